Background: an optimization exercise with open tools, aiming at small area and few clock cycles. Do not read the settings as production practice. Only simulation tests tie the RTL to the original design; equivalence was not proved. Runs are listed by start time; runs that overlapped did not see each other's results, and the first one shown may already differ from the original design. Not every run is shown, and edits may drop behaviour that the tests do not exercise. Power figures rest on the tool's default switching activity, not on a simulated workload.

[design.v]
package cpu_pkg;
    localparam int xlen = 32;
    localparam int reg_addr_width = 5;
    typedef logic [xlen-1:0] word_t;
    typedef logic [reg_addr_width-1:0] reg_addr_t;
    localparam logic [6:0] op_imm    = 7'b0010011;
    localparam logic [6:0] op_reg    = 7'b0110011;
    localparam logic [6:0] op_lui    = 7'b0110111;
    localparam logic [6:0] op_auipc  = 7'b0010111;
    localparam logic [6:0] op_jal    = 7'b1101111;
    localparam logic [6:0] op_branch = 7'b1100011;
endpackage
module register_file (
    input  logic [31:1] bits,
    input  logic [31:1] sel,
    output logic q
);
    assign q = |(bits & sel);
endmodule
module pipeline_cpu (
    input  logic clk,
    input  logic rst,
    output cpu_pkg::word_t imem_addr,
    input  cpu_pkg::word_t imem_data,
    output logic retire_valid,
    output cpu_pkg::word_t retire_pc,
    output cpu_pkg::reg_addr_t retire_rd,
    output cpu_pkg::word_t retire_data,
    output logic retire_illegal
);
    logic [29:0] pc_q;             
    cpu_pkg::word_t pc;
    logic [29:0] pc_inc;
    cpu_pkg::word_t instr;
    logic [6:0] opcode;
    logic [2:0] funct3;
    logic [4:0] rd, rs1_addr, rs2_addr;
    logic is_imm, is_reg, is_lui, is_auipc, is_jal, is_branch, is_alu;
    logic writes, illegal, sub;
    cpu_pkg::word_t imm_i, imm_u, imm_b, imm_j;
    assign pc = {pc_q, 2'b00};
    assign imem_addr = pc;
    assign pc_inc = pc_q + 30'd1;
    assign instr = imem_data;
    assign opcode = instr[6:0];
    assign rd = instr[11:7];
    assign funct3 = instr[14:12];
    assign rs1_addr = instr[19:15];
    assign rs2_addr = instr[24:20];
    assign is_imm = opcode == cpu_pkg::op_imm;
    assign is_reg = opcode == cpu_pkg::op_reg;
    assign is_lui = opcode == cpu_pkg::op_lui;
    assign is_auipc = opcode == cpu_pkg::op_auipc;
    assign is_jal = opcode == cpu_pkg::op_jal;
    assign is_branch = opcode == cpu_pkg::op_branch;
    assign is_alu = is_imm || is_reg;
    assign illegal = !(is_alu || is_lui || is_auipc || is_jal || is_branch);
    assign writes = (is_alu || is_lui || is_auipc || is_jal) && rd != 5'd0;
    assign imm_i = {{20{instr[31]}}, instr[31:20]};
    assign imm_u = {instr[31:12], 12'b0};
    assign imm_b = {{19{instr[31]}}, instr[31], instr[7], instr[30:25], instr[11:8], 1'b0};
    assign imm_j = {{11{instr[31]}}, instr[31], instr[19:12], instr[20], instr[30:21], 1'b0};
    cpu_pkg::word_t regs [1:31];
    logic [31:0] regs_t [32];      
    logic [31:1] sel1, sel2, wsel;
    cpu_pkg::word_t rs1_data, rs2_data, wdata;
    logic wen;
    always_comb begin
        for (int i = 1; i < 32; i++) begin
            sel1[i] = rs1_addr == 5'(i);
            sel2[i] = rs2_addr == 5'(i);
            wsel[i] = rst || (wen && rd == 5'(i));
        end
        for (int b = 0; b < 32; b++) begin
            regs_t[b][0] = 1'b0;
            for (int i = 1; i < 32; i++) regs_t[b][i] = regs[i][b];
        end
    end
    for (genvar b = 0; b < 32; b++) begin : g_read
        register_file u_rd1 (.bits(regs_t[b][31:1]), .sel(sel1), .q(rs1_data[b]));
        register_file u_rd2 (.bits(regs_t[b][31:1]), .sel(sel2), .q(rs2_data[b]));
    end
    always_ff @(posedge clk) begin
        for (int i = 1; i < 32; i++) begin
            if (wsel[i]) regs[i] <= wdata;
        end
    end
    cpu_pkg::word_t opb, add_b, sum, x_xor, sh_in, sh_out, sh_rev, result;
    logic slt, eq, taken;
    logic [4:0] shamt;
    function automatic cpu_pkg::word_t rev(input cpu_pkg::word_t v);
        for (int i = 0; i < 32; i++) rev[i] = v[31-i];
    endfunction
    assign opb = is_imm ? imm_i : rs2_data;
    assign sub = is_reg && (funct3 == 3'b010 || (funct3 == 3'b000 && instr[31:25] == 7'b0100000))
              || is_imm && funct3 == 3'b010;
    always_comb begin
        if (is_alu) add_b = opb;
        else if (is_jal) add_b = imm_j;
        else if (is_branch) add_b = imm_b;
        else add_b = imm_u;
    end
    assign sum = (is_alu ? rs1_data : pc) + (add_b ^ {32{sub}}) + 32'(sub);
    assign slt = (rs1_data[31] ^ opb[31]) ? rs1_data[31] : sum[31];
    assign x_xor = rs1_data ^ opb;
    assign eq = x_xor == '0;
    assign taken = is_jal || is_branch && (funct3 == 3'b000 && eq || funct3 == 3'b001 && !eq);
    assign shamt = opb[4:0];
    assign sh_in = (funct3 == 3'b001) ? rev(rs1_data) : rs1_data;
    assign sh_out = sh_in >> shamt;
    assign sh_rev = rev(sh_out);
    always_comb begin
        if (is_lui) result = imm_u;
        else if (is_jal) result = {pc_inc, 2'b00};
        else if (is_auipc) result = sum;
        else begin
            case (funct3)
                3'b001: result = sh_rev;
                3'b010: result = {31'b0, slt};
                3'b100: result = x_xor;
                3'b101: result = sh_out;
                3'b110: result = rs1_data | opb;
                3'b111: result = rs1_data & opb;
                default: result = sum;
            endcase
        end
    end
    assign wdata = (writes && !rst) ? result : '0;
    assign wen = writes;
    always_ff @(posedge clk) begin
        retire_valid <= !rst;
        if (rst) begin
            pc_q <= '0;
        end else begin
            pc_q <= taken ? sum[31:2] : pc_inc;
        end
        retire_pc <= pc;
        retire_rd <= writes ? rd : 5'd0;
        retire_data <= wdata;
        retire_illegal <= illegal;
    end
endmodule
[run.sh]
#!/bin/bash
# synth_recipe.tcl (not shown) runs the flow's synth.tcl, then flattens the netlist and writes it again
# the make line also repeats each setting of config.mk as NAME=value (left out here)
make -C /OpenROAD-flow-scripts/flow DESIGN_CONFIG=/design/flow/config.mk WORK_HOME=/design/flow/orfs CLKGATE_MAP_FILE= SYNTH_SCRIPT=/design/flow/synth_recipe.tcl finish
[config.mk]
export PLATFORM = sky130hd
export DESIGN_NAME = pipeline_cpu
export DESIGN_NICKNAME = pipeline_cpu
export VERILOG_FILES = /design/flow/design.v
export SDC_FILE = /design/flow/constraint.sdc
export NUM_CORES = 4
export LEC_CHECK = 0
export CAP_MARGIN = 20
export CORE_MARGIN = 2
export CORE_UTILIZATION = 40
export SLEW_MARGIN = 20
export SYNTH_HIERARCHICAL = 1
[constraint.sdc]
create_clock -name core_clock -period 8.5 [get_ports {clk}]
set_input_delay 1.7000 -clock core_clock [delete_from_list [all_inputs] [get_ports {clk}]]
set_output_delay 1.7000 -clock core_clock [all_outputs]
set_load 0.01 [all_outputs]
==> results of run 1 <==
per-layer routing:
metal,routed length (um),vias to the layer above,global-route usage (%)
li1,-,18093,-
met2,99800,3479,50.6
met4,16900,12,20.5
met1,89500,22224,46.9
met5,81,-,0
met3,29800,612,8.26
placed cells by master, fill, tap and decap left out, types with 14 or more instances in the layout:
cell type	count
edfxtp_1	992
a22oi_1	781
buf_4	340
nand3_1	222
nand2_1	196
o21ai_0	154
nand4_1	148
clkdlybuf4s50_1	130
a21oi_1	121
clkbuf_16	114
nor2_1	113
dfxtp_1	99
ha_1	95
inv_1	75
buf_12	71
a222oi_1	69
or4_1	66
mux2i_1	65
a22o_1	65
a221oi_2	65
xor2_1	46
xnor2_1	44
a211oi_1	32
clkinv_2	31
o21ai_4	28
nor2_4	27
a21o_1	23
nor3_1	20
a31oi_1	20
and2_1	20
o211ai_1	19
o221ai_1	19
nand2b_1	18
clkbuf_1	17
a221oi_1	16
nor2_2	15
bufinv_16	15
nor4_1	14
layout make-up:
type,count,area [sq um]
clock buffers,139,3030
well taps,1742,2180
flip-flops and latches,1091,31800
clock inverters,78,915
fillers,11234,65300
repair buffers,544,5310
diodes,10,25.0
multi-input cells,2740,20500
inverters,79,297
per-stage QoR:
stage / hold WS (ns) / setup WS [ns] / power (mW) / setup TNS [ns]
6_report: 0.380 / -0.00295 / 13.2 / -0.0168
5_1_grt: 0.391 / 0.0162 / 13.5 / 0
4_1_cts: 0.384 / 0.316 / 13.2 / 0
3_5_place_dp: 0.375 / -0.436 / 7.97 / -69.48
3_3_place_gp: 0.366 / -0.281 / 7.97 / -41.73
2_1_floorplan: 0.393 / 0.0229 / 7.05 / 0
sequential cells by signal, indices dropped and copies added (netlist names):
signal	count
retire_rd	5
retire_data	32
retire_pc	30
pc_q	30
regs	992
retire_illegal	1
retire_valid	1
critical path, cell delays in order:
cell and delay, ns:
clkdlybuf4s50_1 0.73, nand2b_1 0.46, buf_4 0.22, nor2_2 0.17, buf_4 0.24, a22oi_1 0.18, nand3_1 0.25, or4_1 0.75
mux2_2 0.37, a222oi_1 0.28, buf_4 0.19, xnor2_1 0.07, ha_1 0.32, o211ai_1 0.11, o211ai_1 0.30, nand4_1 0.26
a21boi_0 0.35, buf_4 0.18, buf_4 0.12, a31o_2 0.19, a31oi_1 0.10, xnor2_1 0.64, o2111ai_1 0.26, a31oi_4 0.30
buf_12 0.24
how the worst max path moves through the flow:
stage | startpoint | to | slack, ns
after floorplan | imem_data[17] | regs[10][0] | 0.02
final | imem_data[22] | regs[29][24] | -0.003
after global placement | imem_data[20] | regs[3][24] | -0.28
after global routing | imem_data[22] | regs[7][22] | 0.02
after detailed placement | imem_data[22] | regs[21][20] | -0.44
after CTS | imem_data[22] | regs[9][20] | 0.32
cell families (layout without fill, tap and decap cells):
logic type	after synthesis	count (layout)	synth area share (%)
flip-flops	1091	1091	61.1
multiplexers	87	87	1.91
XOR/XNOR	90	90	1.52
AND/OR/NAND/NOR	943	943	9.33
AO/OA/AOI/OAI	1519	1520	22.1
buffers and inverters	219	840	1.75
other	1	14	0.00721
adder cells (fa/ha/maj)	96	96	2.32
per-module statistics from Yosys, one instance, submodules excluded:
| module | flops+latches | copies in the design |
|---|---|---|
| pipeline_cpu | 1091 | 1 |
| register_file | 0 | 64 |
what timing repair did:
action                                  in CTS  in global routing
resized for setup                            0                  2
hold endpoints to repair                     0                  0
setup buffers                                0                  2
hold buffers                                 0                  0
endpoints found under the setup margin       0                 32
power by group through the flow:
stage                     clock network, mW  logic [mW]  registers (mW)
after floorplan                           0       0.805            6.25
after global placement                    0        1.72            6.25
after detailed placement                  0        1.71            6.26
after CTS                              5.29        1.72            6.15
after global routing                   5.49        1.84            6.17
final                                  5.24        1.81            6.15
==> key figures, run 1 <==
Run status
  • Status: finished with violations
  • Violated checks: setup timing

Synthesis
  • Top cell types by occurrence after synthesis: edfxtp_1, a22oi_1, nand3_1
  • Commonest register cell after synthesis: edfxtp_1
  • Main area contributors after synthesis: edfxtp_1, a22oi_1, dfxtp_1
  • Unique cell type count in the Yosys netlist: 89
  • Fraction of post-synthesis cell area in the top cell type by area: between 50% and 60%
  • Cell with the most instances after synthesis: edfxtp_1
  • Area of the mapped netlist: ~52,000 sq um
  • Gate count of the mapped netlist: between 4k and 5k
  • Proportion of synthesized chip area in sequential cells: approximately 60%
  • Count of flip-flops with a built-in enable after synthesis: about 990
  • Synth Warn #: 11
  • Syn_area_per_cell: roughly 13 sq um
  • #FFs+latches synth: between 1k and 1.5k
  • Share of synthesized flip-flops with an asynchronous set or reset: 0%
  • Cell accounting for the most synthesized area: edfxtp_1

Worst hold path
  • Startpoint of the tightest hold check path: pc_q[10]
  • Number of instances on the worst hold path: 0
  • Worst Hold Class: reg2reg
  • End of the worst hold path: retire_pc[12]

GRT
  • First-pass GRT wire length: between 300 and 400 mm
  • Number of antenna violations at the first check in global routing: 17
  • Number of global-route vias before repair: around 40k
  • Global-route usage over all layers: between 30% and 40%
  • Global route overflow: 0
  • Maximum number of pins on one net before global-route repair: 56

Drt
  • Post-DR wirelength/cell: about 37 um
  • Initial DRT Pass Iterations: 8
  • Count of antenna-violating nets left after detailed routing: 0
  • Wirelength, routed: approximately 240 mm
  • Drt drc: 0
  • Violation count after the first detailed-routing iteration: approximately 8k
  • Via density per instance: approximately 6.9
  • Via total after detailed routing: between 40k and 50k

Clock network
  • Clock Latency Late Sink: just under 0.8 ns
  • Clock tree from TritonCTS: built
  • Clock buffer count from CTS: around 110
  • Maximum level of the CTS H-tree: 3
  • Clock net sink count: 1,091
  • Cell chosen for the clock root: clkbuf_16
  • Maximum buffer depth of the clock tree: 3
  • Clock slew seen by the registers of the worst setup and hold paths: about 0.060 ns

Place
  • Hpwl dp: between 150 and 200 mm
  • Placed instance count: about 6.2k
  • Gpl congestion: 1.05
  • Post-Place Cell Area: between 60,000 and 70,000 sq um
  • # port buffers: approximately 130

Worst setup path
  • Reg2reg start: regs[5][4]
  • Worst R2R End: regs[29][24]
  • Worst setup path class: in2reg
  • Depth of the most critical reg-to-reg path: 21
  • Maximum net fanout on the critical path: 32
  • Worst setup SP type: primary input
  • R2R setup slack: approximately 2.1 ns
  • Endpoint type of the worst setup path: flop
  • Critical path data required time: about 9.1 ns
  • Data arrival, critical path: 9.08 ns

Pwr
  • Pwr dens: 206 nW/um^2
  • Clock network fraction of total power: about two fifths
  • Share of total power in sequential cells: between 40% and 50%
  • Worst VDD drop: 0.000167 V
  • Fraction of power spent switching nets: a little over a quarter
  • Switching power summed over all nets: between 3 and 4 mW
  • Internal Pwr Total: around 9.6 mW
  • Fraction of power consumed by combinational cells: between 10% and 20%
  • Reported leakage power: 23.0 nW

Timing
  • Worst max-slew margin expressed relative to the limit: between 20% and 30%
  • Number of pins exceeding their max-slew limit in the final report: 0
  • Time the final worst path needs with I/O delays and setup: 8.50 ns
  • Transition time of the tightest slew-check pin: about 1.2 ns
  • Setup WS post-layout: -0.00295 ns
  • Number of failing setup endpoints in the final timing report: 9
  • Post-Route Skew: about 0.08 ns
  • Number of hold violations in the final report: 0
  • Setup repair after global routing missed its margin: no
  • Upper clock frequency limit: between 100 and 150 MHz
  • Final worst path period share: 100%

Die
  • Placeable core region: 129,000 sq um
  • # rows: approximately 130
  • DIE WIDTH: ~360 um
  • Num ports: between 100 and 150
  • Height of the chip: between 300 and 400 um
  • Die Area: roughly 130,000 sq um
  • Initial standard-cell utilization of the core: between 40% and 50%

Final layout
  • Fraction of layout cells with a size suffix above 1: 18.0%
  • Synthesis-to-layout area growth: 23.2%
  • Summed area of non-filler cells in the final layout: approximately 64,000 sq um
  • Utilization after layout: 49.5%
  • Finished Layout Cells: about 6.4k
  • Nets: around 4.7k

Job
  • Max Cap Viol: 0
Testbench counts, summed over its fixed seeds: cycles 80,008.
==> inputs of run 2 (changes only) <==
--- a/design.v
+++ b/design.v
@@ -13,7 +13,99 @@
 module register_file (
-    input  logic [31:1] bits,
-    input  logic [31:1] sel,
+    input  logic [31:0] bits,
+    input  logic [31:0] sel,
     output logic q
 );
-    assign q = |(bits & sel);
+    logic [10:0] t;                
+    for (genvar k = 0; k < 10; k++) begin : g_aoi
+        rf_aoi3 u_aoi (
+            .a1(bits[3*k]), .b1(sel[3*k]), .a2(bits[3*k+1]), .b2(sel[3*k+1]),
+            .a3(bits[3*k+2]), .b3(sel[3*k+2]), .y(t[k])
+        );
+    end
+    rf_aoi2 u_last (.a1(bits[30]), .b1(sel[30]), .a2(bits[31]), .b2(sel[31]), .y(t[10]));
+    rf_or_low u_or (.t(t), .q(q));
+endmodule
+module rf_aoi3 (
+    input  logic a1, b1, a2, b2, a3, b3,
+    output logic y
+);
+    assign y = !((a1 && b1) || (a2 && b2) || (a3 && b3));
+endmodule
+module rf_aoi2 (
+    input  logic a1, b1, a2, b2,
+    output logic y
+);
+    assign y = !((a1 && b1) || (a2 && b2));
+endmodule
+module rf_or_low (
+    input  logic [10:0] t,
+    output logic q
+);
+    assign q = !(&t);
+endmodule
+module adder (
+    input  logic [31:0] a,
+    input  logic [31:0] b,
+    input  logic cin,
+    output logic [31:0] s
+);
+    logic [31:0] g, p, h;
+    always_comb begin
+        g = a & b;
+        p = a ^ b;
+        h = p;
+        g[0] = g[0] | (p[0] & cin);
+        for (int l = 0; l < 5; l++) begin
+            for (int i = 0; i < 32; i++) begin
+                if (((i >> l) & 1) == 1) begin
+                    g[i] = g[i] | (p[i] & g[((i >> l) << l) - 1]);
+                    p[i] = p[i] & p[((i >> l) << l) - 1];
+                end
+            end
+        end
+        s = h ^ {g[30:0], cin};
+    end
+endmodule
+module sh_mux (
+    input  logic a, b, s,
+    output logic y
+);
+    assign y = !(s ? b : a);
+endmodule
+module sh_zero_n (
+    input  logic a, s,
+    output logic y
+);
+    assign y = !(s || a);
+endmodule
+module sh_zero_p (
+    input  logic a, s,
+    output logic y
+);
+    assign y = s || !a;
+endmodule
+module shifter (
+    input  logic [31:0] v,
+    input  logic [4:0] n,
+    input  logic left,
+    output logic [31:0] y
+);
+    logic [31:0] lv [6];
+    for (genvar i = 0; i < 32; i++) begin : g_in
+        sh_mux u (.a(v[i]), .b(v[31-i]), .s(left), .y(lv[0][i]));
+    end
+    for (genvar k = 0; k < 5; k++) begin : g_lvl
+        for (genvar i = 0; i < 32; i++) begin : g_bit
+            if (i + (1 << k) < 32) begin : g_m
+                sh_mux u (.a(lv[k][i]), .b(lv[k][i + (1 << k)]), .s(n[k]), .y(lv[k+1][i]));
+            end else begin : g_z
+                if (k % 2 == 0) begin : g_n
+                    sh_zero_n u (.a(lv[k][i]), .s(n[k]), .y(lv[k+1][i]));
+                end else begin : g_p
+                    sh_zero_p u (.a(lv[k][i]), .s(n[k]), .y(lv[k+1][i]));
+                end
+            end
+        end
+    end
+    assign y = lv[5];
 endmodule
@@ -64,14 +156,17 @@
     logic [31:0] regs_t [32];      
-    logic [31:1] sel1, sel2, wsel;
+    logic [31:1] wdec, sel1, sel2, wsel;
+    logic byp1, byp2;
     cpu_pkg::word_t rs1_data, rs2_data, wdata;
-    logic wen;
     always_comb begin
         for (int i = 1; i < 32; i++) begin
-            sel1[i] = rs1_addr == 5'(i);
-            sel2[i] = rs2_addr == 5'(i);
-            wsel[i] = rst || (wen && rd == 5'(i));
-        end
+            wdec[i] = retire_rd == 5'(i);
+            sel1[i] = rs1_addr == 5'(i) && !wdec[i];
+            sel2[i] = rs2_addr == 5'(i) && !wdec[i];
+            wsel[i] = rst || wdec[i];
+        end
+        byp1 = rs1_addr == retire_rd && retire_rd != 5'd0;
+        byp2 = rs2_addr == retire_rd && retire_rd != 5'd0;
         for (int b = 0; b < 32; b++) begin
-            regs_t[b][0] = 1'b0;
             for (int i = 1; i < 32; i++) regs_t[b][i] = regs[i][b];
+            regs_t[b][0] = retire_data[b];
         end
@@ -79,5 +174,6 @@
     for (genvar b = 0; b < 32; b++) begin : g_read
-        register_file u_rd1 (.bits(regs_t[b][31:1]), .sel(sel1), .q(rs1_data[b]));
-        register_file u_rd2 (.bits(regs_t[b][31:1]), .sel(sel2), .q(rs2_data[b]));
-    end
+        register_file u_rd1 (.bits(regs_t[b]), .sel({sel1, byp1}), .q(rs1_data[b]));
+        register_file u_rd2 (.bits(regs_t[b]), .sel({sel2, byp2}), .q(rs2_data[b]));
+    end
+    assign wdata = rst ? '0 : retire_data;
     always_ff @(posedge clk) begin
@@ -87,3 +183,3 @@
     end
-    cpu_pkg::word_t opb, add_b, sum, x_xor, sh_in, sh_out, sh_rev, result;
+    cpu_pkg::word_t opb, add_a, add_b, sum, x_xor, sh_out, sh_rev, result;
     logic slt, eq, taken;
@@ -102,3 +198,4 @@
     end
-    assign sum = (is_alu ? rs1_data : pc) + (add_b ^ {32{sub}}) + 32'(sub);
+    assign add_a = (is_alu ? rs1_data : '0) | (is_lui || is_alu ? '0 : pc);
+    adder u_add (.a(add_a), .b(add_b ^ {32{sub}}), .cin(sub), .s(sum));
     assign slt = (rs1_data[31] ^ opb[31]) ? rs1_data[31] : sum[31];
@@ -108,9 +205,7 @@
     assign shamt = opb[4:0];
-    assign sh_in = (funct3 == 3'b001) ? rev(rs1_data) : rs1_data;
-    assign sh_out = sh_in >> shamt;
+    shifter u_shift (.v(rs1_data), .n(shamt), .left(funct3 == 3'b001), .y(sh_out));
     assign sh_rev = rev(sh_out);
     always_comb begin
-        if (is_lui) result = imm_u;
-        else if (is_jal) result = {pc_inc, 2'b00};
-        else if (is_auipc) result = sum;
+        if (is_jal) result = {pc_inc, 2'b00};
+        else if (!is_alu) result = sum;
         else begin
@@ -127,4 +222,2 @@
     end
-    assign wdata = (writes && !rst) ? result : '0;
-    assign wen = writes;
     always_ff @(posedge clk) begin
@@ -137,4 +230,4 @@
         retire_pc <= pc;
-        retire_rd <= writes ? rd : 5'd0;
-        retire_data <= wdata;
+        retire_rd <= (writes && !rst) ? rd : 5'd0;
+        retire_data <= writes ? result : '0;
         retire_illegal <= illegal;
--- a/config.mk
+++ b/config.mk
@@ -9,3 +9,4 @@
 export CORE_MARGIN = 2
-export CORE_UTILIZATION = 40
+export CORE_UTILIZATION = 50
+export SETUP_SLACK_MARGIN = 0.3
 export SLEW_MARGIN = 20
==> run 2 against run 1 <==
Compared with the run above: now clean on timing, DRC and antenna; largest power group unchanged; wire length is 4.0% lower; sequential share of layout area rose by 2.9 points; register-to-register slack lost 1.2 ns; setup slack improved by 0.46 ns.
==> key figures, run 2 <==
Run status
  • Status: no timing/DRC/antenna violations

Clock network
  • Maximum buffer depth of the clock tree: 3 (unchanged)
  • Total of cells resized after clock tree synthesis: 0 (unchanged)
  • Clock net sink count: 1,091 (unchanged)
  • Maximum level of the CTS H-tree: 3 (unchanged)
  • Cell chosen for the clock root: clkbuf_16
  • Clock slew seen by the registers of the worst setup and hold paths: 0.07 ns (about the same)
  • Hold-fix buffers at CTS: 0 (unchanged)
  • Clock tree from TritonCTS: built
  • Clock Latency Late Sink: 0.73 ns (-0.06 ns)
  • Post-CTS Setup Bufs: 0 (unchanged)
  • Clock buffer count from CTS: 111 (-2.6%)

Worst setup path
  • Endpoint type of the worst setup path: flop
  • Data arrival, critical path: 8.66 ns (-0.42 ns)
  • CP Buf/Inv Count: 6 (-1)
  • Top cell by count, worst path: buf_4
  • Delay contributed by the slowest stage of the critical path: 0.77 ns (+0.02 ns)
  • Worst setup SP type: primary input
  • Worst setup path class: in2reg
  • Critical path data required time: 9.11 ns (+0.03 ns)
  • Worst-path cell with the longest stage delay: clkdlybuf4s50_1
  • R2R setup slack: 0.93 ns (-1.18 ns)
  • Kind of cell with the highest combined delay on the critical path: compound AO/OA/AOI/OAI gates
  • Maximum net fanout on the critical path: 13 (-59%)

Pwr
  • Fraction of power spent switching nets: 26.9% (-0.52 points)
  • Switching power summed over all nets: 3.36 mW (-6.9%)
  • Share of total power in sequential cells: 49.2% (+2.6 points)
  • Power Total: 12.5 mW (-5.1%)
  • Clock network fraction of total power: 37.6% (-2.1 points)
  • Worst VDD drop: 0.000177 V (+6.5%)
  • Reported leakage power: 21.1 nW (-7.9%)
  • Internal Pwr Total: 9.16 mW (-4.4%)
  • Fraction of power consumed by combinational cells: 13.3% (-0.4 points)
  • Pwr dens: 207 nW/um^2 (+0.50%)

Final layout
  • Fraction of layout cells with a size suffix above 1: 18.2% (+0.18 points)
  • Register containing the most flip-flops in the final layout: regs
  • Leading cell type in the layout, fill and taps excluded: edfxtp_1
  • Summed area of non-filler cells in the final layout: 60,500 sq um (-5.6%)
  • Registers with the highest flip-flop counts: regs (992), retire_data (32)
  • Nets: 4,047 (-14%)
  • Number of flip-flops under the largest register name: 992 (unchanged)
  • Synthesis-to-layout area growth: 19.4%
  • Most used cells in the layout excluding fill and tap cells: edfxtp_1, a222oi_1, buf_4, mux2i_1, nand4_1
  • Utilization after layout: 60.3% (+11 points)

Synthesis
  • Cell accounting for the most synthesized area: edfxtp_1
  • Share of synthesized flip-flops with an asynchronous set or reset: 0% (unchanged)
  • Count of flip-flops with a built-in enable after synthesis: 992 (unchanged)
  • #FFs+latches synth: 1,091 (unchanged)
  • Unique cell type count in the Yosys netlist: 84 (-5.6%)
  • Cell with the most instances after synthesis: edfxtp_1
  • Area of the mapped netlist: 50,700 sq um (-2.6%)
  • Commonest register cell after synthesis: edfxtp_1
  • Fraction of post-synthesis cell area in the top cell type by area: 58.8% (+1.5 points)
  • Synth Warn #: 14 (+3)
  • Top cell types by occurrence after synthesis: edfxtp_1, a222oi_1, mux2i_1
  • Syn_area_per_cell: 14.6 sq um (+14%)
  • Main area contributors after synthesis: edfxtp_1, a222oi_1, dfxtp_1
  • Proportion of synthesized chip area in sequential cells: 62.7% (+1.6 points)
  • Gate count of the mapped netlist: 3,466 (-14%)

Timing
  • Sum of negative setup slack: 0 ns (+0.0168 ns)
  • Time the final worst path needs with I/O delays and setup: 8.05 ns (-0.455 ns)
  • Final worst path period share: 94.7% (-5.4 points)
  • Transition time of the tightest slew-check pin: 1.29 ns (+0.0978 ns)
  • Upper clock frequency limit: 124 MHz (+5.7%)
  • Final hold slack: 0.438 ns (+0.0588 ns)
  • Number of hold violations in the final report: 0 (unchanged)
  • Setup repair after global routing missed its margin: no
  • Number of pins exceeding their max-slew limit in the final report: 0 (unchanged)
  • Post-Route Skew: 0.0566 ns (-0.0242 ns)
  • Worst max-slew margin expressed relative to the limit: 13.6% (-6.7 points)
  • Number of failing setup endpoints in the final timing report: 0 (-9)

Place
  • Post-Place Cell Area: 57,000 sq um (-5.1%)
  • Gpl congestion: 1.02 (-2.9%)
  • # port buffers: 132 (unchanged)
  • Hpwl dp: 151 mm (-9.2%)

Drt
  • Post-DR wirelength/cell: 42.2 um (+15%)
  • Wirelength, routed: 227 mm (-4.0%)
  • Count of antenna-violating nets left after detailed routing: 0 (unchanged)
  • Via total after detailed routing: 41.6k (-6.3%)
  • Initial DRT Pass Iterations: 15 (+7)
  • Via density per instance: 7.76 (+12%)
  • Drt drc: 0 (unchanged)
  • Violation count after the first detailed-routing iteration: 10.1k (+27%)

Job
  • Max Cap Viol: 0 (unchanged)

GRT
  • Maximum number of pins on one net before global-route repair: 46 (-18%)
  • Global-route usage over all layers: 42.8% (+8.1 points)
  • First-pass GRT wire length: 310 mm (-4.2%)
  • Global route overflow: 0 (unchanged)
  • Number of global-route vias before repair: 39.8k (-2.7%)
  • Number of antenna violations at the first check in global routing: 20 (+3)

Die
  • DIE WIDTH: 322 um (-12%)
  • Height of the chip: 322 um (-12%)
  • Initial standard-cell utilization of the core: 50.5% (+10 points)
  • Placeable core region: 100,000 sq um (-22%)
  • Die Area: 104,000 sq um (-22%)
  • # rows: 116 (-12%)
  • Num ports: 137 (unchanged)

Worst hold path
  • Worst Hold Class: reg2reg
==> run 2: cell types whose count changed after synthesis, sizes merged, moves of 61 or more <==
| cell | before | now |
|---|---|---|
| a22oi | 781 | 74 |
| a222oi | 69 | 640 |
| nand3 | 222 | 83 |
| nand2 | 201 | 73 |
| mux2i | 65 | 167 |
| o21ai | 186 | 88 |
| a21oi | 129 | 44 |
| or3 | 7 | 72 |
| or4 | 66 | 3 |
| a22o | 65 | 4 |
==> run 2: per-module statistics from Yosys, one instance, submodules excluded, a selection <==
module / area, sq um / flops+latches / cells inside / copies in the design
adder: 1280 / 0 / 155 / 1
pipeline_cpu: 38900 / 1091 / 2159 / 1
rf_aoi2: 12.5 / 0 / 1 / 64
rf_aoi3: 10.0 / 0 / 1 / 640
rf_or_low: 23.8 / 0 / 4 / 64
sh_mux: 10.0 / 0 / 1 / 161
sh_zero_n: 3.75 / 0 / 1 / 21
sh_zero_p: 6.26 / 0 / 1 / 10
==> run 2: worst paths after layout <==
check	start	to	cells after the start
hold reg to reg	pc_q[15]	retire_pc[17]	0
hold / removal	pc_q[15]	retire_pc[17]	0
setup reg to reg	retire_rd[1]	pc_q[28]	23
setup / recovery	imem_data[24]	retire_data[31]	25
==> run 2: logic make-up (layout without fill, tap and decap cells) <==
group	count (synthesis)	after routing	share of synthesized area [%]
multiplexers	215	215	4.92
XOR/XNOR	93	93	1.61
flip-flops	1091	1091	62.7
AO/OA/AOI/OAI	1017	1017	18.6
adder cells (fa/ha/maj)	100	100	2.56
other	1	14	0.00740
buffers and inverters	217	748	1.73
AND/OR/NAND/NOR	732	732	7.88
==> run 2: final cells by class <==
| cell class | instances | area (sq um) |
|---|---|---|
| clock inverters | 61 | 513 |
| repair buffers | 434 | 4150 |
| multi-input cells | 2161 | 19000 |
| inverters | 114 | 429 |
| fillers | 7640 | 39800 |
| flip-flops and latches | 1091 | 31800 |
| well taps | 1357 | 1700 |
| diodes | 10 | 25.0 |
| clock buffers | 139 | 2940 |
==> run 2: worst register-to-register path: cells and delay by family, from the launching register on <==
kind            cells  cell delay (ns)
compound gates     12             2.31
buf+inv             3             0.95
fa+ha+maj           1             0.37
simple gates        6             2.77
flops               1             0.84
xor+xnor            1             0.25
==> run 2: through the flow <==
| stage | instances | setup WS, ns |
|---|---|---|
| 6_report | 5367 | 0.452 |
| 3_5_place_dp | 5157 | 0.0189 |
| 5_1_grt | 5359 | 0.467 |
| 3_3_place_gp | 5157 | 0.0236 |
| 4_1_cts | 5357 | 0.705 |
| 2_1_floorplan | 3469 | 0.339 |
==> run 2: power by group through the flow <==
| stage | logic (mW) | registers [mW] | clock network, mW |
|---|---|---|---|
| 5_1_grt | 1.69 | 6.17 | 4.92 |
| 3_5_place_dp | 1.59 | 6.26 | 0 |
| 6_report | 1.66 | 6.16 | 4.70 |
| 2_1_floorplan | 0.761 | 6.24 | 0 |
| 3_3_place_gp | 1.59 | 6.24 | 0 |
| 4_1_cts | 1.60 | 6.15 | 4.72 |
==> run 2: layer usage <==
layer / vias to the layer above / share of wire (%) / GRT usage, %
met5: - / 0.12 / 1.20
met4: 16 / 9.1 / 31.0
met3: 847 / 14 / 12.9
met2: 3854 / 43 / 64.0
met1: 20442 / 34 / 52.7
li1: 16484 / - / -
Testbench counts for the RTL of run 2, summed over its fixed seeds: cycles 80,008.
==> inputs of run 3 (changes only) <==
--- a/config.mk
+++ b/config.mk
@@ -10,2 +10,4 @@
 export CORE_UTILIZATION = 50
+export CTS_CLUSTER_DIAMETER = 100
+export CTS_CLUSTER_SIZE = 30
 export SETUP_SLACK_MARGIN = 0.3
==> run 3 against run 2 <==
Compared with the run above: first-iteration DRC count is 1.3% higher; setup slack worse by 0.013 ns; register-to-register slack better by 0.14 ns; combinational power hardly changed; largest cell class unchanged; largest power group unchanged.
==> key figures, run 3 <==
Run status
  • Status: no timing/DRC/antenna violations

Die
  • Height of the chip: 322 um (unchanged)
  • DIE WIDTH: 322 um (unchanged)
  • # rows: 116 (unchanged)
  • Num ports: 137 (unchanged)
  • Die Area: 104,000 sq um (unchanged)
  • Placeable core region: 100,000 sq um (unchanged)
  • Initial standard-cell utilization of the core: 50.5% (unchanged)

Timing
  • Upper clock frequency limit: 124 MHz (-0.16%)
  • Setup WS post-layout: 0.439 ns (-0.0133 ns)
  • Setup repair after global routing missed its margin: no
  • Worst max-slew margin expressed relative to the limit: 13.6% (about the same)
  • Number of pins exceeding their max-slew limit in the final report: 0 (unchanged)
  • Time the final worst path needs with I/O delays and setup: 8.06 ns (+0.0133 ns)
  • Transition time of the tightest slew-check pin: 1.29 ns (+0.000171 ns)
  • Final worst path period share: 94.8% (+0.16 points)
  • Final hold slack: 0.403 ns (-0.0357 ns)
  • Number of hold violations in the final report: 0 (unchanged)
  • Sum of negative setup slack: 0 ns (unchanged)
  • Post-Route Skew: 0.0851 ns (+0.0286 ns)
  • Number of failing setup endpoints in the final timing report: 0 (unchanged)

Place
  • Place WS: 0.0189 ns (unchanged)
  • Hpwl dp: 151 mm (unchanged)
  • Gpl congestion: 1.02 (unchanged)
  • # port buffers: 132 (unchanged)
  • Post-Place Cell Area: 57,000 sq um (unchanged)

Final layout
  • Summed area of non-filler cells in the final layout: 58,600 sq um (-3.2%)
  • Registers with the highest flip-flop counts: regs (992), retire_data (32)
  • Number of flip-flops under the largest register name: 992 (unchanged)
  • Synthesis-to-layout area growth: 15.6%
  • Fraction of layout cells with a size suffix above 1: 16.6% (-1.6 points)
  • Nets: 3,983 (-1.6%)
  • Leading cell type in the layout, fill and taps excluded: edfxtp_1
  • Most used cells in the layout excluding fill and tap cells: edfxtp_1, a222oi_1, buf_4, mux2i_1, nand4_1
  • Register containing the most flip-flops in the final layout: regs

Clock network
  • Post-CTS Setup Bufs: 0 (unchanged)
  • Clock tree from TritonCTS: built
  • Clock slew seen by the registers of the worst setup and hold paths: 0.11 ns (+0.04 ns)
  • Clock buffer count from CTS: 47 (-58%)
  • Total of cells resized after clock tree synthesis: 0 (unchanged)
  • Clock net sink count: 1,091 (unchanged)
  • Maximum level of the CTS H-tree: 2 (-1)
  • Maximum buffer depth of the clock tree: 3 (unchanged)
  • Clock Latency Late Sink: 0.74 ns (about the same)
  • Hold-fix buffers at CTS: 0 (unchanged)
  • Cell chosen for the clock root: clkbuf_16

Synthesis
  • Cell with the most instances after synthesis: edfxtp_1
  • Unique cell type count in the Yosys netlist: 84 (unchanged)
  • Main area contributors after synthesis: edfxtp_1, a222oi_1, dfxtp_1
  • #FFs+latches synth: 1,091 (unchanged)
  • Commonest register cell after synthesis: edfxtp_1
  • Synth Warn #: 14 (unchanged)
  • Proportion of synthesized chip area in sequential cells: 62.7% (unchanged)
  • Count of flip-flops with a built-in enable after synthesis: 992 (unchanged)
  • Share of synthesized flip-flops with an asynchronous set or reset: 0% (unchanged)
  • Cell accounting for the most synthesized area: edfxtp_1
  • Area of the mapped netlist: 50,700 sq um (unchanged)
  • Gate count of the mapped netlist: 3,466 (unchanged)
  • Top cell types by occurrence after synthesis: edfxtp_1, a222oi_1, mux2i_1
  • Fraction of post-synthesis cell area in the top cell type by area: 58.8% (unchanged)
  • Syn_area_per_cell: 14.6 sq um (unchanged)

Drt
  • Violation count after the first detailed-routing iteration: 10.2k (+1.3%)
  • Wirelength, routed: 225 mm (-0.77%)
  • Initial DRT Pass Iterations: 17 (+2)
  • Via total after detailed routing: 41.2k (-1.1%)
  • Drt drc: 0 (unchanged)
  • Count of antenna-violating nets left after detailed routing: 0 (unchanged)
  • Via density per instance: 7.85 (+1.2%)
  • Post-DR wirelength/cell: 42.8 um (+1.5%)

Worst setup path
  • Maximum net fanout on the critical path: 13 (unchanged)
  • Worst-path cell with the longest stage delay: clkdlybuf4s50_1
  • Endpoint type of the worst setup path: flop
  • Worst setup path class: in2reg
  • Top cell by count, worst path: buf_4
  • Critical path data required time: 9.15 ns (+0.04 ns)
  • Delay contributed by the slowest stage of the critical path: 0.77 ns (about the same)
  • Worst setup SP type: primary input
  • Data arrival, critical path: 8.71 ns (+0.05 ns)

GRT
  • Maximum number of pins on one net before global-route repair: 46 (unchanged)
  • Number of antenna violations at the first check in global routing: 18 (-10%)
  • Global route overflow: 0 (unchanged)
  • Number of global-route vias before repair: 39.1k (-1.8%)
  • First-pass GRT wire length: 307 mm (-0.96%)
  • Global-route usage over all layers: 42.4% (-0.38 points)

Pwr
  • Worst VDD drop: 0.000208 V (+17%)
  • Internal Pwr Total: 7.65 mW (-16%)
  • Switching power summed over all nets: 3.05 mW (-9.3%)
  • Power Total: 10.7 mW (-15%)
  • Fraction of power spent switching nets: 28.5% (+1.6 points)
  • Clock network fraction of total power: 27.0% (-11 points)
  • Fraction of power consumed by combinational cells: 15.6% (+2.3 points)
  • Reported leakage power: 20.2 nW (-4.5%)
  • Share of total power in sequential cells: 57.4% (+8.2 points)
  • Pwr dens: 183 nW/um^2 (-12%)

Worst hold path
  • Worst Hold Class: reg2reg

Job
  • Max Cap Viol: 0 (unchanged)
[run 3: cell counts after synthesis]
Identical to the previous run, type by type.
[run 3: critical path: cells and delay by family]
family          cells  cell delay (ns)
xor+xnor            2             0.36
fa+ha+maj           1             0.32
compound gates     10             2.49
simple gates        6             1.79
buf+inv             6             2.01
[run 3: worst paths after layout]
check | from | endpoint | slack [ns] | cells after the start
hold reg to reg | pc_q[14] | retire_pc[16] | 0.40 | 0
setup / recovery | imem_data[24] | retire_data[31] | 0.44 | 25
setup reg to reg | retire_rd[2] | retire_data[31] | 1.07 | 24
hold / removal | pc_q[14] | retire_pc[16] | 0.40 | 0
[run 3: power groups by stage]
stage	clock [mW]	combinational (mW)	sequential (mW)
final	2.89	1.67	6.14
after detailed placement	0	1.59	6.26
after global routing	3.07	1.69	6.16
after floorplan	0	0.761	6.24
after CTS	2.90	1.60	6.14
after global placement	0	1.59	6.24
[run 3: stage by stage]
stage / utilization (%) / std cells
global placement: 56.8 / 5157
global route: 58.4 / 5237
finish: 58.4 / 5248
detailed placement: 56.8 / 5157
floorplan: - / 3469
CTS: 58.3 / 5235
[run 3: modules after synthesis, one instance, submodules excluded, excerpt]
module / times used / area [sq um] / flip-flops and latches / cells inside
rf_aoi2: 64 / 12.5 / 0 / 1
sh_mux: 161 / 10.0 / 0 / 1
sh_zero_n: 21 / 3.75 / 0 / 1
adder: 1 / 1280 / 0 / 155
pipeline_cpu: 1 / 38900 / 1091 / 2159
rf_or_low: 64 / 23.8 / 0 / 4
rf_aoi3: 640 / 10.0 / 0 / 1
sh_zero_p: 10 / 6.26 / 0 / 1
[run 3: cell families after synthesis]
kind of cell	synth area share (%)
AO/OA/AOI/OAI	18.6
XOR/XNOR	1.61
adder cells (fa/ha/maj)	2.56
buffers and inverters	1.73
flip-flops	62.7
multiplexers	4.92
other	0.00740
AND/OR/NAND/NOR	7.88
[run 3: area by class of cell]
cell class / count / area [sq um]
multi-input combinational: 2161 / 19000
sequential: 1091 / 31800
tap: 1357 / 1700
timing repair buffer: 434 / 4150
inverter: 114 / 429
antenna: 13 / 32.5
fill: 7789 / 41700
clock inverter: 13 / 289
clock buffer: 65 / 1240
[run 3: per-layer routing]
metal  vias up  share of wire (%)  global-route usage (%)
li1      16268                  -                       -
met1     20340                 34                    53.4
met2      3845                 44                    64.1
met3       729                 14                    11.3
met4        10                8.6                    29.1
met5         -              0.027                       0
==> inputs of run 4 (changes only) <==
--- a/config.mk
+++ b/config.mk
@@ -10,5 +10,3 @@
 export CORE_UTILIZATION = 50
-export CTS_CLUSTER_DIAMETER = 100
-export CTS_CLUSTER_SIZE = 30
-export SETUP_SLACK_MARGIN = 0.3
+export SETUP_SLACK_MARGIN = 0.15
 export SLEW_MARGIN = 20
==> run 4 against run 3 <==
Compared with the run above: critical endpoint is now retire_data[16]; sequential share of layout area down 1.7 points; sequential power about the same; setup slack improved by 0.39 ns; combinational power hardly changed; utilization increased by 1.9 points; largest power group unchanged; wire length increased by 3.1%; cell area grew 3.3%; critical path depth shrank 6; area after synthesis is the same.
==> key figures, run 4 <==
Run status
  • Status: no timing/DRC/antenna violations

Drt
  • Wirelength, routed: 232 mm (+3.1%)
  • Drt drc: 0 (unchanged)
  • Via total after detailed routing: 42.3k (+2.6%)
  • Initial DRT Pass Iterations: 15 (-2)
  • Violation count after the first detailed-routing iteration: 11.0k (+7.3%)
  • Count of antenna-violating nets left after detailed routing: 0 (unchanged)
  • Post-DR wirelength/cell: 43.2 um (+0.73%)
  • Via density per instance: 7.87 (+0.23%)

Die
  • Die Area: 104,000 sq um (unchanged)
  • Initial standard-cell utilization of the core: 50.5% (unchanged)
  • Num ports: 137 (unchanged)
  • DIE WIDTH: 322 um (unchanged)
  • Height of the chip: 322 um (unchanged)
  • Placeable core region: 100,000 sq um (unchanged)
  • # rows: 116 (unchanged)

GRT
  • Global-route usage over all layers: 43.9% (+1.6 points)
  • Number of antenna violations at the first check in global routing: 33 (+15)
  • Number of global-route vias before repair: 39.8k (+1.8%)
  • Layer with the highest usage: met2
  • First-pass GRT wire length: 317 mm (+3.4%)
  • Met3 usage: 11.7% (+0.39 points)
  • Global route overflow: 0 (unchanged)
  • GR Util met1: 55.2% (+1.9 points)
  • Maximum number of pins on one net before global-route repair: 56 (+22%)
  • Met2 usage: 66.1% (+2.0 points)

Worst setup path
  • Maximum net fanout on the critical path: 18 (+5)
  • Reg2reg start: retire_rd[3]
  • Data arrival, critical path: 8.29 ns (-0.42 ns)
  • Critical path data required time: 9.12 ns (-0.03 ns)
  • Worst Setup SP: imem_data[19]
  • Endpoint type of the worst setup path: flop
  • Worst setup SP type: primary input
  • Worst setup path class: in2reg

Synthesis
  • Main area contributors after synthesis: edfxtp_1, a222oi_1, dfxtp_1
  • Main combinational cell family by area after synthesis: compound AO/OA/AOI/OAI gates
  • Cell with the most instances after synthesis: edfxtp_1
  • #FFs+latches synth: 1,091 (unchanged)
  • Proportion of synthesized chip area in sequential cells: 62.7% (unchanged)
  • Area of the mapped netlist: 50,700 sq um (unchanged)
  • Unique cell type count in the Yosys netlist: 84 (unchanged)
  • XOR/XNOR Fraction of Synth Area: 1.61% (unchanged)
  • Count of flip-flops with a built-in enable after synthesis: 992 (unchanged)
  • Top cell types by occurrence after synthesis: edfxtp_1, a222oi_1, mux2i_1
  • Compound-cell area share of the yosys netlist: 18.6% (unchanged)
  • Synth Warn #: 14 (unchanged)
  • Area share of and/or/nand/nor cells after synthesis: 7.88% (unchanged)
  • Gate count of the mapped netlist: 3,466 (unchanged)
  • Commonest register cell after synthesis: edfxtp_1
  • Syn_area_per_cell: 14.6 sq um (unchanged)
  • Cell accounting for the most synthesized area: edfxtp_1
  • Multiplexer area fraction after synthesis: 4.92% (unchanged)
  • Share of synthesized flip-flops with an asynchronous set or reset: 0% (unchanged)
  • Adder-cell area share of the yosys netlist: 2.56% (unchanged)
  • Fraction of post-synthesis cell area in the top cell type by area: 58.8% (unchanged)

Clock network
  • Maximum level of the CTS H-tree: 3 (+1)
  • Maximum buffer depth of the clock tree: 3 (unchanged)
  • Clock tree from TritonCTS: built
  • Clock slew seen by the registers of the worst setup and hold paths: 0.06 ns (-0.05 ns)
  • Clock net sink count: 1,091 (unchanged)
  • Clock Latency Late Sink: 0.75 ns (about the same)
  • Total of cells resized after clock tree synthesis: 0 (unchanged)
  • Cell chosen for the clock root: clkbuf_16
  • Post-CTS Setup Bufs: 0 (unchanged)
  • Clock buffer count from CTS: 109 (+130%)
  • Hold-fix buffers at CTS: 0 (unchanged)

Place
  • Gpl congestion: 1.07 (+4.7%)
  • Placed instance count: 5,151 (-0.12%)
  • # port buffers: 132 (unchanged)
  • Hpwl dp: 156 mm (+3.4%)

Worst hold path
  • Startpoint of the tightest hold check path: pc_q[18]
  • Worst Hold Class: reg2reg

Final layout
  • Register containing the most flip-flops in the final layout: regs
  • Synthesis-to-layout area growth: 19.4%
  • Most used cells in the layout excluding fill and tap cells: edfxtp_1, a222oi_1, buf_4, mux2i_1, nand4_1
  • Registers with the highest flip-flop counts: regs (992), retire_data (32)
  • Utilization after layout: 60.3% (+1.9 points)
  • Leading cell type in the layout, fill and taps excluded: edfxtp_1
  • Finished Layout Cells: 5,371 (+2.3%)
  • Number of flip-flops under the largest register name: 992 (unchanged)
  • Nets: 4,039 (+1.4%)
  • Fraction of layout cells with a size suffix above 1: 18.2% (+1.7 points)

Timing
  • Final worst path period share: 90.2% (-4.6 points)
  • Upper clock frequency limit: 130 MHz (+5.1%)
  • Time the final worst path needs with I/O delays and setup: 7.67 ns (-0.392 ns)
  • Worst max-slew margin expressed relative to the limit: 22.8% (+9.1 points)
  • Post-Route Skew: 0.0534 ns (-0.0317 ns)
  • Setup repair after global routing missed its margin: no
  • Number of failing setup endpoints in the final timing report: 0 (unchanged)
  • Sum of negative setup slack: 0 ns (unchanged)
  • Number of hold violations in the final report: 0 (unchanged)
  • Number of pins exceeding their max-slew limit in the final report: 0 (unchanged)
  • Transition time of the tightest slew-check pin: 1.15 ns (-0.136 ns)

Pwr
  • Worst VDD drop: 0.000192 V (-7.8%)
  • Share of total power in sequential cells: 49.5% (-7.9 points)
  • Switching power summed over all nets: 3.40 mW (+11%)
  • Internal Pwr Total: 9.05 mW (+18%)
  • Reported leakage power: 21.1 nW (+4.6%)
  • Pwr dens: 206 nW/um^2 (+13%)
  • Power Total: 12.4 mW (+16%)
  • Fraction of power consumed by combinational cells: 13.3% (-2.3 points)
  • Fraction of power spent switching nets: 27.3% (-1.2 points)
  • Clock network fraction of total power: 37.3% (+10 points)

Job
  • Max Cap Viol: 0 (unchanged)
-- run 4: cell counts after synthesis --
No cell type changed its count.
-- run 4: Yosys stat by module (local to each module, per instance), excerpt --
| module | times used | cells inside |
|---|---|---|
| adder | 1 | 155 |
| rf_aoi3 | 640 | 1 |
| sh_zero_n | 21 | 1 |
| pipeline_cpu | 1 | 2159 |
| rf_aoi2 | 64 | 1 |
| rf_or_low | 64 | 4 |
| sh_mux | 161 | 1 |
| sh_zero_p | 10 | 1 |
-- run 4: critical path, stage by stage --
cell,delay (ns)
clkdlybuf4s50_1,0.75
buf_4,0.34
nand3b_1,0.24
nor3_2,0.11
buf_12,0.18
buf_4,0.23
a222oi_1,0.34
nand3_1,0.45
or3_1,0.71
mux2i_1,0.45
mux2i_1,0.17
mux2i_1,0.41
mux2i_1,0.18
mux2i_1,0.22
nor2_1,0.15
mux4_2,0.52
a221oi_1,0.64
o32ai_1,0.22
buf_4,0.23
-- run 4: worst paths after layout --
path / endpoint / slack [ns] / depth (start not counted)
worst min register to register: retire_pc[20] / 0.45 / 0
worst max-delay path: retire_data[16] / 0.83 / 19
worst min-delay path: retire_pc[20] / 0.45 / 0
worst max register to register: retire_data[23] / 1.02 / 24
-- run 4: stage by stage --
step,setup slack [ns],hold slack [ns],cell area [sq um]
after global placement,0.150,0.434,57000
final,0.831,0.450,60500
after global routing,0.713,0.473,60500
after CTS,1.08,0.453,60400
after detailed placement,0.335,0.444,57000
after floorplan,0.222,0.392,50700
-- run 4: power by group through the flow --
stage          logic [mW]  registers [mW]  clock network [mW]
2_1_floorplan       0.761            6.24                   0
5_1_grt              1.67            6.17                4.85
3_5_place_dp         1.56            6.26                   0
3_3_place_gp         1.56            6.25                   0
6_report             1.65            6.16                4.64
4_1_cts              1.57            6.15                4.64
-- run 4: logic make-up (layout without fill, tap and decap cells) --
kind of cell,after synthesis,count (layout)
flip-flops,1091,1091
AO/OA/AOI/OAI,1017,1017
AND/OR/NAND/NOR,732,732
buffers and inverters,217,743
multiplexers,215,215
adder cells (fa/ha/maj),100,100
XOR/XNOR,93,93
other,1,23
-- run 4: routing by layer --
layer | vias to the layer above | wire [um]
met2 | 4129 | 101000
met3 | 827 | 32900
met5 | - | 88
li1 | 16460 | -
met1 | 20821 | 76700
met4 | 16 | 21100
-- run 4: cell type report --
cell class                      instances  area (sq um)
Tap cell                             1357          1700
Clock inverter                         64           472
Timing Repair Buffer                  428          4130
Inverter                              114           429
Fill cell                            7675         39800
Antenna cell                           19          47.5
Sequential cell                      1091         31800
Clock buffer                          137          2900
Multi-Input combinational cell       2161         19000
==> inputs of run 5 (changes only) <==
--- a/design.v
+++ b/design.v
@@ -110,2 +110,11 @@
     assign y = lv[5];
+endmodule
+module result_bit (
+    input  logic d1, k1, d2, k2, d3, k3, d4, k4, d5, k5, d6, k6,
+    output logic y
+);
+    logic t1, t2;
+    assign t1 = !(d1 && k1 || d2 && k2 || d3 && k3);
+    assign t2 = !(d4 && k4 || d5 && k5 || d6 && k6);
+    assign y = !(t1 && t2);
 endmodule
@@ -207,15 +216,23 @@
     assign sh_rev = rev(sh_out);
-    always_comb begin
-        if (is_jal) result = {pc_inc, 2'b00};
-        else if (!is_alu) result = sum;
-        else begin
-            case (funct3)
-                3'b001: result = sh_rev;
-                3'b010: result = {31'b0, slt};
-                3'b100: result = x_xor;
-                3'b101: result = sh_out;
-                3'b110: result = rs1_data | opb;
-                3'b111: result = rs1_data & opb;
-                default: result = sum;
-            endcase
+    logic k_sum, k_sll, k_slt, k_xor, k_srl, k_and, k_jal;
+    cpu_pkg::word_t x_and;
+    assign x_and = rs1_data & opb;
+    assign k_jal = writes && is_jal;
+    assign k_sum = writes && (!is_alu && !is_jal || is_alu && (funct3 == 3'b000 || funct3 == 3'b011));
+    assign k_sll = writes && is_alu && funct3 == 3'b001;
+    assign k_slt = writes && is_alu && funct3 == 3'b010;
+    assign k_xor = writes && is_alu && (funct3 == 3'b100 || funct3 == 3'b110);
+    assign k_srl = writes && is_alu && funct3 == 3'b101;
+    assign k_and = writes && is_alu && (funct3 == 3'b110 || funct3 == 3'b111);
+    for (genvar b = 0; b < 32; b++) begin : g_res
+        if (b < 2) begin : g_lo
+            assign result[b] = sum[b] && k_sum || sh_rev[b] && k_sll || sh_out[b] && k_srl
+                            || x_xor[b] && k_xor || x_and[b] && k_and
+                            || (b == 0 ? slt && k_slt : 1'b0);
+        end else begin : g_hi
+            result_bit u_res (
+                .d1(sum[b]), .k1(k_sum), .d2(sh_rev[b]), .k2(k_sll), .d3(sh_out[b]), .k3(k_srl),
+                .d4(x_xor[b]), .k4(k_xor), .d5(x_and[b]), .k5(k_and), .d6(pc_inc[b-2]), .k6(k_jal),
+                .y(result[b])
+            );
         end
@@ -231,3 +248,3 @@
         retire_rd <= (writes && !rst) ? rd : 5'd0;
-        retire_data <= writes ? result : '0;
+        retire_data <= result;
         retire_illegal <= illegal;
--- a/config.mk
+++ b/config.mk
@@ -9,4 +9,6 @@
 export CORE_MARGIN = 2
-export CORE_UTILIZATION = 50
-export SETUP_SLACK_MARGIN = 0.15
+export CORE_UTILIZATION = 45
+export CTS_CLUSTER_DIAMETER = 90
+export CTS_CLUSTER_SIZE = 25
+export SETUP_SLACK_MARGIN = 0.3
 export SLEW_MARGIN = 20
==> run 5 against run 4 <==
Compared with the run above: clock power fell by 35%; largest power group unchanged; register-to-register slack gained 0.04 ns; still clean; largest cell class unchanged; area after synthesis down 2.8%; non-clock buffer count is 37 lower; highest routed layer unchanged; total power decreased by 15%.
==> key figures, run 5 <==
Synthesis
  • Top cell types by occurrence after synthesis: edfxtp_1, a222oi_1, mux2i_1
  • Unique cell type count in the Yosys netlist: 79 (-6.0%)
  • Area of the mapped netlist: 49,200 sq um (-2.8%)
  • Gate count of the mapped netlist: 3,246 (-6.3%)
  • Share of synthesized flip-flops with an asynchronous set or reset: 0% (unchanged)
  • #FFs+latches synth: 1,091 (unchanged)
  • Main area contributors after synthesis: edfxtp_1, a222oi_1, dfxtp_1
  • Syn_area_per_cell: 15.2 sq um (+3.8%)
  • Synth Warn #: 14 (unchanged)
  • Cell accounting for the most synthesized area: edfxtp_1
  • Commonest register cell after synthesis: edfxtp_1
  • Fraction of post-synthesis cell area in the top cell type by area: 60.5% (+1.7 points)
  • Proportion of synthesized chip area in sequential cells: 64.5% (+1.8 points)
  • Count of flip-flops with a built-in enable after synthesis: 992 (unchanged)
  • Cell with the most instances after synthesis: edfxtp_1

Pwr
  • Switching power summed over all nets: 2.89 mW (-15%)
  • Reported leakage power: 19.7 nW (-6.6%)
  • Clock network fraction of total power: 28.5% (-8.8 points)
  • Fraction of power spent switching nets: 27.4% (+0.12 points)
  • Pwr dens: 185 nW/um^2 (-10%)
  • Fraction of power consumed by combinational cells: 13.2% (about the same)
  • Worst VDD drop: 0.000158 V (-18%)
  • Internal Pwr Total: 7.64 mW (-16%)
  • Share of total power in sequential cells: 58.3% (+8.8 points)

Worst setup path
  • Depth of the most critical reg-to-reg path: 23 (-4.2%)
  • Data arrival, critical path: 8.16 ns (-0.13 ns)
  • Worst-path cell chain: clkdlybuf4s50_1 -> nand3b_1 -> nor3_2 -> buf_12 -> a222oi_1 -> nand4_1 -> or3_1 -> and3_1 -> fa_1 -> a211oi_1 -> o211ai_1 -> a32oi_1 -> o21ai_2 -> a21boi_2 -> o21ai_2 -> a211oi_2 -> xnor2_1 -> mux2i_1 -> nor3b_1 -> a211oi_1 -> a21oi_1 -> a22o_1
  • Kind of cell with the highest combined delay on the critical path: compound AO/OA/AOI/OAI gates
  • Worst R2R End: retire_data[0]
  • R2R setup slack: 1.06 ns (+0.04 ns)
  • CP Buf/Inv Count: 2 (-3)
  • Reg2reg start: retire_rd[4]
  • Maximum net fanout on the critical path: 32 (+14)
  • Worst Setup SP: imem_data[17]
  • Worst setup path class: in2reg
  • Worst setup endpoint: retire_data[0]
  • Delay contributed by the slowest stage of the critical path: 0.84 ns (+0.09 ns)
  • Endpoint type of the worst setup path: flop
  • Worst-path cell with the longest stage delay: clkdlybuf4s50_1
  • Critical path data required time: 9.12 ns (about the same)
  • Number of stages on the worst setup path: 22 (+3)
  • Worst setup SP type: primary input

Timing
  • Setup WS post-layout: 0.957 ns (+0.126 ns)
  • Final worst path period share: 88.7% (-1.5 points)
  • Sum of negative setup slack: 0 ns (unchanged)
  • Number of pins exceeding their max-slew limit in the final report: 0 (unchanged)
  • Transition time of the tightest slew-check pin: 1.21 ns (+0.0601 ns)
  • Time the final worst path needs with I/O delays and setup: 7.54 ns (-0.126 ns)
  • Worst max-slew margin expressed relative to the limit: 19.2% (-3.6 points)
  • Upper clock frequency limit: 133 MHz (+1.7%)
  • Setup repair after global routing missed its margin: no
  • Post-Route Skew: 0.0300 ns (-0.0234 ns)
  • Number of failing setup endpoints in the final timing report: 0 (unchanged)
  • Number of hold violations in the final report: 0 (unchanged)

Final layout
  • Finished Layout Cells: 5,067 (-5.7%)
  • Nets: 3,720 (-7.9%)
  • Leading cell type in the layout, fill and taps excluded: edfxtp_1
  • Register containing the most flip-flops in the final layout: regs
  • Fraction of layout cells with a size suffix above 1: 15.5% (-2.8 points)
  • Number of flip-flops under the largest register name: 992 (unchanged)
  • Most used cells in the layout excluding fill and tap cells: edfxtp_1, a222oi_1, buf_4, mux2i_1, nand4_1
  • Registers with the highest flip-flop counts: regs (992), retire_data (32)
  • Summed area of non-filler cells in the final layout: 57,000 sq um (-5.7%)
  • Synthesis-to-layout area growth: 15.8%

GRT
  • Number of global-route vias before repair: 37.1k (-6.8%)
  • Global route overflow: 0 (unchanged)
  • Number of antenna violations at the first check in global routing: 12 (-64%)
  • Global-route usage over all layers: 35.8% (-8.2 points)
  • First-pass GRT wire length: 285 mm (-10%)
  • Maximum number of pins on one net before global-route repair: 65 (+16%)

Drt
  • Violation count after the first detailed-routing iteration: 9,699 (-12%)
  • Via total after detailed routing: 39.2k (-7.2%)
  • Count of antenna-violating nets left after detailed routing: 0 (unchanged)
  • Drt drc: 0 (unchanged)
  • Initial DRT Pass Iterations: 13 (-2)
  • Via density per instance: 7.74 (-1.6%)
  • Wirelength, routed: 207 mm (-11%)
  • Post-DR wirelength/cell: 40.8 um (-5.6%)

Clock network
  • Clock net sink count: 1,091 (unchanged)
  • Post-CTS Setup Bufs: 0 (unchanged)
  • Maximum level of the CTS H-tree: 2 (-1)
  • Hold-fix buffers at CTS: 0 (unchanged)
  • Clock Latency Late Sink: 0.72 ns (-0.03 ns)
  • Clock slew seen by the registers of the worst setup and hold paths: 0.09 ns (+0.03 ns)
  • Maximum buffer depth of the clock tree: 3 (unchanged)
  • Total of cells resized after clock tree synthesis: 0 (unchanged)
  • Cell chosen for the clock root: clkbuf_16
  • Clock tree from TritonCTS: built
  • Clock buffer count from CTS: 53 (-51%)

Job
  • Max Cap Viol: 0 (unchanged)

Die
  • Placeable core region: 109,000 sq um (+8.4%)
  • Num ports: 137 (unchanged)
  • DIE WIDTH: 335 um (+3.9%)
  • Height of the chip: 335 um (+3.9%)
  • # rows: 121 (+4.3%)
  • Initial standard-cell utilization of the core: 45.3% (-5.2 points)
  • Die Area: 112,000 sq um (+7.9%)

Run status
  • Status: no timing/DRC/antenna violations

Place
  • Gpl congestion: 1.05 (-1.8%)
  • Place WS: 0.444 ns (+0.109 ns)
  • Hpwl dp: 143 mm (-8.5%)
  • # port buffers: 132 (unchanged)
  • Post-Place Cell Area: 55,300 sq um (-3.0%)
  • Placed instance count: 4,977 (-3.4%)

Worst hold path
  • Worst Hold Class: reg2reg
  • Number of instances on the worst hold path: 0 (unchanged)
run 5: cell count changes after synthesis, sizes merged, moves of 32 or more:
| cell | before | now |
|---|---|---|
| ha | 94 | 62 |
| clkbuf | 83 | 50 |
| a22oi | 74 | 155 |
| o21ai | 88 | 53 |
| inv | 113 | 23 |
| nor2 | 128 | 85 |
run 5: worst min path at each step:
stage              from            end  slack [ns]
4_1_cts        pc_q[29]  retire_pc[31]        0.44
2_1_floorplan  pc_q[25]  retire_pc[27]        0.41
5_1_grt        pc_q[29]  retire_pc[31]        0.45
6_report       pc_q[29]  retire_pc[31]        0.44
3_5_place_dp    pc_q[5]   retire_pc[7]        0.43
3_3_place_gp   pc_q[29]  retire_pc[31]        0.43
run 5: layout make-up:
type                            instances  area, sq um
Clock buffer                           73         1420
Timing Repair Buffer                  391         3670
Multi-Input combinational cell       2058        18100
Tap cell                             1414         1770
Inverter                               23         88.8
Fill cell                            8962        51700
Sequential cell                      1091        31800
Antenna cell                            2         5.00
Clock inverter                         15          201
run 5: per-layer routing:
| layer | GRT usage, % | wire length, um | vias up |
|---|---|---|---|
| li1 | - | - | 15666 |
| met1 | 48.0 | 76100 | 19591 |
| met2 | 55.3 | 91700 | 3449 |
| met3 | 10.0 | 29300 | 505 |
| met4 | 13.5 | 9460 | 8 |
| met5 | 0 | 57 | - |
run 5: worst reg2reg max path, stage by stage (launching register included):
cell and delay, ns:
dfxtp_1 0.85, nand3b_1 0.80, nor2_1 0.44, nor3_2 0.11, buf_12 0.18, a222oi_1 0.65, nand4_1 0.31, or3_1 0.54
a222oi_1 0.40, xnor2_1 0.15, fa_1 0.47, a211oi_1 0.37, o211ai_1 0.19, a32oi_1 0.26, o21ai_2 0.14, a21boi_2 0.18
o21ai_2 0.08, a211oi_2 0.30, xnor2_1 0.15, mux2i_1 0.15, nor3b_1 0.07, a211oi_1 0.25, a21oi_1 0.08, a22o_1 0.21
run 5: power by group through the flow:
stage	Sequential, mW	Combinational (mW)	Clock [mW]
final	6.14	1.39	3.00
after CTS	6.13	1.33	3.02
after global routing	6.16	1.41	3.20
after floorplan	6.24	0.652	0
after global placement	6.24	1.33	0
after detailed placement	6.25	1.33	0
run 5: cells by family (layout without fill, tap and decap cells):
logic type / count (synthesis) / after routing / synth area share (%)
xor+xnor: 93 / 93 / 1.65
fa+ha+maj: 68 / 68 / 1.82
flops: 1091 / 1091 / 64.5
buf+inv: 100 / 502 / 0.915
mux: 179 / 179 / 3.65
other cells: 1 / 6 / 0.00762
simple gates: 678 / 678 / 7.63
compound gates: 1036 / 1036 / 19.8
run 5: per-module statistics from Yosys, one instance, submodules excluded, a selection:
module | flip-flops and latches | cells | times used
rf_aoi3 | 0 | 1 | 640
sh_zero_p | 0 | 1 | 10
rf_or_low | 0 | 4 | 64
adder | 0 | 155 | 1
pipeline_cpu | 1091 | 1819 | 1
rf_aoi2 | 0 | 1 | 64
result_bit | 0 | 4 | 30
run 5: metrics by stage:
step           hold slack (ns)  util, %  total power, mW
3_5_place_dp             0.435     50.9             7.58
4_1_cts                  0.438     52.4             10.5
2_1_floorplan            0.412        -             6.89
3_3_place_gp             0.426     50.9             7.57
6_report                 0.436     52.4             10.5
5_1_grt                  0.454     52.4             10.8
Testbench counts for the RTL of run 5, summed over its fixed seeds: cycles 80,008.
==> inputs of run 6 (changes only) <==
==> flow/run.sh (new file) <==
#!/bin/bash
set -euo pipefail
bash standard.sh "BUFFER_PORTS_ARGS=-buffer_cell sky130_fd_sc_hd__buf_1" finish > standard.log 2>&1
==> standard.sh (new file) <==
#!/bin/bash
# synth_recipe.tcl (not shown) runs the flow's synth.tcl, then flattens the netlist and writes it again
# the make line also repeats each setting of config.mk as NAME=value (left out here)
make -C /OpenROAD-flow-scripts/flow DESIGN_CONFIG=/design/flow/config.mk WORK_HOME=/design/flow/orfs CLKGATE_MAP_FILE= SYNTH_SCRIPT=/design/flow/synth_recipe.tcl "${@:-finish}"
--- a/config.mk
+++ b/config.mk
@@ -8,2 +8,3 @@
 export CAP_MARGIN = 20
+export CELL_PAD_IN_SITES_DETAIL_PLACEMENT = 1
 export CORE_MARGIN = 2
removed: run.sh
==> run 6 against run 5 <==
Compared with the run above: sequential power about the same; still clean on timing, DRC and antenna; setup slack got worse by 0.094 ns; critical endpoint unchanged; global-route usage increased by 1.5 points; utilization decreased by 1.1 points.
==> key figures, run 6 <==
Run status
  • Status: no timing/DRC/antenna violations

Clock network
  • Clock Latency Late Sink: 0.72 ns (about the same)
  • Clock buffer count from CTS: 56 (+5.7%)
  • Maximum level of the CTS H-tree: 2 (unchanged)
  • Clock tree from TritonCTS: built
  • Cell chosen for the clock root: clkbuf_16
  • Total of cells resized after clock tree synthesis: 0 (unchanged)
  • Clock net sink count: 1,091 (unchanged)
  • Clock slew seen by the registers of the worst setup and hold paths: 0.09 ns (about the same)
  • Post-CTS Setup Bufs: 0 (unchanged)
  • Hold-fix buffers at CTS: 0 (unchanged)
  • Maximum buffer depth of the clock tree: 3 (unchanged)

Worst setup path
  • Maximum net fanout on the critical path: 19 (-41%)
  • Depth of the most critical reg-to-reg path: 23 (unchanged)
  • Worst setup path class: in2reg
  • Endpoint type of the worst setup path: flop
  • Critical path data required time: 9.09 ns (-0.03 ns)
  • Worst setup SP type: primary input
  • Data arrival, critical path: 8.22 ns (+0.06 ns)
  • Worst R2R End: retire_data[0]
  • R2R setup slack: 1.17 ns (+0.11 ns)
  • Reg2reg start: retire_rd[4]

GRT
  • Global-route usage over all layers: 37.3% (+1.5 points)
  • Number of global-route vias before repair: 38.8k (+4.7%)
  • First-pass GRT wire length: 298 mm (+4.7%)
  • Number of antenna violations at the first check in global routing: 25 (+13)
  • Maximum number of pins on one net before global-route repair: 70 (+7.7%)
  • Global route overflow: 0 (unchanged)

Place
  • Gpl congestion: 1.02 (-3.0%)
  • Hpwl dp: 148 mm (+3.5%)
  • # port buffers: 132 (unchanged)

Timing
  • Number of failing setup endpoints in the final timing report: 0 (unchanged)
  • Number of hold violations in the final report: 0 (unchanged)
  • Upper clock frequency limit: 131 MHz (-1.2%)
  • Final hold slack: 0.434 ns (-0.00234 ns)
  • Worst max-slew margin expressed relative to the limit: 22.5% (+3.3 points)
  • Sum of negative setup slack: 0 ns (unchanged)
  • Post-Route Skew: 0.0462 ns (+0.0162 ns)
  • Time the final worst path needs with I/O delays and setup: 7.64 ns (+0.0940 ns)
  • Setup repair after global routing missed its margin: no
  • Transition time of the tightest slew-check pin: 1.16 ns (-0.0492 ns)
  • Final worst path period share: 89.8% (+1.1 points)
  • Number of pins exceeding their max-slew limit in the final report: 0 (unchanged)

Drt
  • Post-DR wirelength/cell: 42.5 um (+4.2%)
  • Via total after detailed routing: 39.4k (+0.39%)
  • Violation count after the first detailed-routing iteration: 8,696 (-10%)
  • Count of antenna-violating nets left after detailed routing: 0 (unchanged)
  • Wirelength, routed: 214 mm (+3.8%)
  • Drt drc: 0 (unchanged)
  • Initial DRT Pass Iterations: 14 (+1)
  • Via density per instance: 7.80 (+0.79%)

Pwr
  • Reported leakage power: 19.3 nW (-2.4%)
  • Worst VDD drop: 0.000201 V (+27%)
  • Pwr dens: 193 nW/um^2 (+4.5%)
  • Power Total: 10.8 mW (+2.3%)

Final layout
  • Fraction of layout cells with a size suffix above 1: 14.9% (-0.60 points)
  • Registers with the highest flip-flop counts: regs (992), retire_data (32)
  • Most used cells in the layout excluding fill and tap cells: edfxtp_1, a222oi_1, buf_4, mux2i_1, nand4_1
  • Synthesis-to-layout area growth: 13.4%
  • # fillers: 10.4k (+16%)
  • Number of flip-flops under the largest register name: 992 (unchanged)
  • Nets: 3,691 (-0.78%)
  • Register containing the most flip-flops in the final layout: regs
  • Utilization after layout: 51.3% (-1.1 points)
  • Leading cell type in the layout, fill and taps excluded: edfxtp_1

Synthesis
  • Share of synthesized flip-flops with an asynchronous set or reset: 0% (unchanged)
  • Multiplexer area fraction after synthesis: 3.65% (unchanged)
  • Fraction of post-synthesis cell area in the top cell type by area: 60.5% (unchanged)
  • Unique cell type count in the Yosys netlist: 79 (unchanged)
  • Top cell types by occurrence after synthesis: edfxtp_1, a222oi_1, mux2i_1
  • Cell with the most instances after synthesis: edfxtp_1
  • Syn_area_per_cell: 15.2 sq um (unchanged)
  • Cell accounting for the most synthesized area: edfxtp_1
  • Area share of and/or/nand/nor cells after synthesis: 7.63% (unchanged)
  • #FFs+latches synth: 1,091 (unchanged)
  • Synth Warn #: 14 (unchanged)
  • Commonest register cell after synthesis: edfxtp_1
  • Main area contributors after synthesis: edfxtp_1, a222oi_1, dfxtp_1
  • Proportion of synthesized chip area in sequential cells: 64.5% (unchanged)
  • Adder-cell area share of the yosys netlist: 1.82% (unchanged)
  • Gate count of the mapped netlist: 3,246 (unchanged)
  • Compound-cell area share of the yosys netlist: 19.8% (unchanged)
  • XOR/XNOR Fraction of Synth Area: 1.65% (unchanged)
  • Area of the mapped netlist: 49,200 sq um (unchanged)
  • Main combinational cell family by area after synthesis: compound AO/OA/AOI/OAI gates
  • Count of flip-flops with a built-in enable after synthesis: 992 (unchanged)

Worst hold path
  • Startpoint of the tightest hold check path: pc_q[29]
  • Number of instances on the worst hold path: 0 (unchanged)
  • End of the worst hold path: retire_pc[31]
  • Worst Hold Class: reg2reg

Die
  • Initial standard-cell utilization of the core: 45.3% (unchanged)
  • Placeable core region: 109,000 sq um (unchanged)
  • # rows: 121 (unchanged)
  • Die Area: 112,000 sq um (unchanged)
  • Height of the chip: 335 um (unchanged)
  • DIE WIDTH: 335 um (unchanged)
  • Num ports: 137 (unchanged)

Job
  • Max Cap Viol: 0 (unchanged)
==> run 6: cell types whose count changed in the layout (fill, tap and decap cells not counted), moves of 4 or more <==
cell             delta
diode_2             +7
buf_1             +131
nor2b_2             +8
buf_4               -7
clkdlybuf4s50_1   -131
nor3_2              -4
nor3_4              +4
buf_12             -26
nor2b_4             -8
==> run 6: routing by layer <==
metal	vias to the layer above	GRT usage, %	share of wire (%)
li1	15603	-	-
met1	20041	48.1	36
met2	3176	58.7	45
met3	536	9.27	13
met4	16	18.5	6.0
met5	-	0	0.051
==> run 6: how the worst max path moves through the flow <==
stage / from / endpoint / slack [ns] / cells after the start
global placement: imem_data[22] / retire_data[0] / 0.57 / 24
floorplan: imem_data[20] / retire_data[0] / 0.32 / 26
CTS: imem_data[22] / retire_data[0] / 1.10 / 24
global route: imem_data[22] / retire_data[0] / 0.72 / 24
finish: imem_data[15] / retire_data[0] / 0.86 / 23
detailed placement: imem_data[22] / retire_data[0] / 0.43 / 24
==> run 6: modules after synthesis, one instance, submodules excluded, excerpt <==
module        flip-flops and latches  area [sq um]  copies in the design
adder                              0          1280                     1
rf_or_low                          0          23.8                    64
sh_mux                             0          10.0                   161
sh_zero_n                          0          3.75                    21
sh_zero_p                          0          6.26                    10
pipeline_cpu                    1091         36600                     1
rf_aoi3                            0          10.0                   640
rf_aoi2                            0          12.5                    64
result_bit                         0          27.5                    30
==> run 6: final cells by class <==
| cell class | instances | area (sq um) | area share (%) |
|---|---|---|---|
| tap | 1414 | 1770 | 3.17 |
| antenna | 9 | 22.5 | 0.0404 |
| clock buffer | 76 | 1500 | 2.68 |
| clock inverter | 17 | 295 | 0.529 |
| inverter | 23 | 88.8 | 0.159 |
| sequential | 1091 | 31800 | 56.9 |
| multi-input combinational | 2058 | 18100 | 32.4 |
| timing repair buffer | 359 | 2290 | 4.11 |
==> run 6: logic make-up after synthesis <==
group | count (synthesis)
flops | 1091
compound gates | 1036
simple gates | 678
mux | 179
buf+inv | 100
xor+xnor | 93
fa+ha+maj | 68
other cells | 1
==> run 6: worst max-delay path, cell delays in order <==
cell	delay (ns)
buf_1	0.43
nand2b_1	0.40
or2_2	0.47
nor3_2	0.92
buf_4	0.46
a222oi_1	0.17
nand3_1	0.12
or3_1	0.35
a22o_1	0.25
ha_1	0.25
a211oi_1	0.38
o211ai_1	0.24
a32oi_1	0.29
o21ai_2	0.17
a21boi_2	0.20
o21ai_2	0.10
a211oi_2	0.33
xnor2_1	0.18
mux2i_1	0.16
nor3b_1	0.07
a211oi_1	0.23
a21oi_1	0.07
a22o_1	0.24
==> run 6: report_power, final <==
| part | internal, mW | switching (mW) |
|---|---|---|
| combinational | 0.386 | 1.05 |
| sequential | 6.02 | 0.124 |
| clock | 1.35 | 1.83 |
| total | 7.76 | 3.00 |
==> run 6: stage by stage <==
stage                     cells  worst slack [ns]  instance area (sq um)
after CTS                  5037              1.10                  55700
final                      5047             0.863                  55800
after detailed placement   4944             0.425                  53900
after floorplan            3249             0.319                  49300
after global routing       5039             0.721                  55800
after global placement     4944             0.568                  53900
==> inputs of run 7 (changes only) <==
--- a/design.v
+++ b/design.v
@@ -44,2 +44,13 @@
     assign q = !(&t);
+endmodule
+module rf_cell (
+    input  logic clk,
+    input  logic we,
+    input  logic we_n,
+    input  logic d,
+    output logic q
+);
+    always_ff @(posedge clk) begin
+        q <= (we && d) || (we_n && q);
+    end
 endmodule
@@ -165,3 +176,3 @@
     logic [31:0] regs_t [32];      
-    logic [31:1] wdec, sel1, sel2, wsel;
+    logic [31:1] wdec, sel1, sel2, wsel, wsel_n;
     logic byp1, byp2;
@@ -174,2 +185,3 @@
             wsel[i] = rst || wdec[i];
+            wsel_n[i] = !wsel[i];
         end
@@ -187,5 +199,7 @@
     assign wdata = rst ? '0 : retire_data;
-    always_ff @(posedge clk) begin
-        for (int i = 1; i < 32; i++) begin
-            if (wsel[i]) regs[i] <= wdata;
+    for (genvar i = 1; i < 32; i++) begin : g_reg
+        for (genvar b = 0; b < 32; b++) begin : g_bit
+            rf_cell u_cell (
+                .clk(clk), .we(wsel[i]), .we_n(wsel_n[i]), .d(wdata[b]), .q(regs[i][b])
+            );
         end
==> run 7 against run 6 <==
Compared with the run above: sequential power fell by 16%; critical path depth is 1 lower; die area shrank 2.7%; final cell count rose by 19%; non-clock buffer count shrank 21; critical endpoint unchanged; largest power group unchanged.
==> key figures, run 7 <==
Run status
  • Status: no timing/DRC/antenna violations

Synthesis
  • Commonest register cell after synthesis: dfxtp_1
  • Cell accounting for the most synthesized area: dfxtp_1
  • Main area contributors after synthesis: dfxtp_1, a22o_1, a222oi_1
  • Cell with the most instances after synthesis: dfxtp_1
  • Synth Warn #: 14 (unchanged)
  • Share of synthesized flip-flops with an asynchronous set or reset: 0% (unchanged)
  • Gate count of the mapped netlist: 4,262 (+31%)
  • Count of flip-flops with a built-in enable after synthesis: 0 (-100%)
  • Proportion of synthesized chip area in sequential cells: 45.6% (-19 points)
  • Fraction of post-synthesis cell area in the top cell type by area: 45.6% (-15 points)
  • Unique cell type count in the Yosys netlist: 74 (-6.3%)
  • Area of the mapped netlist: 47,900 sq um (-2.7%)
  • Top cell types by occurrence after synthesis: dfxtp_1, a22o_1, a222oi_1
  • Syn_area_per_cell: 11.2 sq um (-26%)
  • #FFs+latches synth: 1,091 (unchanged)

Die
  • Placeable core region: 105,000 sq um (-3.0%)
  • Initial standard-cell utilization of the core: 45.4% (+0.15 points)
  • Height of the chip: 330 um (-1.3%)
  • DIE WIDTH: 330 um (-1.3%)
  • # rows: 119 (-1.7%)
  • Die Area: 109,000 sq um (-2.7%)
  • Num ports: 137 (unchanged)

Final layout
  • Finished Layout Cells: 6,012 (+19%)
  • Synthesis-to-layout area growth: 12.7%
  • Most used cells in the layout excluding fill and tap cells: dfxtp_1, a22o_1, a222oi_1, buf_4, mux2i_1
  • Leading cell type in the layout, fill and taps excluded: dfxtp_1
  • FF+latch area: 21,800 sq um (-31%)
  • Area used by multi-input combinational logic: 26,500 sq um (+47%)
  • Number of flip-flops under the largest register name: 992 (unchanged)
  • Fraction of layout cells with a size suffix above 1: 11.7% (-3.2 points)
  • Register containing the most flip-flops in the final layout: g.g_bit.u_cell.q
  • # fillers: 11.3k (+8.0%)
  • Registers with the highest flip-flop counts: g.g_bit.u_cell.q (992), retire_data (32)
  • Nets: 4,696 (+27%)

Drt
  • Wirelength, routed: 250 mm (+17%)
  • Count of antenna-violating nets left after detailed routing: 0 (unchanged)
  • Violation count after the first detailed-routing iteration: 10.4k (+20%)
  • Initial DRT Pass Iterations: 22 (+8)
  • Drt drc: 0 (unchanged)
  • Post-DR wirelength/cell: 41.6 um (-2.0%)
  • Via density per instance: 8.16 (+4.7%)
  • Via total after detailed routing: 49.1k (+25%)

Place
  • # port buffers: 132 (unchanged)
  • Hpwl dp: 160 mm (+8.2%)
  • Gpl congestion: 1.06 (+3.7%)
  • Placed instance count: 5,929 (+20%)

GRT
  • Number of global-route vias before repair: 46.7k (+20%)
  • First-pass GRT wire length: 352 mm (+18%)
  • Number of antenna violations at the first check in global routing: 21 (-16%)
  • Maximum number of pins on one net before global-route repair: 37 (-47%)
  • Global-route usage over all layers: 44.2% (+6.9 points)
  • Global route overflow: 0 (unchanged)

Clock network
  • Clock tree from TritonCTS: built
  • Maximum buffer depth of the clock tree: 3 (unchanged)
  • Clock buffer count from CTS: 54 (-3.6%)
  • Total of cells resized after clock tree synthesis: 0 (unchanged)
  • Clock slew seen by the registers of the worst setup and hold paths: 0.10 ns (about the same)
  • Clock Latency Late Sink: 0.75 ns (+0.03 ns)
  • Cell chosen for the clock root: clkbuf_16
  • Clock net sink count: 1,091 (unchanged)
  • Hold-fix buffers at CTS: 0 (unchanged)
  • Post-CTS Setup Bufs: 0 (unchanged)
  • Maximum level of the CTS H-tree: 2 (unchanged)

Worst setup path
  • Depth of the most critical reg-to-reg path: 21 (-8.7%)
  • R2R setup slack: 1.09 ns (-0.08 ns)
  • Critical path data required time: 9.11 ns (+0.02 ns)
  • Worst setup path class: in2reg
  • Data arrival, critical path: 8.16 ns (-0.06 ns)
  • Worst setup SP type: primary input
  • Maximum net fanout on the critical path: 12 (-7)
  • Reg2reg start: retire_rd[0]
  • Worst R2R End: retire_data[0]
  • Endpoint type of the worst setup path: flop

Pwr
  • Pwr dens: 165 nW/um^2 (-15%)
  • Worst VDD drop: 0.000183 V (-9.1%)
  • Power Total: 8.90 mW (-17%)
  • Reported leakage power: 19.4 nW (+0.93%)

Timing
  • Setup repair after global routing missed its margin: no
  • Time the final worst path needs with I/O delays and setup: 7.55 ns (-0.0837 ns)
  • Upper clock frequency limit: 132 MHz (+1.1%)
  • Number of hold violations in the final report: 0 (unchanged)
  • Final worst path period share: 88.9% (-0.98 points)
  • Transition time of the tightest slew-check pin: 1.28 ns (+0.119 ns)
  • Sum of negative setup slack: 0 ns (unchanged)
  • Worst max-slew margin expressed relative to the limit: 13.7% (-8.7 points)
  • Post-Route Skew: 0.0544 ns (+0.00822 ns)
  • Number of pins exceeding their max-slew limit in the final report: 0 (unchanged)
  • Number of failing setup endpoints in the final timing report: 0 (unchanged)

Worst hold path
  • Number of instances on the worst hold path: 0 (unchanged)
  • Worst Hold Class: reg2reg
  • End of the worst hold path: retire_pc[10]
  • Startpoint of the tightest hold check path: pc_q[8]

Job
  • Max Cap Viol: 0 (unchanged)
-- run 7: critical path, cell delays in order --
cell,delay [ns]
buf_1,0.42
buf_4,0.28
nand2b_1,0.30
nor3_2,0.06
buf_4,0.22
a222oi_1,0.57
nand4_1,0.63
or3_1,0.57
a222oi_1,0.43
xnor2_1,0.24
ha_1,0.35
o211ai_1,0.09
o211ai_1,0.44
a32oi_1,0.20
o21ai_2,0.24
a21boi_2,0.19
o21ai_2,0.23
a211oi_2,0.10
xnor2_1,0.16
mux2_2,0.28
a221oi_1,0.28
o21ai_0,0.13
-- run 7: through the flow --
stage                     setup slack, ns  cell area, sq um  utilization, %  hold WS [ns]
after global routing                0.833             54000            51.2         0.466
final                               0.947             54000            51.2         0.460
after floorplan                     0.348             48000               -         0.390
after CTS                            1.31             54000            51.2         0.455
after global placement              0.583             52400            49.7         0.437
after detailed placement            0.591             52400            49.7         0.438
-- run 7: cell type report --
class	instances	area share (%)
Clock buffer	58	2.57
Timing Repair Buffer	338	3.93
Inverter	53	0.371
Sequential cell	1091	40.5
Clock inverter	14	0.338
Tap cell	1391	3.22
Antenna cell	11	0.0510
Multi-Input combinational cell	3056	49.1
-- run 7: kinds of logic (layout without fill, tap and decap cells) --
group | after synthesis | in the layout | share of synthesized area, %
other | 1 | 15 | 0.00783
AOI/OAI and AO/OA | 2007 | 2007 | 37.9
DFF | 1091 | 1091 | 45.6
buffers and inverters | 118 | 463 | 1.08
and+or+nand+nor | 705 | 705 | 8.01
xor gates and xnor gates | 94 | 94 | 1.72
muxes | 178 | 178 | 3.78
adders and majority gates | 68 | 68 | 1.87
-- run 7: where the power goes --
group	internal (mW)	total, mW	switching, mW
Clock	1.21	3.08	1.86
Sequential	5.14	5.18	0.0349
Combinational	0.126	0.651	0.525
Total	6.48	8.90	2.42
-- run 7: per-module statistics from Yosys (local to each module, per instance), excerpt --
module        cells inside  copies in the design  cell area, sq um  flip-flops and latches
rf_aoi2                  1                    64              12.5                       0
sh_zero_n                1                    21              3.75                       0
adder                  155                     1              1280                       0
result_bit               4                    30              27.5                       0
sh_zero_p                1                    10              6.26                       0
rf_aoi3                  1                   640              10.0                       0
rf_or_low                4                    64              23.8                       0
pipeline_cpu           851                     1              6770                      99
rf_cell                  2                   992              28.8                       1
sh_mux                   1                   161              10.0                       0
-- run 7: how the worst max path moves through the flow --
stage | from | endpoint | slack [ns] | depth (start not counted)
2_1_floorplan | imem_data[20] | retire_data[0] | 0.35 | 24
3_3_place_gp | imem_data[24] | retire_data[0] | 0.58 | 21
3_5_place_dp | imem_data[20] | retire_data[0] | 0.59 | 26
4_1_cts | imem_data[20] | retire_data[0] | 1.31 | 24
5_1_grt | imem_data[23] | retire_data[0] | 0.83 | 22
6_report | imem_data[23] | retire_data[0] | 0.95 | 22
-- run 7: routing by layer --
layer	routed length (um)	vias up	global-route usage, %
met5	106	-	0.174
met4	22000	16	33.0
met3	35300	937	15.1
met2	103000	4069	63.3
met1	89700	24512	54.8
li1	-	19548	-
Testbench counts for the RTL of run 7, summed over its fixed seeds: cycles 80,008.
==> inputs of run 8 (changes only) <==
==> run.sh (new file) <==
#!/bin/bash
# synth_recipe.tcl (not shown) runs the flow's synth.tcl, then flattens the netlist and writes it again
# the make line also repeats each setting of config.mk as NAME=value (left out here)
make -C /OpenROAD-flow-scripts/flow DESIGN_CONFIG=/design/flow/config.mk WORK_HOME=/design/flow/orfs CLKGATE_MAP_FILE= SYNTH_SCRIPT=/design/flow/synth_recipe.tcl finish
--- a/config.mk
+++ b/config.mk
@@ -8,3 +8,2 @@
 export CAP_MARGIN = 20
-export CELL_PAD_IN_SITES_DETAIL_PLACEMENT = 1
 export CORE_MARGIN = 2
removed: flow/run.sh
removed: standard.sh
==> run 8 against run 7 <==
Compared with the run above: total power shrank 0.13%; cell area grew 2.1%; global-route usage shrank 1.8 points; utilization grew 1.1 points; first-iteration DRC count grew 15%; via count shrank 1.7%; sequential power is essentially flat; maximum frequency shrank 3.4%; wire length shrank 3.5%; combinational power grew 2%; sequential share of layout area shrank 0.82 points; sequential cell count is the same; critical path type unchanged; highest routed layer unchanged.
==> key figures, run 8 <==
Worst setup path
  • Worst-path cell with the longest stage delay: clkdlybuf4s50_1
  • Endpoint type of the worst setup path: flop
  • Critical path data required time: 9.08 ns (-0.03 ns)
  • Worst setup path class: in2reg
  • Worst setup SP type: primary input
  • Data arrival, critical path: 8.39 ns (+0.23 ns)
  • Delay contributed by the slowest stage of the critical path: 0.83 ns (+0.20 ns)
  • Maximum net fanout on the critical path: 27 (+15)

Timing
  • Upper clock frequency limit: 128 MHz (-3.4%)
  • Number of failing setup endpoints in the final timing report: 0 (unchanged)
  • Setup repair after global routing missed its margin: no
  • Number of pins exceeding their max-slew limit in the final report: 0 (unchanged)
  • Sum of negative setup slack: 0 ns (unchanged)
  • Final hold slack: 0.449 ns (-0.0115 ns)
  • Time the final worst path needs with I/O delays and setup: 7.82 ns (+0.263 ns)
  • Number of hold violations in the final report: 0 (unchanged)
  • Worst max-slew margin expressed relative to the limit: 21.3% (+7.5 points)
  • Post-Route Skew: 0.0737 ns (+0.0193 ns)
  • Final worst path period share: 92.0% (+3.1 points)
  • Transition time of the tightest slew-check pin: 1.17 ns (-0.108 ns)

Clock network
  • Clock slew seen by the registers of the worst setup and hold paths: 0.10 ns (about the same)
  • Hold-fix buffers at CTS: 0 (unchanged)
  • Clock net sink count: 1,091 (unchanged)
  • Maximum buffer depth of the clock tree: 3 (unchanged)
  • Cell chosen for the clock root: clkbuf_16
  • Clock buffer count from CTS: 53 (-1.9%)
  • Total of cells resized after clock tree synthesis: 0 (unchanged)
  • Post-CTS Setup Bufs: 0 (unchanged)
  • Maximum level of the CTS H-tree: 2 (unchanged)
  • Clock Latency Late Sink: 0.74 ns (about the same)
  • Clock tree from TritonCTS: built

Synthesis
  • Fraction of post-synthesis cell area in the top cell type by area: 45.6% (unchanged)
  • Cell accounting for the most synthesized area: dfxtp_1
  • Share of synthesized flip-flops with an asynchronous set or reset: 0% (unchanged)
  • Main area contributors after synthesis: dfxtp_1, a22o_1, a222oi_1
  • Cell with the most instances after synthesis: dfxtp_1
  • #FFs+latches synth: 1,091 (unchanged)
  • Syn_area_per_cell: 11.2 sq um (unchanged)
  • Commonest register cell after synthesis: dfxtp_1
  • Gate count of the mapped netlist: 4,262 (unchanged)
  • Count of flip-flops with a built-in enable after synthesis: 0 (unchanged)
  • Top cell types by occurrence after synthesis: dfxtp_1, a22o_1, a222oi_1
  • Synth Warn #: 14 (unchanged)
  • Area of the mapped netlist: 47,900 sq um (unchanged)
  • Unique cell type count in the Yosys netlist: 74 (unchanged)
  • Proportion of synthesized chip area in sequential cells: 45.6% (unchanged)

Die
  • # rows: 119 (unchanged)
  • Num ports: 137 (unchanged)
  • Height of the chip: 330 um (unchanged)
  • Initial standard-cell utilization of the core: 45.4% (unchanged)
  • DIE WIDTH: 330 um (unchanged)
  • Die Area: 109,000 sq um (unchanged)
  • Placeable core region: 105,000 sq um (unchanged)

GRT
  • Number of antenna violations at the first check in global routing: 13 (-38%)
  • Global route overflow: 0 (unchanged)
  • Maximum number of pins on one net before global-route repair: 36 (-2.7%)
  • First-pass GRT wire length: 338 mm (-4.0%)
  • Number of global-route vias before repair: 44.2k (-5.5%)
  • Global-route usage over all layers: 42.4% (-1.8 points)

Pwr
  • Pwr dens: 161 nW/um^2 (-2.2%)
  • Power Total: 8.89 mW (-0.13%)
  • Worst VDD drop: 0.000167 V (-8.7%)
  • Reported leakage power: 19.9 nW (+2.3%)

Final layout
  • Synthesis-to-layout area growth: 15.0%
  • Summed area of non-filler cells in the final layout: 55,100 sq um (+2.1%)
  • Registers with the highest flip-flop counts: g.g_bit.u_cell.q (992), retire_data (32)
  • Register containing the most flip-flops in the final layout: g.g_bit.u_cell.q
  • # fillers: 9,352 (-17%)
  • Fraction of layout cells with a size suffix above 1: 12.2% (+0.46 points)
  • Number of flip-flops under the largest register name: 992 (unchanged)
  • Nets: 4,720 (+0.51%)
  • Utilization after layout: 52.3% (+1.1 points)
  • Leading cell type in the layout, fill and taps excluded: dfxtp_1
  • Most used cells in the layout excluding fill and tap cells: dfxtp_1, a22o_1, a222oi_1, buf_4, mux2i_1

Drt
  • Via density per instance: 8.00 (-2.0%)
  • Wirelength, routed: 241 mm (-3.5%)
  • Initial DRT Pass Iterations: 22 (unchanged)
  • Drt drc: 0 (unchanged)
  • Via total after detailed routing: 48.3k (-1.7%)
  • Count of antenna-violating nets left after detailed routing: 0 (unchanged)
  • Violation count after the first detailed-routing iteration: 12.0k (+15%)
  • Post-DR wirelength/cell: 40.0 um (-3.9%)

Place
  • Post-Place Cell Area: 53,500 sq um (+2.1%)
  • Hpwl dp: 158 mm (-1.1%)
  • # port buffers: 132 (unchanged)
  • Gpl congestion: 1.04 (-1.8%)

Worst hold path
  • Worst Hold Class: reg2reg

Run status
  • Status: no timing/DRC/antenna violations

Job
  • Max Cap Viol: 0 (unchanged)
-- run 8: changes by cell type in the layout (fill, tap and decap cells not counted), moves of 3 or more --
cell	change
inv_1	-3
clkinv_2	-3
buf_12	+10
buf_1	-131
clkdlybuf4s50_1	+131
inv_12	-3
buf_4	+15
-- run 8: layer usage --
layer / GRT usage (%) / share of wire, % / wire length [um]
met4: 29.8 / 8.7 / 20900
met5: 0.130 / 0.034 / 83
met2: 60.6 / 41 / 98100
met1: 55.1 / 37 / 89000
met3: 11.6 / 14 / 33200
-- run 8: per-module statistics from Yosys, one instance, submodules excluded, excerpt --
module,flip-flops and latches,times used,cells,area [sq um]
adder,0,1,155,1280
pipeline_cpu,99,1,851,6770
result_bit,0,30,4,27.5
rf_aoi2,0,64,1,12.5
rf_aoi3,0,640,1,10.0
rf_cell,1,992,2,28.8
rf_or_low,0,64,4,23.8
sh_mux,0,161,1,10.0
sh_zero_n,0,21,1,3.75
sh_zero_p,0,10,1,6.26
-- run 8: cell type report --
class	instances	area (sq um)	share of cell area, %
clock buffer	58	1380	2.50
sequential	1091	21800	39.6
tap	1391	1740	3.16
antenna	11	27.5	0.0499
inverter	53	200	0.363
timing repair buffer	363	3260	5.91
multi-input combinational	3056	26500	48.1
clock inverter	11	184	0.334
-- run 8: per-stage QoR --
step                      cells  setup slack, ns
after floorplan            4265            0.348
after global placement     5953            0.210
after detailed placement   5953            0.249
after CTS                  6022            0.978
after global routing       6028            0.595
final                      6034            0.684
-- run 8: final timing paths --
kind         cells past startpoint  slack, ns          start              to
min                              0       0.45       pc_q[18]   retire_pc[20]
max reg2reg                     23       0.99   retire_rd[0]  retire_data[0]
min reg2reg                      0       0.45       pc_q[18]   retire_pc[20]
max                             25       0.68  imem_data[23]  retire_data[0]
-- run 8: cell families (layout without fill, tap and decap cells) --
kind of cell / after synthesis / count (layout) / synth area share [%]
AOI/OAI and AO/OA: 2007 / 2007 / 37.9
DFF: 1091 / 1091 / 45.6
and+or+nand+nor: 705 / 705 / 8.01
muxes: 178 / 178 / 3.78
buffers and inverters: 118 / 485 / 1.08
xor gates and xnor gates: 94 / 94 / 1.72
adders and majority gates: 68 / 68 / 1.87
other: 1 / 15 / 0.00783
-- run 8: power breakdown --
group / switching (mW) / total [mW] / internal, mW / leakage [nW]
clock network: 1.83 / 3.05 / 1.22 / 0.759
registers: 0.0345 / 5.18 / 5.14 / 8.79
logic: 0.514 / 0.663 / 0.148 / 10.3
-- run 8: worst max-delay path, delay by kind of cell --
family | cells | cell delay [ns]
compound gates | 10 | 2.74
xor+xnor | 2 | 0.21
fa+ha+maj | 2 | 0.61
buf+inv | 4 | 1.26
mux | 2 | 0.58
simple gates | 5 | 1.25
==> inputs of run 9 (changes only) <==
==> flow/run.sh (new file) <==
#!/bin/bash
set -euo pipefail
bash standard.sh "BUFFER_PORTS_ARGS=-buffer_cell sky130_fd_sc_hd__buf_1" finish > standard.log 2>&1
==> standard.sh (new file) <==
#!/bin/bash
# synth_recipe.tcl (not shown) runs the flow's synth.tcl, then flattens the netlist and writes it again
# the make line also repeats each setting of config.mk as NAME=value (left out here)
make -C /OpenROAD-flow-scripts/flow DESIGN_CONFIG=/design/flow/config.mk WORK_HOME=/design/flow/orfs CLKGATE_MAP_FILE= SYNTH_SCRIPT=/design/flow/synth_recipe.tcl "${@:-finish}"
--- a/config.mk
+++ b/config.mk
@@ -8,6 +8,7 @@
 export CAP_MARGIN = 20
+export CELL_PAD_IN_SITES_DETAIL_PLACEMENT = 1
 export CORE_MARGIN = 2
 export CORE_UTILIZATION = 45
-export CTS_CLUSTER_DIAMETER = 90
-export CTS_CLUSTER_SIZE = 25
+export CTS_CLUSTER_DIAMETER = 100
+export CTS_CLUSTER_SIZE = 30
 export SETUP_SLACK_MARGIN = 0.3
removed: run.sh
==> run 9 against run 8 <==
Compared with the run above: global-route usage is 1.6 points higher; utilization fell by 1.2 points; via count is 1.3% higher; still clean on timing, DRC and antenna; hold slack better by 0.012 ns.
==> key figures, run 9 <==
Run status
  • Status: no timing/DRC/antenna violations

Worst setup path
  • Maximum net fanout on the critical path: 28 (+3.7%)
  • Data arrival, critical path: 8.26 ns (-0.13 ns)
  • Top cell by count, worst path: o21ai_2
  • Worst-path cell chain: buf_1 -> nand3b_1 -> nor3_2 -> buf_4 -> a222oi_1 -> nand4_1 -> or3_1 -> a22o_1 -> ha_1 -> a21oi_1 -> o21ai_1 -> a221oi_2 -> o21ai_2 -> a21boi_2 -> o21ai_2 -> a211oi_2 -> xnor2_1 -> mux2_2 -> a221oi_1 -> o21ai_0
  • Worst setup path class: in2reg
  • Delay contributed by the slowest stage of the critical path: 0.94 ns (+0.11 ns)
  • Worst-path cell with the longest stage delay: a222oi_1
  • Endpoint type of the worst setup path: flop
  • Critical path data required time: 9.10 ns (+0.02 ns)
  • Worst setup SP type: primary input

Final layout
  • Register containing the most flip-flops in the final layout: g.g_bit.u_cell.q
  • Fraction of layout cells with a size suffix above 1: 11.6% (-0.54 points)
  • Utilization after layout: 51.1% (-1.2 points)
  • Registers with the highest flip-flop counts: g.g_bit.u_cell.q (992), retire_data (32)
  • Most used cells in the layout excluding fill and tap cells: dfxtp_1, a22o_1, a222oi_1, buf_4, mux2i_1
  • Nets: 4,688 (-0.68%)
  • Leading cell type in the layout, fill and taps excluded: dfxtp_1
  • Synthesis-to-layout area growth: 12.4%
  • # fillers: 11.2k (+20%)
  • Number of flip-flops under the largest register name: 992 (unchanged)

Drt
  • Initial DRT Pass Iterations: 22 (unchanged)
  • Via total after detailed routing: 48.9k (+1.3%)
  • Count of antenna-violating nets left after detailed routing: 0 (unchanged)
  • Wirelength, routed: 250 mm (+3.4%)
  • Post-DR wirelength/cell: 41.6 um (+3.9%)
  • Violation count after the first detailed-routing iteration: 10.6k (-11%)
  • Drt drc: 0 (unchanged)
  • Via density per instance: 8.14 (+1.7%)

GRT
  • GR Util met1: 54.1% (-1.0 points)
  • Number of antenna violations at the first check in global routing: 24 (+11)
  • Met2 usage: 63.1% (+2.5 points)
  • Global-route usage over all layers: 44.0% (+1.6 points)
  • Maximum number of pins on one net before global-route repair: 37 (+2.8%)
  • First-pass GRT wire length: 351 mm (+3.9%)
  • Met3 usage: 15.6% (+4.0 points)
  • Number of global-route vias before repair: 46.6k (+5.4%)
  • Layer with the highest usage: met2
  • Global route overflow: 0 (unchanged)

Synthesis
  • Area of the mapped netlist: 47,900 sq um (unchanged)
  • Cell with the most instances after synthesis: dfxtp_1
  • Top cell types by occurrence after synthesis: dfxtp_1, a22o_1, a222oi_1
  • Fraction of post-synthesis cell area in the top cell type by area: 45.6% (unchanged)
  • Main area contributors after synthesis: dfxtp_1, a22o_1, a222oi_1
  • Syn_area_per_cell: 11.2 sq um (unchanged)
  • Gate count of the mapped netlist: 4,262 (unchanged)
  • Share of synthesized flip-flops with an asynchronous set or reset: 0% (unchanged)
  • Unique cell type count in the Yosys netlist: 74 (unchanged)
  • Proportion of synthesized chip area in sequential cells: 45.6% (unchanged)
  • #FFs+latches synth: 1,091 (unchanged)
  • Cell accounting for the most synthesized area: dfxtp_1
  • Commonest register cell after synthesis: dfxtp_1
  • Count of flip-flops with a built-in enable after synthesis: 0 (unchanged)
  • Synth Warn #: 14 (unchanged)

Die
  • Initial standard-cell utilization of the core: 45.4% (unchanged)
  • Height of the chip: 330 um (unchanged)
  • DIE WIDTH: 330 um (unchanged)
  • # rows: 119 (unchanged)
  • Die Area: 109,000 sq um (unchanged)
  • Num ports: 137 (unchanged)
  • Placeable core region: 105,000 sq um (unchanged)

Clock network
  • Clock Latency Late Sink: 0.74 ns (about the same)
  • Maximum level of the CTS H-tree: 2 (unchanged)
  • Clock net sink count: 1,091 (unchanged)
  • Maximum buffer depth of the clock tree: 3 (unchanged)
  • Hold-fix buffers at CTS: 0 (unchanged)
  • Clock buffer count from CTS: 46 (-13%)
  • Clock tree from TritonCTS: built
  • Clock slew seen by the registers of the worst setup and hold paths: 0.11 ns (about the same)
  • Total of cells resized after clock tree synthesis: 0 (unchanged)
  • Post-CTS Setup Bufs: 0 (unchanged)
  • Cell chosen for the clock root: clkbuf_16

Timing
  • Sum of negative setup slack: 0 ns (unchanged)
  • Time the final worst path needs with I/O delays and setup: 7.66 ns (-0.159 ns)
  • Number of hold violations in the final report: 0 (unchanged)
  • Number of pins exceeding their max-slew limit in the final report: 0 (unchanged)
  • Transition time of the tightest slew-check pin: 1.11 ns (-0.0683 ns)
  • Worst max-slew margin expressed relative to the limit: 25.6% (+4.3 points)
  • Final worst path period share: 90.1% (-1.9 points)
  • Post-Route Skew: 0.0470 ns (-0.0266 ns)
  • Setup repair after global routing missed its margin: no
  • Number of failing setup endpoints in the final timing report: 0 (unchanged)
  • Upper clock frequency limit: 131 MHz (+2.1%)

Pwr
  • Reported leakage power: 19.3 nW (-2.7%)
  • Pwr dens: 162 nW/um^2 (+0.58%)
  • Internal Pwr Total: 6.36 mW (-2.4%)
  • Fraction of power spent switching nets: 27.2% (+0.48 points)
  • Clock network fraction of total power: 33.3% (-1.0 points)
  • Switching power summed over all nets: 2.38 mW (about the same)
  • Share of total power in sequential cells: 59.2% (+1.0 points)
  • Worst VDD drop: 0.000147 V (-12%)
  • Fraction of power consumed by combinational cells: 7.4% (about the same)
  • Power Total: 8.74 mW (-1.7%)

Place
  • Hpwl dp: 160 mm (+1.1%)
  • # port buffers: 132 (unchanged)
  • Gpl congestion: 1.06 (+1.9%)

Job
  • Max Cap Viol: 0 (unchanged)

Worst hold path
  • Worst Hold Class: reg2reg
-- run 9: cell count changes in the layout (fill, tap and decap cells not counted), sizes merged, moves of 2 or more --
| cell | previous run | this run |
|---|---|---|
| clkdlybuf4s50 | 131 | 0 |
| clkbuf | 59 | 54 |
| clkinv | 4 | 7 |
| buf | 231 | 337 |
| clkinvlp | 1 | 3 |
-- run 9: worst paths after layout --
kind | cells past startpoint | end | start | slack (ns)
setup / recovery | 20 | retire_data[0] | imem_data[17] | 0.84
hold / removal | 0 | retire_pc[10] | pc_q[8] | 0.46
setup reg to reg | 22 | retire_data[0] | retire_rd[2] | 1.07
hold reg to reg | 0 | retire_pc[10] | pc_q[8] | 0.46
-- run 9: power groups by stage --
stage	Clock [mW]	Combinational, mW	Sequential [mW]
floorplan	0	0.281	5.28
global placement	0	0.604	5.29
detailed placement	0	0.609	5.29
CTS	2.89	0.611	5.18
global route	3.09	0.643	5.18
finish	2.91	0.649	5.18
-- run 9: critical path, delay by kind of cell --
family | cells | cell delay, ns
xor gates and xnor gates | 1 | 0.13
adders and majority gates | 1 | 0.34
and+or+nand+nor | 4 | 1.64
muxes | 1 | 0.28
buffers and inverters | 2 | 0.94
AOI/OAI and AO/OA | 11 | 3.17
-- run 9: layer usage --
metal	up-vias	part of all wire [%]
met4	24	9.3
met5	-	0.096
met1	24395	36
li1	19523	-
met3	969	14
met2	3971	41
-- run 9: area by class of cell --
cell class / count / area [sq um] / area share (%)
diodes: 10 / 25.0 / 0.0465
clock buffers: 53 / 1240 / 2.30
clock inverters: 14 / 194 / 0.360
inverters: 53 / 200 / 0.372
multi-input cells: 3056 / 26500 / 49.2
flip-flops and latches: 1091 / 21800 / 40.6
well taps: 1391 / 1740 / 3.23
repair buffers: 338 / 2120 / 3.94
-- run 9: cells by family (layout without fill, tap and decap cells) --
group           after synthesis  count (layout)  synth area share, %
buf+inv                     118             458                 1.08
compound gates             2007            2007                 37.9
other cells                   1              14              0.00783
fa+ha+maj                    68              68                 1.87
simple gates                705             705                 8.01
xor+xnor                     94              94                 1.72
mux                         178             178                 3.78
flops                      1091            1091                 45.6
-- run 9: stage by stage --
step / cell area, sq um / cells / setup WS (ns) / hold WS (ns)
after floorplan: 48000 / 4265 / 0.348 / 0.390
after global placement: 52400 / 5929 / 0.583 / 0.437
after detailed placement: 52400 / 5929 / 0.591 / 0.438
after CTS: 53800 / 5996 / 1.32 / 0.458
after global routing: 53800 / 6001 / 0.845 / 0.468
final: 53900 / 6006 / 0.842 / 0.460
-- run 9: modules after synthesis, one instance, submodules excluded, a selection --
module | area, sq um | flip-flops and latches
pipeline_cpu | 6770 | 99
rf_cell | 28.8 | 1
rf_aoi2 | 12.5 | 0
sh_mux | 10.0 | 0
rf_aoi3 | 10.0 | 0
sh_zero_n | 3.75 | 0
sh_zero_p | 6.26 | 0
rf_or_low | 23.8 | 0
==> inputs of run 10 (changes only) <==
--- a/design.v
+++ b/design.v
@@ -13,4 +13,4 @@
 module register_file (
-    input  logic [31:0] bits,
-    input  logic [31:0] sel,
+    input  logic [31:1] bits,
+    input  logic [31:1] sel,
     output logic q
@@ -20,7 +20,7 @@
         rf_aoi3 u_aoi (
-            .a1(bits[3*k]), .b1(sel[3*k]), .a2(bits[3*k+1]), .b2(sel[3*k+1]),
-            .a3(bits[3*k+2]), .b3(sel[3*k+2]), .y(t[k])
+            .a1(bits[3*k+1]), .b1(sel[3*k+1]), .a2(bits[3*k+2]), .b2(sel[3*k+2]),
+            .a3(bits[3*k+3]), .b3(sel[3*k+3]), .y(t[k])
         );
     end
-    rf_aoi2 u_last (.a1(bits[30]), .b1(sel[30]), .a2(bits[31]), .b2(sel[31]), .y(t[10]));
+    rf_nand2 u_last (.a(bits[31]), .b(sel[31]), .y(t[10]));
     rf_or_low u_or (.t(t), .q(q));
@@ -33,7 +33,7 @@
 endmodule
-module rf_aoi2 (
-    input  logic a1, b1, a2, b2,
-    output logic y
-);
-    assign y = !((a1 && b1) || (a2 && b2));
+module rf_nand2 (
+    input  logic a, b,
+    output logic y
+);
+    assign y = !(a && b);
 endmodule
@@ -175,19 +175,15 @@
     cpu_pkg::word_t regs [1:31];
-    logic [31:0] regs_t [32];      
+    logic [31:1] regs_t [32];      
     logic [31:1] wdec, sel1, sel2, wsel, wsel_n;
-    logic byp1, byp2;
-    cpu_pkg::word_t rs1_data, rs2_data, wdata;
+    cpu_pkg::word_t rs1_data, rs2_data;
     always_comb begin
         for (int i = 1; i < 32; i++) begin
-            wdec[i] = retire_rd == 5'(i);
-            sel1[i] = rs1_addr == 5'(i) && !wdec[i];
-            sel2[i] = rs2_addr == 5'(i) && !wdec[i];
-            wsel[i] = rst || wdec[i];
-            wsel_n[i] = !wsel[i];
-        end
-        byp1 = rs1_addr == retire_rd && retire_rd != 5'd0;
-        byp2 = rs2_addr == retire_rd && retire_rd != 5'd0;
+            wdec[i] = writes && rd == 5'(i);
+            sel1[i] = rs1_addr == 5'(i);
+            sel2[i] = rs2_addr == 5'(i);
+            wsel[i] = wdec[i] && !rst;
+            wsel_n[i] = !wdec[i] && !rst;
+        end
         for (int b = 0; b < 32; b++) begin
             for (int i = 1; i < 32; i++) regs_t[b][i] = regs[i][b];
-            regs_t[b][0] = retire_data[b];
         end
@@ -195,6 +191,5 @@
     for (genvar b = 0; b < 32; b++) begin : g_read
-        register_file u_rd1 (.bits(regs_t[b]), .sel({sel1, byp1}), .q(rs1_data[b]));
-        register_file u_rd2 (.bits(regs_t[b]), .sel({sel2, byp2}), .q(rs2_data[b]));
-    end
-    assign wdata = rst ? '0 : retire_data;
+        register_file u_rd1 (.bits(regs_t[b]), .sel(sel1), .q(rs1_data[b]));
+        register_file u_rd2 (.bits(regs_t[b]), .sel(sel2), .q(rs2_data[b]));
+    end
     for (genvar i = 1; i < 32; i++) begin : g_reg
@@ -202,3 +197,3 @@
             rf_cell u_cell (
-                .clk(clk), .we(wsel[i]), .we_n(wsel_n[i]), .d(wdata[b]), .q(regs[i][b])
+                .clk(clk), .we(wsel[i]), .we_n(wsel_n[i]), .d(result[b]), .q(regs[i][b])
             );
--- a/config.mk
+++ b/config.mk
@@ -13,3 +13,3 @@
 export CTS_CLUSTER_SIZE = 30
-export SETUP_SLACK_MARGIN = 0.3
+export SETUP_SLACK_MARGIN = 0.1
 export SLEW_MARGIN = 20
==> run 10 against run 9 <==
Compared with the run above: global-route usage grew 1.3 points; still clean; via count grew 0.24%; register-to-register slack gained 1.3 ns; critical endpoint is now g_reg[26].g_bit[0].u_cell.q; sequential share of layout area shrank 0.28 points; non-clock buffer count grew 85.
==> key figures, run 10 <==
Run status
  • Status: no timing/DRC/antenna violations

Final layout
  • # fillers: 11.0k (-2.0%)
  • Register containing the most flip-flops in the final layout: g.g_bit.u_cell.q
  • Fraction of layout cells with a size suffix above 1: 12.1% (+0.45 points)
  • Finished Layout Cells: 6,020 (+0.23%)
  • Nets: 4,714 (+0.55%)
  • Registers with the highest flip-flop counts: g.g_bit.u_cell.q (992), retire_data (32)
  • Most used cells in the layout excluding fill and tap cells: dfxtp_1, a22o_1, a222oi_1, buf_4, mux2i_1
  • FF+latch area: 21,800 sq um (unchanged)
  • Number of flip-flops under the largest register name: 992 (unchanged)
  • Synthesis-to-layout area growth: 15.4%
  • Area used by multi-input combinational logic: 25,900 sq um (-2.2%)
  • Utilization after layout: 52.4% (+1.3 points)
  • Leading cell type in the layout, fill and taps excluded: dfxtp_1

Die
  • Initial standard-cell utilization of the core: 45.4% (about the same)
  • # rows: 118 (-0.84%)
  • Height of the chip: 327 um (-0.93%)
  • Placeable core region: 103,000 sq um (-1.8%)
  • Die Area: 107,000 sq um (-1.9%)
  • Num ports: 137 (unchanged)
  • DIE WIDTH: 327 um (-0.93%)

Synthesis
  • Count of flip-flops with a built-in enable after synthesis: 0 (unchanged)
  • Commonest register cell after synthesis: dfxtp_1
  • Top cell types by occurrence after synthesis: dfxtp_1, a22o_1, a222oi_1
  • Synth Warn #: 14 (unchanged)
  • Fraction of post-synthesis cell area in the top cell type by area: 46.5% (+0.87 points)
  • Cell accounting for the most synthesized area: dfxtp_1
  • Unique cell type count in the Yosys netlist: 75 (+1.4%)
  • Gate count of the mapped netlist: 4,209 (-1.2%)
  • Syn_area_per_cell: 11.2 sq um (-0.65%)
  • Cell with the most instances after synthesis: dfxtp_1
  • Share of synthesized flip-flops with an asynchronous set or reset: 0% (unchanged)
  • Main area contributors after synthesis: dfxtp_1, a22o_1, a222oi_1
  • #FFs+latches synth: 1,091 (unchanged)
  • Proportion of synthesized chip area in sequential cells: 46.5% (+0.87 points)
  • Area of the mapped netlist: 47,000 sq um (-1.9%)

Worst setup path
  • Reg2reg start: g_reg[19].g_bit[10].u_cell.q
  • Critical path data required time: 9.15 ns (+0.05 ns)
  • Data arrival, critical path: 8.78 ns (+0.52 ns)
  • Maximum net fanout on the critical path: 32 (+14%)
  • Worst setup path class: in2reg
  • Kind of cell with the highest combined delay on the critical path: compound AO/OA/AOI/OAI gates
  • Worst-path cell with the longest stage delay: nor2_4
  • Worst Setup SP: imem_data[24]
  • Delay contributed by the slowest stage of the critical path: 0.99 ns (+0.05 ns)
  • CP Buf/Inv Count: 2 (unchanged)
  • Worst setup SP type: primary input
  • Endpoint type of the worst setup path: flop

Drt
  • Post-DR wirelength/cell: 42.1 um (+1.4%)
  • Initial DRT Pass Iterations: 11 (-50%)
  • Violation count after the first detailed-routing iteration: 10.2k (-4.2%)
  • Wirelength, routed: 254 mm (+1.6%)
  • Via total after detailed routing: 49.0k (+0.24%)
  • Count of antenna-violating nets left after detailed routing: 0 (unchanged)
  • Drt drc: 0 (unchanged)
  • Via density per instance: 8.14 (about the same)

Clock network
  • Clock Latency Late Sink: 0.72 ns (-0.02 ns)
  • Clock buffer count from CTS: 46 (unchanged)
  • Clock net sink count: 1,091 (unchanged)
  • Total of cells resized after clock tree synthesis: 0 (unchanged)
  • Post-CTS Setup Bufs: 0 (unchanged)
  • Maximum level of the CTS H-tree: 2 (unchanged)
  • Cell chosen for the clock root: clkbuf_16
  • Clock tree from TritonCTS: built
  • Hold-fix buffers at CTS: 0 (unchanged)
  • Clock slew seen by the registers of the worst setup and hold paths: 0.11 ns (about the same)
  • Maximum buffer depth of the clock tree: 3 (unchanged)

GRT
  • First-pass GRT wire length: 356 mm (+1.4%)
  • Global route overflow: 0 (unchanged)
  • Maximum number of pins on one net before global-route repair: 34 (-8.1%)
  • Number of antenna violations at the first check in global routing: 35 (+46%)
  • Global-route usage over all layers: 45.3% (+1.3 points)
  • Number of global-route vias before repair: 46.6k (+0.13%)

Pwr
  • Reported leakage power: 19.6 nW (+1.3%)
  • Worst VDD drop: 0.000187 V (+27%)
  • Power Total: 8.46 mW (-3.3%)
  • Pwr dens: 156 nW/um^2 (-3.9%)

Timing
  • Upper clock frequency limit: 123 MHz (-5.8%)
  • Number of hold violations in the final report: 0 (unchanged)
  • Setup repair after global routing missed its margin: no
  • Sum of negative setup slack: 0 ns (unchanged)
  • Worst max-slew margin expressed relative to the limit: 18.3% (-7.3 points)
  • Final worst path period share: 95.6% (+5.5 points)
  • Transition time of the tightest slew-check pin: 1.22 ns (+0.116 ns)
  • Number of pins exceeding their max-slew limit in the final report: 0 (unchanged)
  • Number of failing setup endpoints in the final timing report: 0 (unchanged)
  • Time the final worst path needs with I/O delays and setup: 8.13 ns (+0.470 ns)
  • Post-Route Skew: 0.0512 ns (+0.00423 ns)

Job
  • Max Cap Viol: 0 (unchanged)

Worst hold path
  • Startpoint of the tightest hold check path: pc_q[6]
  • Worst Hold Class: reg2reg

Place
  • Hpwl dp: 166 mm (+3.7%)
  • # port buffers: 132 (unchanged)
  • Placed instance count: 5,934 (+0.084%)
  • Gpl congestion: 1.00 (-5.3%)
==> run 10: cell types whose count changed in the layout (fill, tap and decap cells not counted), sizes merged, moves of 23 or more <==
cell   change
inv       -28
nor2b     -28
buf       +85
nor2      +45
o21ai     -31
nand2     +23
a22oi     -63
a21oi     +34
==> run 10: area by class of cell <==
type / count / area share [%]
multi-input combinational: 3025 / 47.8
sequential: 1091 / 40.3
timing repair buffer: 423 / 5.98
tap: 1380 / 3.18
clock buffer: 48 / 2.18
clock inverter: 10 / 0.360
inverter: 25 / 0.173
antenna: 18 / 0.0831
==> run 10: layer usage <==
metal	wire, um	track usage, %	vias to the layer above	share of wire [%]
met1	91800	55.8	24571	36
met5	188	0	-	0.074
met4	21500	32.7	28	8.5
li1	-	-	19427	-
met2	105000	66.2	3982	42
met3	34600	15.1	990	14
==> run 10: modules after synthesis, one instance, submodules excluded, excerpt <==
| module | flops+latches | cells |
|---|---|---|
| pipeline_cpu | 99 | 798 |
| sh_mux | 0 | 1 |
| sh_zero_p | 0 | 1 |
| rf_cell | 1 | 2 |
| sh_zero_n | 0 | 1 |
| rf_aoi3 | 0 | 1 |
| rf_or_low | 0 | 4 |
| result_bit | 0 | 4 |
| adder | 0 | 155 |
| rf_nand2 | 0 | 1 |
==> run 10: power breakdown <==
part	total (mW)	internal, mW	switching (mW)
registers	5.12	5.12	0.00749
logic	0.481	0.0965	0.385
clock network	2.85	1.05	1.80
total	8.46	6.26	2.19
==> run 10: kinds of logic after synthesis <==
| family | count (synthesis) | synth area share [%] |
|---|---|---|
| compound gates | 1936 | 36.9 |
| flops | 1091 | 46.5 |
| simple gates | 754 | 8.41 |
| mux | 179 | 3.84 |
| buf+inv | 96 | 0.945 |
| xor+xnor | 84 | 1.57 |
| fa+ha+maj | 68 | 1.91 |
| other cells | 1 | 0.00798 |
==> run 10: path summary, 6_finish.rpt <==
check	depth (start not counted)	slack [ns]	end
worst max-delay path	25	0.37	g_reg[26].g_bit[0].u_cell.q
worst min-delay path	0	0.43	retire_pc[8]
worst max register to register	23	2.41	g_reg[26].g_bit[0].u_cell.q
worst min register to register	0	0.43	retire_pc[8]
==> run 10: metrics by stage <==
stage / hold slack [ns] / setup slack (ns) / cell area, sq um
after CTS: 0.428 / 0.606 / 53900
final: 0.430 / 0.372 / 54200
after global routing: 0.444 / 0.157 / 54200
after detailed placement: 0.430 / -0.0869 / 52600
after floorplan: 0.415 / 0.206 / 47000
after global placement: 0.432 / -0.0975 / 52500
Testbench counts for the RTL of run 10, summed over its fixed seeds: cycles 80,008.

[re-timing with driven ports]
In the flow no input, the clock included, has a driving cell. The finished layouts below were timed again as built, in two steps.
Step 1: set_driving_cell puts a clkbuf_16 on clk and a buf_2 on each other input, an assumption about the parent block.
Step 2 moves the port delays by t, midway between the first and last clock arrival at a register: inputs arrive t later, outputs are due t later. That takes back most of the time a late clock gives input paths.
a / b / c = no drivers / after step 1 / after step 2; a / b = the first two.
| run | t, ns | setup slack, ns | hold WS [ns] | slew at the worst register clock pin (ns) | worst data-port slew with drivers (ns) |
|---|---|---|---|---|---|
| run 1 | 0.823 | -0.003 / 0.047 / -0.776 | 0.380 / 0.380 / 0.380 | 0.07 / 0.07 | 0.05 |
| run 2 | 0.776 | 0.452 / 0.498 / -0.278 | 0.438 / 0.438 / 0.438 | 0.07 / 0.07 | 0.11 |
| run 3 | 0.772 | 0.439 / 0.486 / -0.286 | 0.403 / 0.403 / 0.403 | 0.12 / 0.12 | 0.11 |
| run 4 | 0.794 | 0.831 / 0.866 / 0.072 | 0.450 / 0.450 / 0.450 | 0.07 / 0.07 | 0.07 |
| run 5 | 0.785 | 0.957 / 0.998 / 0.213 | 0.436 / 0.436 / 0.436 | 0.11 / 0.11 | 0.08 |
| run 6 | 0.774 | 0.863 / 0.891 / 0.116 | 0.434 / 0.434 / 0.434 | 0.11 / 0.11 | 0.12 |
| run 7 | 0.800 | 0.947 / 0.923 / 0.123 | 0.460 / 0.460 / 0.460 | 0.11 / 0.11 | 0.10 |
| run 8 | 0.786 | 0.684 / 0.662 / -0.124 | 0.449 / 0.449 / 0.449 | 0.11 / 0.11 | 0.10 |
| run 9 | 0.789 | 0.842 / 0.819 / 0.030 | 0.460 / 0.460 / 0.460 | 0.12 / 0.12 | 0.12 |
| run 10 | 0.764 | 0.372 / 0.342 / -0.423 | 0.430 / 0.430 / 0.430 | 0.12 / 0.12 | 0.14 |
Met with ideal ports but missed after step 2: setup timing in run 2, run 3, run 8 and run 10. The setup slack of run 7, which loses most, moves by -0.024 ns with the drivers and by -0.824 ns with both steps.
